What follows belongs to an exercise in optimizing a design on an open flow for a short achievable clock period and few clock cycles per item; a production flow would make more cautious choices.
At most, simulation tests tie the RTL to the original design; equivalence was not proved.
Runs are listed by start time; runs that overlapped did not see each other's results, and the first one shown may already differ from the original design.
The series may have gaps, and a smaller design here may also do less where the tests do not look.
Function not checked in runs 1 to 4: the RTL went through the layout flow alone.

==> design/flow/design.v <==
`default_nettype none
package rv_pkg;
    localparam int XLEN   = 32;
    localparam int REG_AW = 5;
    typedef logic [XLEN-1:0]   word_t;
    typedef logic [REG_AW-1:0] reg_idx_t;
    typedef enum logic [6:0] {
        OP_R      = 7'b0110011,
        OP_I      = 7'b0010011,
        OP_LUI    = 7'b0110111,
        OP_AUIPC  = 7'b0010111,
        OP_BRANCH = 7'b1100011,
        OP_JAL    = 7'b1101111,
        OP_JALR   = 7'b1100111
    } opcode_e;
    localparam logic [2:0] F3_ADD  = 3'b000;
    localparam logic [2:0] F3_SLL  = 3'b001;
    localparam logic [2:0] F3_SLT  = 3'b010;
    localparam logic [2:0] F3_SLTU = 3'b011;
    localparam logic [2:0] F3_XOR  = 3'b100;
    localparam logic [2:0] F3_SR   = 3'b101;  
    localparam logic [2:0] F3_OR   = 3'b110;
    localparam logic [2:0] F3_AND  = 3'b111;
    localparam logic [2:0] F3_BEQ  = 3'b000;
    localparam logic [2:0] F3_BNE  = 3'b001;
    localparam logic [2:0] F3_BLT  = 3'b100;
    localparam logic [2:0] F3_BGE  = 3'b101;
    localparam logic [2:0] F3_BLTU = 3'b110;
    localparam logic [2:0] F3_BGEU = 3'b111;
    localparam logic [6:0] F7_ALT  = 7'b0100000;  
    typedef enum logic [3:0] {
        ALU_ADD,
        ALU_SUB,
        ALU_XOR,
        ALU_OR,
        ALU_AND,
        ALU_SLL,
        ALU_SRL,
        ALU_SRA,
        ALU_SLT,
        ALU_SLTU,
        ALU_PASS_B
    } alu_op_e;
    typedef union packed {
        struct packed {
            logic [6:0] funct7;
            reg_idx_t   rs2;
            reg_idx_t   rs1;
            logic [2:0] funct3;
            reg_idx_t   rd;
            opcode_e    opcode;
        } r;
        struct packed {
            logic [11:0] imm12;
            reg_idx_t    rs1;
            logic [2:0]  funct3;
            reg_idx_t    rd;
            opcode_e     opcode;
        } i;
    } instr_t;
    localparam word_t NOP_INSTR = 32'h0000_0013;  
endpackage
`default_nettype wire
`default_nettype none
import rv_pkg::*;
module rv_regfile
(
    input  logic     clk,
    input  logic     rst,
    input  logic     wb_we,
    input  rv_pkg::reg_idx_t wb_addr,
    input  rv_pkg::word_t    wb_data,
    input  rv_pkg::reg_idx_t rs1_addr,
    input  rv_pkg::reg_idx_t rs2_addr,
    output rv_pkg::word_t    rs1_data,
    output rv_pkg::word_t    rs2_data,
    input  rv_pkg::reg_idx_t dbg_addr,
    output rv_pkg::word_t    dbg_data
);
    localparam int NREGS = 2 ** REG_AW;
    rv_pkg::word_t regs [0:NREGS-1];
    logic  wr_en;
    assign wr_en = wb_we && (wb_addr != '0);  
    always_ff @(posedge clk) begin
        if (rst) begin
            for (int k = 0; k < NREGS; k++) begin
                regs[k] <= '0;
            end
        end else if (wr_en) begin
            regs[wb_addr] <= wb_data;
        end
    end
    always_comb begin
        rs1_data = (wr_en && wb_addr == rs1_addr) ? wb_data : regs[rs1_addr];
        rs2_data = (wr_en && wb_addr == rs2_addr) ? wb_data : regs[rs2_addr];
    end
    assign dbg_data = regs[dbg_addr];
endmodule
`default_nettype wire
`default_nettype none
import rv_pkg::*;
module rv_fetch
#(
    parameter int IMEM_DEPTH = 64
) (
    input  logic                          clk,
    input  logic                          rst,
    input  logic                          run,
    input  logic                          imem_we,
    input  logic [$clog2(IMEM_DEPTH)-1:0] imem_addr,
    input  rv_pkg::word_t                         imem_wdata,
    input  logic                          redirect,
    input  rv_pkg::word_t                         redirect_pc,
    output rv_pkg::word_t                         f_instr,
    output rv_pkg::word_t                         f_pc
);
    localparam int IMEM_AW = $clog2(IMEM_DEPTH);
    rv_pkg::word_t imem [0:IMEM_DEPTH-1];
    rv_pkg::word_t pc;
    rv_pkg::word_t rd_word;
    logic  pending;  
    logic  is_ctrl;
    always_ff @(posedge clk) begin
        if (imem_we && !run) begin
            imem[imem_addr] <= imem_wdata;
        end
    end
    assign rd_word = imem[pc[IMEM_AW+1:2]];  
    assign is_ctrl = (rd_word[6:0] == OP_BRANCH) || (rd_word[6:0] == OP_JAL) || (rd_word[6:0] == OP_JALR);
    always_ff @(posedge clk) begin
        if (rst || !run) begin
            pc      <= '0;
            pending <= 1'b0;
            f_instr <= NOP_INSTR;
        end else if (redirect) begin
            pc      <= redirect_pc;
            pending <= 1'b0;
            f_instr <= NOP_INSTR;  
        end else if (pending) begin
            f_instr <= NOP_INSTR;
        end else begin
            pc      <= pc + 32'd4;
            pending <= is_ctrl;
            f_instr <= rd_word;
        end
    end
    always_ff @(posedge clk) begin
        f_pc <= pc;
    end
endmodule
`default_nettype wire
`default_nettype none
import rv_pkg::*;
module rv_decode
(
    input  logic     clk,
    input  logic     rst,
    input  rv_pkg::word_t    f_instr,
    input  rv_pkg::word_t    f_pc,
    output rv_pkg::reg_idx_t rs1_addr,
    output rv_pkg::reg_idx_t rs2_addr,
    input  rv_pkg::word_t    rs1_data,
    input  rv_pkg::word_t    rs2_data,
    output rv_pkg::instr_t   d_instr,
    output rv_pkg::word_t    d_pc,
    output rv_pkg::word_t    d_op_a,
    output rv_pkg::word_t    d_op_b,
    output rv_pkg::word_t    d_imm,
    output rv_pkg::alu_op_e  d_alu_op
);
    rv_pkg::instr_t  fi;
    rv_pkg::word_t   imm;
    rv_pkg::alu_op_e alu_op;
    logic    use_imm;
    logic    sub_sel;
    logic    sra_sel;
    assign fi       = f_instr;
    assign rs1_addr = fi.r.rs1;
    assign rs2_addr = fi.r.rs2;
    assign use_imm  = (fi.i.opcode == OP_I) || (fi.i.opcode == OP_LUI);
    always_comb begin
        case (fi.r.opcode)
            OP_LUI, OP_AUIPC: imm = {f_instr[31:12], 12'b0};
            OP_BRANCH: imm = {{20{f_instr[31]}}, f_instr[7], f_instr[30:25], f_instr[11:8], 1'b0};
            OP_JAL: imm = {{12{f_instr[31]}}, f_instr[19:12], f_instr[20], f_instr[30:21], 1'b0};
            default: imm = {{20{fi.i.imm12[11]}}, fi.i.imm12};  
        endcase
    end
    assign sub_sel = (fi.r.opcode == OP_R) && (fi.r.funct7 == F7_ALT);
    assign sra_sel = (fi.r.opcode == OP_R) ? (fi.r.funct7 == F7_ALT)
                                           : (fi.i.imm12[11:5] == F7_ALT);
    always_comb begin
        alu_op = ALU_ADD;
        if (fi.r.opcode == OP_LUI) begin
            alu_op = ALU_PASS_B;
        end else if (fi.r.opcode == OP_R || fi.r.opcode == OP_I) begin
            case (fi.r.funct3)
                F3_ADD:  alu_op = sub_sel ? ALU_SUB : ALU_ADD;
                F3_SLL:  alu_op = ALU_SLL;
                F3_SLT:  alu_op = ALU_SLT;
                F3_SLTU: alu_op = ALU_SLTU;
                F3_XOR:  alu_op = ALU_XOR;
                F3_SR:   alu_op = sra_sel ? ALU_SRA : ALU_SRL;
                F3_OR:   alu_op = ALU_OR;
                F3_AND:  alu_op = ALU_AND;
                default: alu_op = ALU_ADD;
            endcase
        end
    end
    always_ff @(posedge clk) begin
        if (rst) begin
            d_instr <= NOP_INSTR;
        end else begin
            d_instr <= fi;
        end
    end
    always_ff @(posedge clk) begin
        d_pc     <= f_pc;
        d_op_a   <= rs1_data;
        d_op_b   <= use_imm ? imm : rs2_data;
        d_imm    <= imm;
        d_alu_op <= alu_op;
    end
endmodule
`default_nettype wire
`default_nettype none
import rv_pkg::*;
module rv_execute
(
    input  logic       clk,
    input  logic       rst,
    input  rv_pkg::instr_t     d_instr,
    input  rv_pkg::word_t      d_pc,
    input  rv_pkg::word_t      d_op_a,
    input  rv_pkg::word_t      d_op_b,
    input  rv_pkg::word_t      d_imm,
    input  logic [3:0] d_alu_op,
    output rv_pkg::instr_t     e_instr,
    output rv_pkg::word_t      e_result,
    output rv_pkg::word_t      e_target
);
    rv_pkg::alu_op_e    alu_op;
    logic [4:0] shamt;
    rv_pkg::word_t      alu_out;
    rv_pkg::word_t      pc_plus4;
    rv_pkg::word_t      pc_imm;
    rv_pkg::word_t      jalr_sum;
    rv_pkg::word_t      result;
    rv_pkg::word_t      target;
    logic       taken;
    assign alu_op   = rv_pkg::alu_op_e'(d_alu_op);
    assign shamt    = d_op_b[4:0];
    assign pc_plus4 = d_pc + 32'd4;
    assign pc_imm   = d_pc + d_imm;
    assign jalr_sum = d_op_a + d_imm;
    always_comb begin
        case (alu_op)
            ALU_ADD:    alu_out = d_op_a + d_op_b;
            ALU_SUB:    alu_out = d_op_a - d_op_b;
            ALU_XOR:    alu_out = d_op_a ^ d_op_b;
            ALU_OR:     alu_out = d_op_a | d_op_b;
            ALU_AND:    alu_out = d_op_a & d_op_b;
            ALU_SLL:    alu_out = d_op_a << shamt;
            ALU_SRL:    alu_out = d_op_a >> shamt;
            ALU_SRA:    alu_out = $signed(d_op_a) >>> shamt;
            ALU_SLT:    alu_out = {31'b0, $signed(d_op_a) < $signed(d_op_b)};
            ALU_SLTU:   alu_out = {31'b0, d_op_a < d_op_b};
            ALU_PASS_B: alu_out = d_op_b;  
            default:    alu_out = '0;
        endcase
    end
    always_comb begin
        case (d_instr.r.funct3)
            F3_BEQ:  taken = (d_op_a == d_op_b);
            F3_BNE:  taken = (d_op_a != d_op_b);
            F3_BLT:  taken = ($signed(d_op_a) < $signed(d_op_b));
            F3_BGE:  taken = ($signed(d_op_a) >= $signed(d_op_b));
            F3_BLTU: taken = (d_op_a < d_op_b);
            F3_BGEU: taken = (d_op_a >= d_op_b);
            default: taken = 1'b0;
        endcase
    end
    always_comb begin
        result = alu_out;
        target = pc_plus4;  
        case (d_instr.r.opcode)
            OP_AUIPC: begin
                result = pc_imm;
            end
            OP_JAL: begin
                result = pc_plus4;
                target = pc_imm;
            end
            OP_JALR: begin
                result = pc_plus4;
                target = {jalr_sum[31:1], 1'b0};
            end
            OP_BRANCH: begin
                if (taken) begin
                    target = pc_imm;
                end
            end
            default: begin
                result = alu_out;
            end
        endcase
    end
    always_ff @(posedge clk) begin
        if (rst) begin
            e_instr <= NOP_INSTR;
        end else begin
            e_instr <= d_instr;
        end
    end
    always_ff @(posedge clk) begin
        e_result <= result;
        e_target <= target;
    end
endmodule
`default_nettype wire
`default_nettype none
import rv_pkg::*;
module rv_retire
(
    input  logic     clk,
    input  logic     rst,
    input  rv_pkg::instr_t   e_instr,
    input  rv_pkg::word_t    e_result,
    input  rv_pkg::word_t    e_target,
    output logic     wb_we,
    output rv_pkg::reg_idx_t wb_addr,
    output rv_pkg::word_t    wb_data,
    output logic     redirect,
    output rv_pkg::word_t    redirect_pc
);
    logic writes_rd;
    logic is_ctrl;
    assign writes_rd = (e_instr.r.opcode == OP_R) || (e_instr.r.opcode == OP_I) || (e_instr.r.opcode == OP_LUI) ||
                       (e_instr.r.opcode == OP_AUIPC) || (e_instr.r.opcode == OP_JAL) || (e_instr.r.opcode == OP_JALR);
    assign is_ctrl   = (e_instr.r.opcode == OP_BRANCH) || (e_instr.r.opcode == OP_JAL) || (e_instr.r.opcode == OP_JALR);
    always_ff @(posedge clk) begin
        if (rst) begin
            wb_we    <= 1'b0;
            redirect <= 1'b0;
        end else begin
            wb_we    <= writes_rd;
            redirect <= is_ctrl;  
        end
    end
    always_ff @(posedge clk) begin
        wb_addr     <= e_instr.r.rd;
        wb_data     <= e_result;
        redirect_pc <= e_target;
    end
endmodule
`default_nettype wire
`default_nettype none
module rv_core #(
    parameter int IMEM_DEPTH = 64
) (
    input  logic                          clk,
    input  logic                          rst,
    input  logic                          run,
    input  logic                          imem_we,
    input  logic [$clog2(IMEM_DEPTH)-1:0] imem_addr,
    input  logic [31:0]                   imem_wdata,
    input  logic [4:0]                    dbg_addr,
    output logic [31:0]                   dbg_data
);
    logic [31:0] f_instr;
    logic [31:0] f_pc;
    logic [4:0]  rs1_addr;
    logic [4:0]  rs2_addr;
    logic [31:0] rs1_data;
    logic [31:0] rs2_data;
    logic [31:0] d_instr;
    logic [31:0] d_pc;
    logic [31:0] d_op_a;
    logic [31:0] d_op_b;
    logic [31:0] d_imm;
    logic [3:0]  d_alu_op;
    logic [31:0] e_instr;
    logic [31:0] e_result;
    logic [31:0] e_target;
    logic        wb_we;
    logic [4:0]  wb_addr;
    logic [31:0] wb_data;
    logic        redirect;
    logic [31:0] redirect_pc;
    rv_fetch #(
        .IMEM_DEPTH (IMEM_DEPTH)
    ) i_fetch (
        .clk         (clk),
        .rst         (rst),
        .run         (run),
        .imem_we     (imem_we),
        .imem_addr   (imem_addr),
        .imem_wdata  (imem_wdata),
        .redirect    (redirect),
        .redirect_pc (redirect_pc),
        .f_instr     (f_instr),
        .f_pc        (f_pc)
    );
    rv_decode i_decode (
        .clk      (clk),
        .rst      (rst),
        .f_instr  (f_instr),
        .f_pc     (f_pc),
        .rs1_addr (rs1_addr),
        .rs2_addr (rs2_addr),
        .rs1_data (rs1_data),
        .rs2_data (rs2_data),
        .d_instr  (d_instr),
        .d_pc     (d_pc),
        .d_op_a   (d_op_a),
        .d_op_b   (d_op_b),
        .d_imm    (d_imm),
        .d_alu_op (d_alu_op)
    );
    rv_execute i_execute (
        .clk      (clk),
        .rst      (rst),
        .d_instr  (d_instr),
        .d_pc     (d_pc),
        .d_op_a   (d_op_a),
        .d_op_b   (d_op_b),
        .d_imm    (d_imm),
        .d_alu_op (d_alu_op),
        .e_instr  (e_instr),
        .e_result (e_result),
        .e_target (e_target)
    );
    rv_retire i_retire (
        .clk         (clk),
        .rst         (rst),
        .e_instr     (e_instr),
        .e_result    (e_result),
        .e_target    (e_target),
        .wb_we       (wb_we),
        .wb_addr     (wb_addr),
        .wb_data     (wb_data),
        .redirect    (redirect),
        .redirect_pc (redirect_pc)
    );
    rv_regfile i_regfile (
        .clk      (clk),
        .rst      (rst),
        .wb_we    (wb_we),
        .wb_addr  (wb_addr),
        .wb_data  (wb_data),
        .rs1_addr (rs1_addr),
        .rs2_addr (rs2_addr),
        .rs1_data (rs1_data),
        .rs2_data (rs2_data),
        .dbg_addr (dbg_addr),
        .dbg_data (dbg_data)
    );
endmodule
`default_nettype wire
==> design/flow/run.sh <==
#!/bin/bash
# synth_recipe.tcl (not shown) runs the flow's synth.tcl, then flattens the netlist and writes it again
# the make line also repeats each setting of config.mk as NAME=value (left out here)
make -C /OpenROAD-flow-scripts/flow DESIGN_CONFIG=/design/flow/config.mk WORK_HOME=/design/flow/orfs CLKGATE_MAP_FILE= SYNTH_SCRIPT=/design/flow/synth_recipe.tcl finish
==> design/flow/config.mk <==
export PLATFORM = sky130hd
export DESIGN_NAME = rv_core
export DESIGN_NICKNAME = rv_core
export VERILOG_FILES = /design/flow/design.v
export SDC_FILE = /design/flow/constraint.sdc
export NUM_CORES = 4
export LEC_CHECK = 0
export CAP_MARGIN = 20
export CORE_MARGIN = 2
export CORE_UTILIZATION = 40
export SLEW_MARGIN = 20
==> design/flow/constraint.sdc <==
create_clock -name core_clock -period 7.5 [get_ports {clk}]
set_input_delay 1.5000 -clock core_clock [delete_from_list [all_inputs] [get_ports {clk}]]
set_output_delay 1.5000 -clock core_clock [all_outputs]
set_load 0.01 [all_outputs]
==> results of run 1 <==
cell usage after synthesis (35+ instances only):
master and count:
nor2_1 403, a21o_1 80, clkbuf_1 552, or2_2 46, dfxtp_1 397, ha_1 160, and2_1 1011, a211oi_1 66
o221ai_1 36, a21oi_1 202, nor2b_1 65, nand2_1 255, mux4_2 1675, mux2i_1 138, xor2_1 59, nor3_1 46
buf_2 86, inv_1 112, edfxtp_1 3072, xnor2_1 91, nand3_1 68, mux2_2 35, buf_1 96, o21ai_0 226
worst min path at each step:
| stage | slack, ps | cells after the start | to |
|---|---|---|---|
| after floorplan | 310 | 0 | i_decode.d_pc[0]$_DFF_P_ |
| after global placement | 310 | 0 | i_decode.d_pc[0]$_DFF_P_ |
| after detailed placement | 310 | 0 | i_decode.d_pc[12]$_DFF_P_ |
| after CTS | 310 | 0 | i_decode.d_pc[1]$_DFF_P_ |
| after global routing | 330 | 0 | i_decode.d_pc[31]$_DFF_P_ |
| final | 310 | 0 | i_decode.d_pc[22]$_DFF_P_ |
metrics by stage:
stage	worst slack [ps]	hold slack (ps)	util, %	cell area, µm²	std cells
2_1_floorplan	2060	310	-	164000	9462
3_5_place_dp	1660	312	42.3	172000	14500
5_1_grt	1520	327	45.3	184000	15200
4_1_cts	1640	314	45.2	184000	15200
6_report	1640	307	45.3	184000	15200
3_3_place_gp	1660	314	42.1	171000	14500
cells by family after synthesis:
logic type	after synthesis	share of synthesized area (%)
AOI/OAI and AO/OA	881	3.51
xor gates and xnor gates	150	0.804
adders and majority gates	164	1.27
buffers and inverters	860	2.07
DFF	3469	61.3
muxes	1848	24.2
other	1	0.00229
and+or+nand+nor	2058	6.87
layout make-up:
type,instances,area (µm²)
multi-input combinational,5133,60800
sequential,3469,100000
fill,34700,222000
clock inverter,212,2180
timing repair buffer,367,3590
tap,5428,6790
clock buffer,456,9860
antenna,20,50.0
inverter,114,428
routing by layer:
| metal | routed length (µm) | track usage, % | up-vias |
|---|---|---|---|
| met5 | 80 | 0 | - |
| met4 | 25100 | 10.8 | 12 |
| met3 | 47700 | 4.52 | 995 |
| met2 | 244000 | 39.1 | 5391 |
| met1 | 206000 | 34.4 | 50300 |
| li1 | - | - | 38100 |
registers in the layout (all words and copies together) (netlist names), 4 cells and up, named ones only:
signal / cells
i_fetch.pc: 32
i_decode.d_imm: 32
i_decode.d_pc: 32
i_execute.e_result: 32
i_decode.d_op_a: 32
i_fetch.f_instr: 32
i_retire.redirect_pc: 32
i_retire.wb_data: 32
i_decode.d_instr: 15
i_decode.d_alu_op: 4
i_execute.e_target: 32
i_regfile.regs: 1024
i_execute.e_instr: 12
i_retire.wb_addr: 5
i_fetch.f_pc: 32
i_fetch.imem: 2048
i_decode.d_op_b: 32
worst max-delay path, stage by stage:
cell and delay, ps:
buf_8 480, buf_4 400, mux4_2 370, mux4_2 530
mux2_2 380, clkdlybuf4s50_1 510
==> reports/results.tsv, run 1 <==
metric	value	unit
finalHoldViolCount	0	
cts_max_level	5	
layout_commonest_cell	edfxtp_1	
cp-endpoint	dbg_data[4]	
finClkSkew	70.7	ps
cts_buffers	370	
hold_buffers	0	
synth_ff_type	edfxtp_1	
cts.sinks	3469	
end_kind	output port	
fin_crit_sh	78.1	%
layout_common_cells	edfxtp_1, mux4_2, and2_1	
cp-startpoint	dbg_addr[1]	
postCtsSetupBuffers	0	
synth_seq_cells	3469	
syn_area	163000	µm²
grt_pass1_vias	94400	
syn_inst	9431	
synth_top_area_share	56.4	%
max_freq	171	MHz
tightestPinTransition	1220	ps
viasPerCell	6.23	
syn-mean-instance-area	17.3	µm²
grt_antenna_before_repair	47	
drt-initial-drc-count	13700	
crit_type	primary input to output port	
drcViolationCount	0	
io_pins	79	
outcome	timing/DRC/antenna clean	
setup_viol	0	
path_clk_slew	60	ps
grt_pass1_wl	737	mm
rsz0062_at_grt	false	
rr_endpoint	i_execute.e_target[29]$_DFF_P_	
synth.distinct_cells	90	
r2r-start	i_decode.d_op_a[18]$_DFF_P_	
start_kind	primary input	
hold_class	flip-flop to flip-flop	
dr.pass1.iters	8	
dp_hpwl	322	mm
die-area	414000	µm²
synth_area_leaders	edfxtp_1, mux4_2, dfxtp_1	
grtUsageTotal	25.0	%
drv_cap	0	
period_needed	5860	ps
grt_max_degree	144	
cts_tree	built	
drtAntennaViolNets	0	
clk_latency	980	ps
coreArea	406000	µm²
hp-start	i_fetch.f_pc[22]$_DFF_P_	
r2r_setup_slack	2230	ps
synth_top_area_cell	edfxtp_1	
slew-limit-headroom	16.6	%
cp_max_fo	70	
area_growth	12.6	%
synth_warnings	5	
slew_viol_final	0	
overflow	0	
final_nets	9666	
fin_setup_tns	0	ps
final_layout_size_suffix_gt1_share	28.4	%
reg2reg_depth	12	
routed_wl	523	mm
routabilityCongestion	0.962	
synthArstFlopShare	0	%
vias	94700	
initial_core_util	40.2	%
die-height	643	µm
synth-edff-count	3072	
root_buffer	clkbuf_16	
port_buffers	78	
yosysSeqAreaShare	61.3	%
cts_resized	0	
wl_per_cell	34.4	µm
die_w	643	µm
rows	234	
required	6000	ps
arrival	4360	ps
ctsLongestPathBuffers	4	
Power of run 1 is not shown: the default activity estimate is doubtful for this run.
==> run 2, diff against run 1 <==
==> design/flow/design.v (replaced) <==
`default_nettype none
package rv_pkg;
    localparam int AW = 6;   
    localparam int NS = 3;   
    localparam logic [6:0] OP_R      = 7'b0110011;
    localparam logic [6:0] OP_I      = 7'b0010011;
    localparam logic [6:0] OP_LUI    = 7'b0110111;
    localparam logic [6:0] OP_AUIPC  = 7'b0010111;
    localparam logic [6:0] OP_BRANCH = 7'b1100011;
    localparam logic [6:0] OP_JAL    = 7'b1101111;
    localparam logic [6:0] OP_JALR   = 7'b1100111;
    localparam int A_ADD  = 0;
    localparam int A_SUB  = 1;
    localparam int A_SLL  = 2;
    localparam int A_SLT  = 3;
    localparam int A_SLTU = 4;
    localparam int A_XOR  = 5;
    localparam int A_SR   = 6;   
    localparam int A_OR   = 7;
    localparam int A_AND  = 8;
    localparam int A_PASS = 9;   
    localparam int NA     = 10;
endpackage
`default_nettype wire
`default_nettype none
module rv_decode (
    input  logic [31:0]             w,
    input  logic [rv_pkg::AW-1:0]   addr,
    output logic                    wen,      
    output logic [4:0]              rd,
    output logic [4:0]              rs1,
    output logic [4:0]              rs2,
    output logic                    use_rs2,  
    output logic [rv_pkg::NA-1:0]   alu,
    output logic                    sra,
    output logic [31:0]             k,        
    output logic                    br,       
    output logic [2:0]              f3
);
    logic [6:0] op;
    logic       isr, isi;
    assign op      = w[6:0];
    assign isr     = (op == rv_pkg::OP_R);
    assign isi     = (op == rv_pkg::OP_I);
    assign rd      = w[11:7];
    assign rs1     = w[19:15];
    assign rs2     = w[24:20];
    assign f3      = w[14:12];
    assign br      = (op == rv_pkg::OP_BRANCH);
    assign use_rs2 = isr || (op == rv_pkg::OP_BRANCH);
    assign wen     = (w[11:7] != 5'd0) &&
                     (isr || isi || op == rv_pkg::OP_LUI || op == rv_pkg::OP_AUIPC ||
                      op == rv_pkg::OP_JAL || op == rv_pkg::OP_JALR);
    assign sra     = w[30];
    always_comb begin
        alu = '0;
        if (isr || isi) begin
            case (w[14:12])
                3'd0: begin
                    alu[rv_pkg::A_ADD] = !(isr && w[30]);
                    alu[rv_pkg::A_SUB] = isr && w[30];
                end
                3'd1: alu[rv_pkg::A_SLL]  = 1'b1;
                3'd2: alu[rv_pkg::A_SLT]  = 1'b1;
                3'd3: alu[rv_pkg::A_SLTU] = 1'b1;
                3'd4: alu[rv_pkg::A_XOR]  = 1'b1;
                3'd5: alu[rv_pkg::A_SR]   = 1'b1;
                3'd6: alu[rv_pkg::A_OR]   = 1'b1;
                default: alu[rv_pkg::A_AND] = 1'b1;
            endcase
        end else begin
            alu[rv_pkg::A_PASS] = 1'b1;
        end
    end
    always_comb begin
        case (op)
            rv_pkg::OP_LUI:   k = {w[31:12], 12'b0};
            rv_pkg::OP_AUIPC: k = {w[31:12], {(10-rv_pkg::AW){1'b0}}, addr, 2'b00};
            rv_pkg::OP_JAL, rv_pkg::OP_JALR:
                              k = {{(29-rv_pkg::AW){1'b0}}, {1'b0, addr} + 7'd1, 2'b00};
            default:          k = {{20{w[31]}}, w[31:20]};
        endcase
    end
endmodule
`default_nettype wire
`default_nettype none
module rv_core #(
    parameter int IMEM_DEPTH = 64
) (
    input  logic                          clk,
    input  logic                          rst,
    input  logic                          run,
    input  logic                          imem_we,
    input  logic [$clog2(IMEM_DEPTH)-1:0] imem_addr,
    input  logic [31:0]                   imem_wdata,
    input  logic [4:0]                    dbg_addr,
    output logic [31:0]                   dbg_data
);
    localparam int AW = rv_pkg::AW;
    localparam int NS = rv_pkg::NS;
    logic [31:0]   m_raw [0:IMEM_DEPTH-1];
    logic [2:0]    m_cls [0:IMEM_DEPTH-1];
    logic [AW-1:0] m_tgt [0:IMEM_DEPTH-1];
    logic [6:0]    w_op;
    logic [2:0]    w_cls;
    logic [7:0]    w_off;
    assign w_op  = imem_wdata[6:0];
    assign w_cls = {w_op == rv_pkg::OP_JALR, w_op == rv_pkg::OP_JAL, w_op == rv_pkg::OP_BRANCH};
    assign w_off = (w_op == rv_pkg::OP_JAL) ? {imem_wdata[27:21], 1'b0}
                                            : {imem_wdata[27:25], imem_wdata[11:8], 1'b0};
    always_ff @(posedge clk) begin
        if (imem_we && !run) begin
            m_raw[imem_addr] <= imem_wdata;
            m_cls[imem_addr] <= w_cls;
            m_tgt[imem_addr] <= imem_addr + w_off[7:2];
        end
    end
    logic [31:0] regs [1:31];
    logic [31:0] rf   [0:31];
    always_comb begin
        rf[0] = '0;
        for (int r = 1; r < 32; r++) rf[r] = regs[r];
    end
    assign dbg_data = rf[dbg_addr];
    logic                  x_valid [0:NS-1];
    logic                  x_wen   [0:NS-1];
    logic [4:0]            x_rd    [0:NS-1];
    logic [4:0]            x_rs1   [0:NS-1];
    logic [4:0]            x_rs2   [0:NS-1];
    logic                  x_use2  [0:NS-1];
    logic [rv_pkg::NA-1:0] x_alu   [0:NS-1];
    logic                  x_sra   [0:NS-1];
    logic [31:0]           x_k     [0:NS-1];
    logic                  x_br    [0:NS-1];
    logic [2:0]            x_f3    [0:NS-1];
    logic                  x_jalr;   
    logic [4:0]            x_jrs1;   
    logic [7:0]            x_jimm;   
    logic [AW-1:0]         x_nt;     
    logic [AW-1:0]         x_nn;     
    logic [31:0] x_res [0:NS-1];
    logic        x_tk;    
    logic [7:0]  x_jsum;
    always_comb begin
        x_tk = 1'b0;
        for (int s = 0; s < NS; s++) begin
            logic [31:0] a, b, sum, dif, sl, sr;
            logic        eq, lt, ltu, cond;
            a   = rf[x_rs1[s]];
            b   = x_use2[s] ? rf[x_rs2[s]] : x_k[s];
            sum = a + b;
            dif = a - b;
            eq  = (a == b);
            ltu = (a < b);
            lt  = ($signed(a) < $signed(b));
            sl  = a << b[4:0];
            sr  = 32'($signed({x_sra[s] & a[31], a}) >>> b[4:0]);
            x_res[s] = ({32{x_alu[s][rv_pkg::A_ADD]}}  & sum) |
                       ({32{x_alu[s][rv_pkg::A_SUB]}}  & dif) |
                       ({32{x_alu[s][rv_pkg::A_SLL]}}  & sl) |
                       ({32{x_alu[s][rv_pkg::A_SLT]}}  & {31'b0, lt}) |
                       ({32{x_alu[s][rv_pkg::A_SLTU]}} & {31'b0, ltu}) |
                       ({32{x_alu[s][rv_pkg::A_XOR]}}  & (a ^ b)) |
                       ({32{x_alu[s][rv_pkg::A_SR]}}   & sr) |
                       ({32{x_alu[s][rv_pkg::A_OR]}}   & (a | b)) |
                       ({32{x_alu[s][rv_pkg::A_AND]}}  & (a & b)) |
                       ({32{x_alu[s][rv_pkg::A_PASS]}} & x_k[s]);
            cond = (x_f3[s][2] ? (x_f3[s][1] ? ltu : lt) : eq) ^ x_f3[s][0];
            if (x_br[s] && cond) x_tk = 1'b1;
        end
    end
    assign x_jsum = rf[x_jrs1][7:0] + x_jimm;
    always_ff @(posedge clk) begin
        for (int r = 1; r < 32; r++) begin
            if (rst) begin
                regs[r] <= '0;
            end else if (run) begin
                for (int s = 0; s < NS; s++) begin
                    if (x_wen[s] && x_rd[s] == 5'(r)) regs[r] <= x_res[s];
                end
            end
        end
    end
    localparam int NC = 3;
    logic [AW-1:0]         f_p     [0:NC-1];
    logic                  f_valid [0:NC-1][0:NS-1];
    logic                  f_wen   [0:NC-1][0:NS-1];
    logic [4:0]            f_rd    [0:NC-1][0:NS-1];
    logic [4:0]            f_rs1   [0:NC-1][0:NS-1];
    logic [4:0]            f_rs2   [0:NC-1][0:NS-1];
    logic                  f_use2  [0:NC-1][0:NS-1];
    logic [rv_pkg::NA-1:0] f_alu   [0:NC-1][0:NS-1];
    logic                  f_sra   [0:NC-1][0:NS-1];
    logic [31:0]           f_k     [0:NC-1][0:NS-1];
    logic                  f_br    [0:NC-1][0:NS-1];
    logic [2:0]            f_f3    [0:NC-1][0:NS-1];
    logic [31:0]           f_w     [0:NC-1][0:NS-1];
    logic [2:0]            f_cls   [0:NC-1][0:NS-1];
    logic [AW-1:0]         f_tgt   [0:NC-1][0:NS-1];
    logic                  f_jalr  [0:NC-1];
    logic [4:0]            f_jrs1  [0:NC-1];
    logic [7:0]            f_jimm  [0:NC-1];
    logic [AW-1:0]         f_nt    [0:NC-1];
    logic [AW-1:0]         f_nn    [0:NC-1];
    assign f_p[0] = x_nt;
    assign f_p[1] = x_nn;
    assign f_p[2] = '0;
    for (genvar c = 0; c < NC; c++) begin : g_cand
        for (genvar s = 0; s < NS; s++) begin : g_word
            logic [AW-1:0] a;
            assign a            = f_p[c] + AW'(s);
            assign f_w[c][s]    = m_raw[a];
            assign f_cls[c][s]  = m_cls[a];
            assign f_tgt[c][s]  = m_tgt[a];
            rv_decode i_dec (
                .w       (f_w[c][s]),
                .addr    (a),
                .wen     (f_wen[c][s]),
                .rd      (f_rd[c][s]),
                .rs1     (f_rs1[c][s]),
                .rs2     (f_rs2[c][s]),
                .use_rs2 (f_use2[c][s]),
                .alu     (f_alu[c][s]),
                .sra     (f_sra[c][s]),
                .k       (f_k[c][s]),
                .br      (f_br[c][s]),
                .f3      (f_f3[c][s])
            );
        end
        always_comb begin
            logic cut;
            cut        = 1'b0;
            f_jalr[c]  = 1'b0;
            f_jrs1[c]  = '0;
            f_jimm[c]  = '0;
            f_nt[c]    = f_p[c] + AW'(NS);
            f_nn[c]    = f_p[c] + AW'(NS);
            for (int s = 0; s < NS; s++) begin
                f_valid[c][s] = !cut;
                if (!cut && f_cls[c][s] != 3'b000) begin
                    cut       = 1'b1;
                    f_jalr[c] = f_cls[c][s][2];
                    f_jrs1[c] = f_w[c][s][19:15];
                    f_jimm[c] = f_w[c][s][27:20];
                    f_nt[c]   = f_tgt[c][s];
                    f_nn[c]   = f_cls[c][s][1] ? f_tgt[c][s] : f_p[c] + AW'(s + 1);
                end
            end
        end
    end
    logic sel_jalr, sel_t;
    logic [1:0] sel;
    assign sel_jalr = !rst && run && x_jalr;
    assign sel      = (rst || !run) ? 2'd2 : (x_tk ? 2'd0 : 2'd1);
    always_ff @(posedge clk) begin
        for (int s = 0; s < NS; s++) begin
            x_valid[s] <= f_valid[sel][s] && !sel_jalr;
            x_wen[s]   <= f_wen[sel][s] && f_valid[sel][s] && !sel_jalr;
            x_br[s]    <= f_br[sel][s] && f_valid[sel][s] && !sel_jalr;
            x_rd[s]    <= f_rd[sel][s];
            x_rs1[s]   <= f_rs1[sel][s];
            x_rs2[s]   <= f_rs2[sel][s];
            x_use2[s]  <= f_use2[sel][s];
            x_alu[s]   <= f_alu[sel][s];
            x_sra[s]   <= f_sra[sel][s];
            x_k[s]     <= f_k[sel][s];
            x_f3[s]    <= f_f3[sel][s];
        end
        x_jalr <= f_jalr[sel] && !sel_jalr;
        x_jrs1 <= f_jrs1[sel];
        x_jimm <= f_jimm[sel];
        x_nt   <= sel_jalr ? x_jsum[7:2] : f_nt[sel];
        x_nn   <= sel_jalr ? x_jsum[7:2] : f_nn[sel];
    end
endmodule
`default_nettype wire
--- a/design/flow/config.mk
+++ b/design/flow/config.mk
@@ -8,4 +8,5 @@
 export CAP_MARGIN = 20
 export CORE_MARGIN = 2
 export CORE_UTILIZATION = 40
+export SETUP_SLACK_MARGIN = 3.0
 export SLEW_MARGIN = 20
==> reports/results.tsv, run 2 <==
metric	value	unit
outcome	stopped before the end	
stop_stage	global routing (5_1_grt)	
error	[ERROR GRT-0116] Global routing finished with congestion. Check the congestion regions in the DRC Viewer.	
dp_hpwl	2430	mm
synthArstFlopShare	0	%
synth_top_area_cell	mux4_2	
cts_buffers	444	
root_buffer	clkbuf_16	
syn-mean-instance-area	11.3	µm²
synth_warnings	60	
yosysSeqAreaShare	30.4	%
synth.distinct_cells	109	
synth-edff-count	2624	
initial_core_util	40.1	%
numPlacedInstances	42000	
synth_area_leaders	mux4_2, edfxtp_1, dfxtp_1	
syn_inst	30100	
synthTopCellsByCount	mux4_2, clkbuf_1, edfxtp_1	
synth_top_area_share	32.5	%
post-place-ws	-1330	ps
synth_seq_cells	3834	
grtUsageTotal	91.7	%
synth.most_common_cell	mux4_2	
routabilityCongestion	1.40	
cts.sinks	3834	
port_buffers	78	
cts_max_level	5	
die-height	925	µm
hold_buffers	0	
grt_pass1_wl	5390	mm
grt_max_degree	139	
overflow	13400	
rows	338	
syn_area	339000	µm²
synth_ff_type	edfxtp_1	
io_pins	79	
die_w	925	µm
ctsLongestPathBuffers	4	
grt_pass1_vias	454000	
run 2: cell types whose count changed after synthesis, moves of 495 or more:
cell	before	now
mux4_2	1675	4895
a22oi_1	34	2251
clkbuf_1	552	2736
nand2_1	255	2048
nor2_1	403	1885
and2_1	1011	85
nand3_1	68	988
dfxtp_1	397	1210
o21ai_0	226	1031
and3_1	21	779
a21oi_1	202	952
buf_1	96	651
buf_2	86	627
mux2i_1	138	633
run 2: how the worst min path moves through the flow:
| stage | startpoint | endpoint | slack, ps | depth (start not counted) |
|---|---|---|---|---|
| after CTS | regs[3][16]$_SDFFE_PP0P_ | regs[3][16]$_SDFFE_PP0P_ | 500 | 2 |
| after global placement | regs[29][11]$_SDFFE_PP0P_ | regs[29][11]$_SDFFE_PP0P_ | 470 | 2 |
| after detailed placement | regs[3][16]$_SDFFE_PP0P_ | regs[3][16]$_SDFFE_PP0P_ | 480 | 2 |
| after floorplan | regs[21][28]$_SDFFE_PP0P_ | regs[21][28]$_SDFFE_PP0P_ | 500 | 2 |
run 2: through the flow:
step / util, % / area [µm²]
2_1_floorplan: - / 345000
3_3_place_gp: 46.2 / 391000
3_5_place_dp: 46.2 / 391000
4_1_cts: 48.6 / 411000
run 2: repair_timing:
| item | 4_1_cts |
|---|---|
| gates cloned | 13 |
| setup buffers | 202 |
| gates resized for setup | 512 |
| pin swaps | 170 |
| endpoints found under the setup margin | 1242 |
run 2: cells by family after synthesis:
| kind of cell | Yosys count | share of synthesized area (%) |
|---|---|---|
| AND/OR/NAND/NOR | 7677 | 11.0 |
| AO/OA/AOI/OAI | 7985 | 17.1 |
| multiplexers | 5651 | 34.8 |
| XOR/XNOR | 60 | 0.155 |
| buffers and inverters | 4578 | 5.44 |
| adder cells (fa/ha/maj) | 323 | 1.21 |
| flip-flops | 3834 | 30.4 |
run 2: layer usage:
| layer | overflow | track usage (%) |
|---|---|---|
| met3 | 1227 | 86.8 |
| met5 | 120 | 73.8 |
| met1 | 1072 | 90.4 |
| met2 | 7175 | 99.7 |
| met4 | 3855 | 89.7 |
==> run 3, diff against run 2 <==
==> design/flow/design.v (replaced) <==
`default_nettype none
package rv_pkg;
    localparam int AW = 6;   
    localparam int NS = 3;   
    localparam logic [6:0] OP_R      = 7'b0110011;
    localparam logic [6:0] OP_I      = 7'b0010011;
    localparam logic [6:0] OP_LUI    = 7'b0110111;
    localparam logic [6:0] OP_AUIPC  = 7'b0010111;
    localparam logic [6:0] OP_BRANCH = 7'b1100011;
    localparam logic [6:0] OP_JAL    = 7'b1101111;
    localparam logic [6:0] OP_JALR   = 7'b1100111;
    localparam int A_ADD  = 0;
    localparam int A_SUB  = 1;
    localparam int A_SLL  = 2;
    localparam int A_SLT  = 3;
    localparam int A_SLTU = 4;
    localparam int A_XOR  = 5;
    localparam int A_SR   = 6;   
    localparam int A_OR   = 7;
    localparam int A_AND  = 8;
    localparam int A_PASS = 9;   
    localparam int NA     = 10;
endpackage
`default_nettype wire
`default_nettype none
module rv_fetch (
    input  logic [rv_pkg::AW-1:0]                       p,
    input  logic [63:0]                                 p_oh,
    input  logic [rv_pkg::NS-1:0][31:0]                 w,
    input  logic [rv_pkg::NS-1:0][2:0]                  cls,
    input  logic [rv_pkg::NS-1:0][rv_pkg::AW-1:0]       tgt,
    output logic [rv_pkg::NS-1:0]                       wen,
    output logic [rv_pkg::NS-1:0][4:0]                  rd,
    output logic [rv_pkg::NS-1:0][4:0]                  rs1,
    output logic [rv_pkg::NS-1:0][4:0]                  rs2,
    output logic [rv_pkg::NS-1:0][31:0]                 rs1_oh,
    output logic [rv_pkg::NS-1:0][31:0]                 rs2_oh,
    output logic [rv_pkg::NS-1:0]                       use2,
    output logic [rv_pkg::NS-1:0][rv_pkg::NA-1:0]       alu,
    output logic [rv_pkg::NS-1:0]                       sra,
    output logic [rv_pkg::NS-1:0][31:0]                 k,
    output logic [rv_pkg::NS-1:0]                       br,
    output logic [rv_pkg::NS-1:0]                       after,    
    output logic [rv_pkg::NS-1:0][2:0]                  f3,
    output logic                                        jalr,
    output logic [rv_pkg::NS-1:0]                       jslot,
    output logic [7:0]                                  jimm,
    output logic [rv_pkg::AW-1:0]                       nt,
    output logic [rv_pkg::AW-1:0]                       nn,
    output logic [63:0]                                 nt_oh,
    output logic [63:0]                                 nn_oh
);
    localparam int NS = rv_pkg::NS;
    localparam int AW = rv_pkg::AW;
    logic [NS-1:0]       d_wen;
    logic [NS-1:0]       d_br;
    function automatic logic [63:0] rot(input logic [63:0] v, input int n);
        rot = (v << n) | (v >> (64 - n));
    endfunction
    for (genvar s = 0; s < NS; s++) begin : g_dec
        rv_decode i_dec (
            .w       (w[s]),
            .addr    (p + AW'(s)),
            .wen     (d_wen[s]),
            .rd      (rd[s]),
            .rs1     (rs1[s]),
            .rs2     (rs2[s]),
            .use_rs2 (use2[s]),
            .alu     (alu[s]),
            .sra     (sra[s]),
            .k       (k[s]),
            .br      (d_br[s]),
            .f3      (f3[s])
        );
        for (genvar r = 0; r < 32; r++) begin : g_oh
            assign rs1_oh[s][r] = (r != 0) && (rs1[s] == 5'(r));
            assign rs2_oh[s][r] = (r != 0) && (rs2[s] == 5'(r));
        end
    end
    always_comb begin
        logic cut;
        logic hasbr;
        cut   = 1'b0;
        hasbr = 1'b0;
        jalr  = 1'b0;
        jslot = '0;
        jimm  = '0;
        nt    = p + AW'(NS);
        nn    = p + AW'(NS);
        nt_oh = rot(p_oh, NS);
        nn_oh = rot(p_oh, NS);
        for (int s = 0; s < NS; s++) begin
            if (!cut && hasbr && cls[s][0]) begin
                cut   = 1'b1;
                nn    = p + AW'(s);
                nn_oh = rot(p_oh, s);
            end
            wen[s]   = d_wen[s] && !cut;
            br[s]    = d_br[s] && !cut;
            after[s] = hasbr && !cut;
            if (!cut && cls[s][0]) begin
                hasbr = 1'b1;
                nt    = tgt[s];
                nt_oh = 64'd1 << tgt[s];
            end else if (!cut && cls[s] != 3'b000) begin
                cut      = 1'b1;
                jalr     = cls[s][2];
                jslot[s] = cls[s][2];
                jimm     = w[s][27:20];
                nn       = tgt[s];
                nn_oh    = 64'd1 << tgt[s];
            end
        end
    end
endmodule
`default_nettype wire
`default_nettype none
module rv_decode (
    input  logic [31:0]             w,
    input  logic [rv_pkg::AW-1:0]   addr,
    output logic                    wen,      
    output logic [4:0]              rd,
    output logic [4:0]              rs1,
    output logic [4:0]              rs2,
    output logic                    use_rs2,  
    output logic [rv_pkg::NA-1:0]   alu,
    output logic                    sra,
    output logic [31:0]             k,        
    output logic                    br,       
    output logic [2:0]              f3
);
    logic [6:0] op;
    logic       isr, isi;
    assign op      = w[6:0];
    assign isr     = (op == rv_pkg::OP_R);
    assign isi     = (op == rv_pkg::OP_I);
    assign rd      = w[11:7];
    assign rs1     = w[19:15];
    assign rs2     = w[24:20];
    assign f3      = w[14:12];
    assign br      = (op == rv_pkg::OP_BRANCH);
    assign use_rs2 = isr || (op == rv_pkg::OP_BRANCH);
    assign wen     = (w[11:7] != 5'd0) &&
                     (isr || isi || op == rv_pkg::OP_LUI || op == rv_pkg::OP_AUIPC ||
                      op == rv_pkg::OP_JAL || op == rv_pkg::OP_JALR);
    assign sra     = w[30];
    always_comb begin
        alu = '0;
        if (isr || isi) begin
            case (w[14:12])
                3'd0: begin
                    alu[rv_pkg::A_ADD] = !(isr && w[30]);
                    alu[rv_pkg::A_SUB] = isr && w[30];
                end
                3'd1: alu[rv_pkg::A_SLL]  = 1'b1;
                3'd2: alu[rv_pkg::A_SLT]  = 1'b1;
                3'd3: alu[rv_pkg::A_SLTU] = 1'b1;
                3'd4: alu[rv_pkg::A_XOR]  = 1'b1;
                3'd5: alu[rv_pkg::A_SR]   = 1'b1;
                3'd6: alu[rv_pkg::A_OR]   = 1'b1;
                default: alu[rv_pkg::A_AND] = 1'b1;
            endcase
        end else begin
            alu[rv_pkg::A_PASS] = 1'b1;
        end
    end
    always_comb begin
        case (op)
            rv_pkg::OP_LUI:   k = {w[31:12], 12'b0};
            rv_pkg::OP_AUIPC: k = {w[31:12], {(10-rv_pkg::AW){1'b0}}, addr, 2'b00};
            rv_pkg::OP_JAL, rv_pkg::OP_JALR:
                              k = {{(29-rv_pkg::AW){1'b0}}, {1'b0, addr} + 7'd1, 2'b00};
            default:          k = {{20{w[31]}}, w[31:20]};
        endcase
    end
endmodule
`default_nettype wire
`default_nettype none
module rv_core #(
    parameter int IMEM_DEPTH = 64
) (
    input  logic                          clk,
    input  logic                          rst,
    input  logic                          run,
    input  logic                          imem_we,
    input  logic [$clog2(IMEM_DEPTH)-1:0] imem_addr,
    input  logic [31:0]                   imem_wdata,
    input  logic [4:0]                    dbg_addr,
    output logic [31:0]                   dbg_data
);
    localparam int AW = rv_pkg::AW;
    localparam int NS = rv_pkg::NS;
    localparam int NA = rv_pkg::NA;
    logic [31:0]   m_raw [0:IMEM_DEPTH-1];
    logic [2:0]    m_cls [0:IMEM_DEPTH-1];
    logic [AW-1:0] m_tgt [0:IMEM_DEPTH-1];
    logic [6:0]    w_op;
    logic [2:0]    w_cls;
    logic [7:0]    w_off;
    assign w_op  = imem_wdata[6:0];
    assign w_cls = {w_op == rv_pkg::OP_JALR, w_op == rv_pkg::OP_JAL, w_op == rv_pkg::OP_BRANCH};
    assign w_off = (w_op == rv_pkg::OP_JAL) ? {imem_wdata[27:21], 1'b0}
                                            : {imem_wdata[27:25], imem_wdata[11:8], 1'b0};
    always_ff @(posedge clk) begin
        if (imem_we && !run) begin
            m_raw[imem_addr] <= imem_wdata;
            m_cls[imem_addr] <= w_cls;
            m_tgt[imem_addr] <= imem_addr + w_off[7:2];
        end
    end
    logic [31:0] regs [1:31];
    logic [3:0]  dbg_lo;
    logic [7:0]  dbg_hi;
    logic [31:0] dbg_oh;
    always_comb begin
        for (int i = 0; i < 4; i++) dbg_lo[i] = (dbg_addr[1:0] == 2'(i));
        for (int i = 0; i < 8; i++) dbg_hi[i] = (dbg_addr[4:2] == 3'(i));
        for (int r = 0; r < 32; r++) dbg_oh[r] = dbg_hi[r / 4] & dbg_lo[r % 4];
        dbg_data = '0;
        for (int r = 1; r < 32; r++) dbg_data = dbg_data | ({32{dbg_oh[r]}} & regs[r]);
    end
    logic [NS-1:0]       w_we;
    logic [NS-1:0][4:0]  w_rd;
    logic [NS-1:0][31:0] w_res;
    always_ff @(posedge clk) begin
        for (int r = 1; r < 32; r++) begin
            if (rst) begin
                regs[r] <= '0;
            end else begin
                for (int s = 0; s < NS; s++) begin
                    if (w_we[s] && w_rd[s] == 5'(r)) regs[r] <= w_res[s];
                end
            end
        end
    end
    logic [NS-1:0]         x_wen;
    logic [NS-1:0][4:0]    x_rd;
    logic [NS-1:0][31:0]   x_rs1;    
    logic [NS-1:0][31:0]   x_rs2;
    logic [NS-1:0][NS-1:0] x_by1;    
    logic [NS-1:0][NS-1:0] x_by2;
    logic [NS-1:0]         x_use2;
    logic [NS-1:0][NA-1:0] x_alu;
    logic [NS-1:0]         x_sra;
    logic [NS-1:0][31:0]   x_k;
    logic [NS-1:0]         x_br;
    logic [NS-1:0]         x_after;  
    logic [NS-1:0][2:0]    x_f3;
    logic                  x_jalr;
    logic [NS-1:0]         x_jslot;
    logic [7:0]            x_jimm;
    logic [AW-1:0]         x_nt;
    logic [AW-1:0]         x_nn;
    logic [63:0]           x_nt_oh;
    logic [63:0]           x_nn_oh;
    logic [NS-1:0][31:0] x_a;
    logic [NS-1:0][31:0] x_b;
    logic [NS-1:0][31:0] x_res;
    logic [NS-1:0]       x_cond;
    logic                x_tk;     
    logic [7:0]          x_jsum;   
    always_comb begin
        for (int s = 0; s < NS; s++) begin
            logic [31:0] r2;
            x_a[s] = '0;
            r2     = '0;
            for (int r = 1; r < 32; r++) begin
                x_a[s] = x_a[s] | ({32{x_rs1[s][r]}} & regs[r]);
                r2     = r2     | ({32{x_rs2[s][r]}} & regs[r]);
            end
            for (int k = 0; k < NS; k++) begin
                x_a[s] = x_a[s] | ({32{x_by1[s][k]}} & w_res[k]);
                r2     = r2     | ({32{x_by2[s][k]}} & w_res[k]);
            end
            x_b[s] = x_use2[s] ? r2 : x_k[s];
        end
    end
    for (genvar s = 0; s < NS; s++) begin : g_alu
        logic [31:0] a, b, sum, dif, sl, sr;
        logic        eq, ltu, lt;
        assign a = x_a[s];
        assign b = x_b[s];
        logic [31:0] lt0, eq0;
        logic [15:0] lt1, eq1;
        logic [7:0]  lt2, eq2;
        logic [3:0]  lt3, eq3;
        logic [1:0]  lt4, eq4;
        assign lt0 = ~a & b;
        assign eq0 = ~(a ^ b);
        for (genvar i = 0; i < 16; i++) begin : g_c1
            assign lt1[i] = lt0[2*i+1] | (eq0[2*i+1] & lt0[2*i]);
            assign eq1[i] = eq0[2*i+1] & eq0[2*i];
        end
        for (genvar i = 0; i < 8; i++) begin : g_c2
            assign lt2[i] = lt1[2*i+1] | (eq1[2*i+1] & lt1[2*i]);
            assign eq2[i] = eq1[2*i+1] & eq1[2*i];
        end
        for (genvar i = 0; i < 4; i++) begin : g_c3
            assign lt3[i] = lt2[2*i+1] | (eq2[2*i+1] & lt2[2*i]);
            assign eq3[i] = eq2[2*i+1] & eq2[2*i];
        end
        for (genvar i = 0; i < 2; i++) begin : g_c4
            assign lt4[i] = lt3[2*i+1] | (eq3[2*i+1] & lt3[2*i]);
            assign eq4[i] = eq3[2*i+1] & eq3[2*i];
        end
        assign ltu = lt4[1] | (eq4[1] & lt4[0]);
        assign eq  = eq4[1] & eq4[0];
        assign lt  = (a[31] ^ b[31]) ? a[31] : ltu;
        assign sum = a + b;
        assign dif = a - b;
        assign sl  = a << b[4:0];
        assign sr  = 32'($signed({x_sra[s] & a[31], a}) >>> b[4:0]);
        assign x_res[s] = ({32{x_alu[s][rv_pkg::A_ADD]}}  & sum) |
                          ({32{x_alu[s][rv_pkg::A_SUB]}}  & dif) |
                          ({32{x_alu[s][rv_pkg::A_SLL]}}  & sl) |
                          ({32{x_alu[s][rv_pkg::A_SLT]}}  & {31'b0, lt}) |
                          ({32{x_alu[s][rv_pkg::A_SLTU]}} & {31'b0, ltu}) |
                          ({32{x_alu[s][rv_pkg::A_XOR]}}  & (a ^ b)) |
                          ({32{x_alu[s][rv_pkg::A_SR]}}   & sr) |
                          ({32{x_alu[s][rv_pkg::A_OR]}}   & (a | b)) |
                          ({32{x_alu[s][rv_pkg::A_AND]}}  & (a & b)) |
                          ({32{x_alu[s][rv_pkg::A_PASS]}} & x_k[s]);
        assign x_cond[s] = x_br[s] &
                           ((x_f3[s][2] ? (x_f3[s][1] ? ltu : lt) : eq) ^ x_f3[s][0]);
    end
    assign x_tk = |x_cond;
    always_comb begin
        logic [7:0] ja;
        ja = '0;
        for (int s = 0; s < NS; s++) ja = ja | ({8{x_jslot[s]}} & x_a[s][7:0]);
        x_jsum = ja + x_jimm;
    end
    logic stop;
    assign stop = rst || !run;
    always_ff @(posedge clk) begin
        for (int s = 0; s < NS; s++) begin
            w_we[s]  <= !stop && x_wen[s] && !(x_tk && x_after[s]);
            w_rd[s]  <= x_rd[s];
            w_res[s] <= x_res[s];
        end
    end
    localparam int NC = 3;
    logic [NC-1:0][AW-1:0]         f_p;
    logic [NC-1:0][63:0]           f_p_oh;
    logic [NC-1:0][NS-1:0][31:0]   f_w;
    logic [NC-1:0][NS-1:0][2:0]    f_cls;
    logic [NC-1:0][NS-1:0][AW-1:0] f_tgt;
    logic [NC-1:0][NS-1:0]         f_wen;
    logic [NC-1:0][NS-1:0][4:0]    f_rd;
    logic [NC-1:0][NS-1:0][4:0]    f_rs1b;
    logic [NC-1:0][NS-1:0][4:0]    f_rs2b;
    logic [NC-1:0][NS-1:0][31:0]   f_rs1oh;
    logic [NC-1:0][NS-1:0][31:0]   f_rs2oh;
    logic [NC-1:0][NS-1:0][31:0]   f_rs1;
    logic [NC-1:0][NS-1:0][31:0]   f_rs2;
    logic [NC-1:0][NS-1:0][NS-1:0] f_by1;
    logic [NC-1:0][NS-1:0][NS-1:0] f_by2;
    logic [NC-1:0][NS-1:0]         f_use2;
    logic [NC-1:0][NS-1:0][NA-1:0] f_alu;
    logic [NC-1:0][NS-1:0]         f_sra;
    logic [NC-1:0][NS-1:0][31:0]   f_k;
    logic [NC-1:0][NS-1:0]         f_br;
    logic [NC-1:0][NS-1:0]         f_after;
    logic [NC-1:0][NS-1:0][2:0]    f_f3;
    logic [NC-1:0]                 f_jalr;
    logic [NC-1:0][NS-1:0]         f_jslot;
    logic [NC-1:0][7:0]            f_jimm;
    logic [NC-1:0][AW-1:0]         f_nt;
    logic [NC-1:0][AW-1:0]         f_nn;
    logic [NC-1:0][63:0]           f_nt_oh;
    logic [NC-1:0][63:0]           f_nn_oh;
    assign f_p[0]    = x_nt;
    assign f_p[1]    = x_nn;
    assign f_p[2]    = '0;
    assign f_p_oh[0] = x_nt_oh;
    assign f_p_oh[1] = x_nn_oh;
    assign f_p_oh[2] = 64'd1;
    for (genvar c = 0; c < NC; c++) begin : g_cand
        for (genvar s = 0; s < NS; s++) begin : g_word
            if (c == 2) begin : g_fixed
                assign f_w[c][s]   = m_raw[s];
                assign f_cls[c][s] = m_cls[s];
                assign f_tgt[c][s] = m_tgt[s];
            end else begin : g_read
                logic [63:0]   oh;
                logic [31:0]   rw;
                logic [2:0]    rc;
                logic [AW-1:0] rt;
                assign oh = (f_p_oh[c] << s) | (f_p_oh[c] >> (64 - s));
                always_comb begin
                    rw = '0;
                    rc = '0;
                    rt = '0;
                    for (int i = 0; i < IMEM_DEPTH; i++) begin
                        rw = rw | ({32{oh[i]}} & m_raw[i]);
                        rc = rc | ({3{oh[i]}}  & m_cls[i]);
                        rt = rt | ({AW{oh[i]}} & m_tgt[i]);
                    end
                end
                assign f_w[c][s]   = rw;
                assign f_cls[c][s] = rc;
                assign f_tgt[c][s] = rt;
            end
        end
        rv_fetch i_group (
            .p      (f_p[c]),
            .p_oh   (f_p_oh[c]),
            .w      (f_w[c]),
            .cls    (f_cls[c]),
            .tgt    (f_tgt[c]),
            .wen    (f_wen[c]),
            .rd     (f_rd[c]),
            .rs1    (f_rs1b[c]),
            .rs2    (f_rs2b[c]),
            .rs1_oh (f_rs1oh[c]),
            .rs2_oh (f_rs2oh[c]),
            .use2   (f_use2[c]),
            .alu    (f_alu[c]),
            .sra    (f_sra[c]),
            .k      (f_k[c]),
            .br     (f_br[c]),
            .after  (f_after[c]),
            .f3     (f_f3[c]),
            .jalr   (f_jalr[c]),
            .jslot  (f_jslot[c]),
            .jimm   (f_jimm[c]),
            .nt     (f_nt[c]),
            .nn     (f_nn[c]),
            .nt_oh  (f_nt_oh[c]),
            .nn_oh  (f_nn_oh[c])
        );
        always_comb begin
            for (int s = 0; s < NS; s++) begin
                logic h1, h2;
                h1 = 1'b0;
                h2 = 1'b0;
                for (int k = NS - 1; k >= 0; k--) begin
                    f_by1[c][s][k] = (c != 2) && !h1 && x_wen[k] && !(c == 0 && x_after[k]) &&
                                     (x_rd[k] == f_rs1b[c][s]);
                    f_by2[c][s][k] = (c != 2) && !h2 && x_wen[k] && !(c == 0 && x_after[k]) &&
                                     (x_rd[k] == f_rs2b[c][s]);
                    h1 = h1 | f_by1[c][s][k];
                    h2 = h2 | f_by2[c][s][k];
                end
                f_rs1[c][s] = h1 ? 32'd0 : f_rs1oh[c][s];
                f_rs2[c][s] = h2 ? 32'd0 : f_rs2oh[c][s];
            end
        end
    end
    logic [1:0] sel;
    assign sel = stop ? 2'd2 : (x_tk ? 2'd0 : 2'd1);
    always_ff @(posedge clk) begin
        if (!stop && !x_tk && x_jalr) begin
            x_wen   <= '0;
            x_br    <= '0;
            x_jalr  <= 1'b0;
            x_nt    <= x_jsum[7:2];
            x_nn    <= x_jsum[7:2];
            x_nt_oh <= 64'd1 << x_jsum[7:2];
            x_nn_oh <= 64'd1 << x_jsum[7:2];
        end else begin
            x_wen   <= f_wen[sel];
            x_rd    <= f_rd[sel];
            x_rs1   <= f_rs1[sel];
            x_rs2   <= f_rs2[sel];
            x_by1   <= f_by1[sel];
            x_by2   <= f_by2[sel];
            x_use2  <= f_use2[sel];
            x_alu   <= f_alu[sel];
            x_sra   <= f_sra[sel];
            x_k     <= f_k[sel];
            x_br    <= f_br[sel];
            x_after <= f_after[sel];
            x_f3    <= f_f3[sel];
            x_jalr  <= f_jalr[sel];
            x_jslot <= f_jslot[sel];
            x_jimm  <= f_jimm[sel];
            x_nt    <= f_nt[sel];
            x_nn    <= f_nn[sel];
            x_nt_oh <= f_nt_oh[sel];
            x_nn_oh <= f_nn_oh[sel];
        end
    end
endmodule
`default_nettype wire
--- a/design/flow/config.mk
+++ b/design/flow/config.mk
@@ -7,6 +7,6 @@
 export LEC_CHECK = 0
 export CAP_MARGIN = 20
 export CORE_MARGIN = 2
-export CORE_UTILIZATION = 40
-export SETUP_SLACK_MARGIN = 3.0
+export CORE_UTILIZATION = 30
+export SETUP_SLACK_MARGIN = 2.0
 export SLEW_MARGIN = 20
==> reports/results.tsv, run 3 <==
metric	value	unit
outcome	stopped before the end	
stop_stage	global routing (5_1_grt)	
error	[ERROR GRT-0116] Global routing finished with congestion. Check the congestion regions in the DRC Viewer.	
ctsLongestPathBuffers	5	
synth-edff-count	2997	
synth_top_area_share	26.5	%
synth_top_area_cell	edfxtp_1	
synth_compound_area_share	39.7	%
routabilityCongestion	1.30	
synth_warnings	4	
synth_ff_type	edfxtp_1	
io_pins	79	
synthAdderAreaFrac	1.52	%
die-height	1.07	mm
numPlacedInstances	52600	
yosysSeqAreaShare	33.9	%
syn-mean-instance-area	8.82	µm²
synth_xor_area_share	0.638	%
cts_max_level	6	
die_w	1.07	mm
synth_area_leaders	edfxtp_1, a221oi_1, a22o_1	
synth_comb_area_leader	compound AO/OA/AOI/OAI gates	
cts_buffers	573	
synthTopCellsByCount	a221oi_1, a22oi_1, a22o_1	
synthArstFlopShare	0	%
yosys.area_share.simple	12.7	%
grt_pass1_wl	5860	mm
root_buffer	clkbuf_16	
synth.most_common_cell	a221oi_1	
place_area	384000	µm²
overflow	883	
grt_pass1_vias	492000	
synth_seq_cells	4250	
cts.sinks	4250	
grtUsageTotal	77.4	%
grt_max_degree	149	
rows	390	
dp_hpwl	2960	mm
syn_inst	38500	
synthMuxAreaShare	4.69	%
syn_area	339000	µm²
initial_core_util	30.1	%
synth.distinct_cells	100	
port_buffers	78	
hold_buffers	0	
[run 3: changes by cell type after synthesis, sizes merged, moves of 1085 or more]
cell    delta
clkbuf  +1085
a22o    +3487
a22oi   +1662
mux4    -4895
nor2    +1247
nand4   +1159
a221oi  +3520
[run 3: worst max-delay path by stage]
stage	from	end	slack, ps	depth (start not counted)
global placement	x_rs1[24]$_DFFE_PN_	x_rs1[25]$_DFFE_PN_	-1940	25
floorplan	x_rs2[66]$_DFFE_PN_	x_after[1]$_DFFE_PN_	-3290	19
detailed placement	x_rs1[9]$_DFFE_PN_	x_rs1[25]$_DFFE_PN_	-1330	24
CTS	x_rs1[19]$_DFFE_PN_	x_rs1[19]$_DFFE_PN_	190	25
[run 3: metrics by stage]
stage	setup slack, ps	hold slack [ps]	setup TNS (ps)
4_1_cts	185	503	0
2_1_floorplan	-3290	346	-1252140
3_5_place_dp	-1330	489	-643430
3_3_place_gp	-1940	480	-1094460
[run 3: kinds of logic after synthesis]
kind of cell | Yosys count
AO/OA/AOI/OAI | 17200
XOR/XNOR | 247
adder cells (fa/ha/maj) | 408
buffers and inverters | 5966
flip-flops | 4250
multiplexers | 1585
AND/OR/NAND/NOR | 8762
[run 3: metal layers]
metal	track usage, %	overflow
met4	75.5	348
met2	89.7	478
met5	43.3	0
met3	67.4	25
met1	77.0	32
[run 3: timing repair]
| item | 4_1_cts |
|---|---|
| gates resized for setup | 304 |
| pin swaps | 74 |
| setup endpoints to repair | 1005 |
| setup buffers | 163 |
| cloned | 19 |
==> run 4, diff against run 3 <==
--- a/design/flow/design.v
+++ b/design/flow/design.v
@@ -25,7 +25,6 @@
 `default_nettype none
 module rv_fetch (
     input  logic [rv_pkg::AW-1:0]                       p,
-    input  logic [63:0]                                 p_oh,
     input  logic [rv_pkg::NS-1:0][31:0]                 w,
     input  logic [rv_pkg::NS-1:0][2:0]                  cls,
     input  logic [rv_pkg::NS-1:0][rv_pkg::AW-1:0]       tgt,
@@ -47,16 +46,15 @@
     output logic [7:0]                                  jimm,
     output logic [rv_pkg::AW-1:0]                       nt,
     output logic [rv_pkg::AW-1:0]                       nn,
-    output logic [63:0]                                 nt_oh,
-    output logic [63:0]                                 nn_oh
+    output logic [15:0]                                 nt_row,   
+    output logic [15:0]                                 nn_row,
+    output logic [3:0]                                  nt_lo,    
+    output logic [3:0]                                  nn_lo
 );
     localparam int NS = rv_pkg::NS;
     localparam int AW = rv_pkg::AW;
     logic [NS-1:0]       d_wen;
     logic [NS-1:0]       d_br;
-    function automatic logic [63:0] rot(input logic [63:0] v, input int n);
-        rot = (v << n) | (v >> (64 - n));
-    endfunction
     for (genvar s = 0; s < NS; s++) begin : g_dec
         rv_decode i_dec (
             .w       (w[s]),
@@ -74,41 +72,62 @@
         );
         for (genvar r = 0; r < 32; r++) begin : g_oh
             assign rs1_oh[s][r] = (r != 0) && (rs1[s] == 5'(r));
-            assign rs2_oh[s][r] = (r != 0) && (rs2[s] == 5'(r));
+            assign rs2_oh[s][r] = (r != 0) && use2[s] && (rs2[s] == 5'(r));
+        end
+    end
+    logic [NS:0][AW-1:0] pk;       
+    logic [NS:0][15:0]   pk_row;
+    logic [NS:0][3:0]    pk_lo;
+    logic [NS-1:0][15:0] t_row;
+    logic [NS-1:0][3:0]  t_lo;
+    always_comb begin
+        for (int k = 0; k <= NS; k++) begin
+            pk[k]     = p + AW'(k);
+            pk_row[k] = 16'd1 << pk[k][5:2];
+            pk_lo[k]  = 4'd1 << pk[k][1:0];
+        end
+        for (int s = 0; s < NS; s++) begin
+            t_row[s] = 16'd1 << tgt[s][5:2];
+            t_lo[s]  = 4'd1 << tgt[s][1:0];
         end
     end
     always_comb begin
         logic cut;
         logic hasbr;
-        cut   = 1'b0;
-        hasbr = 1'b0;
-        jalr  = 1'b0;
-        jslot = '0;
-        jimm  = '0;
-        nt    = p + AW'(NS);
-        nn    = p + AW'(NS);
-        nt_oh = rot(p_oh, NS);
-        nn_oh = rot(p_oh, NS);
+        cut    = 1'b0;
+        hasbr  = 1'b0;
+        jalr   = 1'b0;
+        jslot  = '0;
+        jimm   = '0;
+        nt     = pk[NS];
+        nt_row = pk_row[NS];
+        nt_lo  = pk_lo[NS];
+        nn     = pk[NS];
+        nn_row = pk_row[NS];
+        nn_lo  = pk_lo[NS];
         for (int s = 0; s < NS; s++) begin
             if (!cut && hasbr && cls[s][0]) begin
-                cut   = 1'b1;
-                nn    = p + AW'(s);
-                nn_oh = rot(p_oh, s);
+                cut    = 1'b1;
+                nn     = pk[s];
+                nn_row = pk_row[s];
+                nn_lo  = pk_lo[s];
             end
             wen[s]   = d_wen[s] && !cut;
             br[s]    = d_br[s] && !cut;
             after[s] = hasbr && !cut;
             if (!cut && cls[s][0]) begin
-                hasbr = 1'b1;
-                nt    = tgt[s];
-                nt_oh = 64'd1 << tgt[s];
+                hasbr  = 1'b1;
+                nt     = tgt[s];
+                nt_row = t_row[s];
+                nt_lo  = t_lo[s];
             end else if (!cut && cls[s] != 3'b000) begin
                 cut      = 1'b1;
                 jalr     = cls[s][2];
                 jslot[s] = cls[s][2];
                 jimm     = w[s][27:20];
                 nn       = tgt[s];
-                nn_oh    = 64'd1 << tgt[s];
+                nn_row   = t_row[s];
+                nn_lo    = t_lo[s];
             end
         end
     end
@@ -170,6 +189,8 @@
             rv_pkg::OP_AUIPC: k = {w[31:12], {(10-rv_pkg::AW){1'b0}}, addr, 2'b00};
             rv_pkg::OP_JAL, rv_pkg::OP_JALR:
                               k = {{(29-rv_pkg::AW){1'b0}}, {1'b0, addr} + 7'd1, 2'b00};
+            rv_pkg::OP_R, rv_pkg::OP_BRANCH:
+                              k = '0;   
             default:          k = {{20{w[31]}}, w[31:20]};
         endcase
     end
@@ -222,37 +243,89 @@
     logic [NS-1:0]       w_we;
     logic [NS-1:0][4:0]  w_rd;
     logic [NS-1:0][31:0] w_res;
-    always_ff @(posedge clk) begin
+    logic [31:0] regs_nx [1:31];
+    always_comb begin
         for (int r = 1; r < 32; r++) begin
-            if (rst) begin
-                regs[r] <= '0;
-            end else begin
-                for (int s = 0; s < NS; s++) begin
-                    if (w_we[s] && w_rd[s] == 5'(r)) regs[r] <= w_res[s];
-                end
+            regs_nx[r] = regs[r];
+            for (int s = 0; s < NS; s++) begin
+                if (w_we[s] && w_rd[s] == 5'(r)) regs_nx[r] = w_res[s];
             end
+            for (int s = 0; s < NS; s++) begin
+                if (!stop && x_dwr[s] && x_rd[s] == 5'(r)) regs_nx[r] = x_k[s];
+            end
+            if (rst) regs_nx[r] = '0;
         end
     end
-    logic [NS-1:0]         x_wen;
-    logic [NS-1:0][4:0]    x_rd;
-    logic [NS-1:0][31:0]   x_rs1;    
-    logic [NS-1:0][31:0]   x_rs2;
-    logic [NS-1:0][NS-1:0] x_by1;    
-    logic [NS-1:0][NS-1:0] x_by2;
-    logic [NS-1:0]         x_use2;
-    logic [NS-1:0][NA-1:0] x_alu;
-    logic [NS-1:0]         x_sra;
-    logic [NS-1:0][31:0]   x_k;
-    logic [NS-1:0]         x_br;
-    logic [NS-1:0]         x_after;  
-    logic [NS-1:0][2:0]    x_f3;
-    logic                  x_jalr;
-    logic [NS-1:0]         x_jslot;
-    logic [7:0]            x_jimm;
-    logic [AW-1:0]         x_nt;
-    logic [AW-1:0]         x_nn;
-    logic [63:0]           x_nt_oh;
-    logic [63:0]           x_nn_oh;
+    always_ff @(posedge clk) begin
+        for (int r = 1; r < 32; r++) regs[r] <= regs_nx[r];
+    end
+    logic                  q_useb;
+    logic [1:0][NS-1:0]          q_wen;    
+    logic [1:0][NS-1:0]          q_dwr;    
+    logic [1:0][NS-1:0][4:0]     q_rd;
+    logic [1:0][NS-1:0][31:0]    q_rs1;    
+    logic [1:0][NS-1:0][31:0]    q_rs2;    
+    logic [1:0][NS-1:0][NS-1:0]  q_by1;    
+    logic [1:0][NS-1:0][NS-1:0]  q_by2;
+    logic [1:0][NS-1:0][NA-1:0]  q_alu;
+    logic [1:0][NS-1:0]          q_sra;
+    logic [1:0][NS-1:0][31:0]    q_k;
+    logic [1:0][NS-1:0]          q_br;
+    logic [1:0][NS-1:0]          q_after;  
+    logic [1:0][NS-1:0][5:0]     q_bc;     
+    logic [1:0]                  q_jalr;
+    logic [1:0][NS-1:0]          q_jslot;
+    logic [1:0][7:0]             q_jimm;
+    logic [1:0][AW-1:0]          q_nt;
+    logic [1:0][AW-1:0]          q_nn;
+    logic [1:0][15:0]            q_nt_row;  
+    logic [1:0][15:0]            q_nn_row;
+    logic [1:0][3:0]             q_nt_lo;   
+    logic [1:0][3:0]             q_nn_lo;
+    logic [NS-1:0]               x_wen;
+    logic [NS-1:0]               x_dwr;
+    logic [NS-1:0][4:0]          x_rd;
+    logic [NS-1:0][31:0]         x_rs1;
+    logic [NS-1:0][31:0]         x_rs2;
+    logic [NS-1:0][NS-1:0]       x_by1;
+    logic [NS-1:0][NS-1:0]       x_by2;
+    logic [NS-1:0][NA-1:0]       x_alu;
+    logic [NS-1:0]               x_sra;
+    logic [NS-1:0][31:0]         x_k;
+    logic [NS-1:0]               x_br;
+    logic [NS-1:0]               x_after;
+    logic [NS-1:0][5:0]          x_bc;
+    logic                        x_jalr;
+    logic [NS-1:0]               x_jslot;
+    logic [7:0]                  x_jimm;
+    logic [AW-1:0]               x_nt;
+    logic [AW-1:0]               x_nn;
+    logic [15:0]                 x_nt_row;
+    logic [15:0]                 x_nn_row;
+    logic [3:0]                  x_nt_lo;
+    logic [3:0]                  x_nn_lo;
+    assign x_wen     = q_useb ? q_wen[1] : q_wen[0];
+    assign x_dwr     = q_useb ? q_dwr[1] : q_dwr[0];
+    assign x_rd      = q_useb ? q_rd[1] : q_rd[0];
+    assign x_rs1     = q_useb ? q_rs1[1] : q_rs1[0];
+    assign x_rs2     = q_useb ? q_rs2[1] : q_rs2[0];
+    assign x_by1     = q_useb ? q_by1[1] : q_by1[0];
+    assign x_by2     = q_useb ? q_by2[1] : q_by2[0];
+    assign x_alu     = q_useb ? q_alu[1] : q_alu[0];
+    assign x_sra     = q_useb ? q_sra[1] : q_sra[0];
+    assign x_k       = q_useb ? q_k[1] : q_k[0];
+    assign x_br      = q_useb ? q_br[1] : q_br[0];
+    assign x_after   = q_useb ? q_after[1] : q_after[0];
+    assign x_bc      = q_useb ? q_bc[1] : q_bc[0];
+    assign x_jalr    = q_useb ? q_jalr[1] : q_jalr[0];
+    assign x_jslot   = q_useb ? q_jslot[1] : q_jslot[0];
+    assign x_jimm    = q_useb ? q_jimm[1] : q_jimm[0];
+    assign x_nt      = q_useb ? q_nt[1] : q_nt[0];
+    assign x_nn      = q_useb ? q_nn[1] : q_nn[0];
+    assign x_nt_row  = q_useb ? q_nt_row[1] : q_nt_row[0];
+    assign x_nn_row  = q_useb ? q_nn_row[1] : q_nn_row[0];
+    assign x_nt_lo   = q_useb ? q_nt_lo[1] : q_nt_lo[0];
+    assign x_nn_lo   = q_useb ? q_nn_lo[1] : q_nn_lo[0];
     logic [NS-1:0][31:0] x_a;
     logic [NS-1:0][31:0] x_b;
     logic [NS-1:0][31:0] x_res;
@@ -272,11 +345,11 @@
                 x_a[s] = x_a[s] | ({32{x_by1[s][k]}} & w_res[k]);
                 r2     = r2     | ({32{x_by2[s][k]}} & w_res[k]);
             end
-            x_b[s] = x_use2[s] ? r2 : x_k[s];
+            x_b[s] = r2 | x_k[s];
         end
     end
     for (genvar s = 0; s < NS; s++) begin : g_alu
-        logic [31:0] a, b, sum, dif, sl, sr;
+        logic [31:0] a, b, sum, sl, sr;
         logic        eq, ltu, lt;
         assign a = x_a[s];
         assign b = x_b[s];
@@ -306,12 +379,10 @@
         assign ltu = lt4[1] | (eq4[1] & lt4[0]);
         assign eq  = eq4[1] & eq4[0];
         assign lt  = (a[31] ^ b[31]) ? a[31] : ltu;
-        assign sum = a + b;
-        assign dif = a - b;
+        assign sum = a + (b ^ {32{x_alu[s][rv_pkg::A_SUB]}}) + 32'(x_alu[s][rv_pkg::A_SUB]);
         assign sl  = a << b[4:0];
         assign sr  = 32'($signed({x_sra[s] & a[31], a}) >>> b[4:0]);
-        assign x_res[s] = ({32{x_alu[s][rv_pkg::A_ADD]}}  & sum) |
-                          ({32{x_alu[s][rv_pkg::A_SUB]}}  & dif) |
+        assign x_res[s] = ({32{x_alu[s][rv_pkg::A_ADD] | x_alu[s][rv_pkg::A_SUB]}} & sum) |
                           ({32{x_alu[s][rv_pkg::A_SLL]}}  & sl) |
                           ({32{x_alu[s][rv_pkg::A_SLT]}}  & {31'b0, lt}) |
                           ({32{x_alu[s][rv_pkg::A_SLTU]}} & {31'b0, ltu}) |
@@ -321,7 +392,9 @@
                           ({32{x_alu[s][rv_pkg::A_AND]}}  & (a & b)) |
                           ({32{x_alu[s][rv_pkg::A_PASS]}} & x_k[s]);
         assign x_cond[s] = x_br[s] &
-                           ((x_f3[s][2] ? (x_f3[s][1] ? ltu : lt) : eq) ^ x_f3[s][0]);
+                           ((x_bc[s][0] & eq)  | (x_bc[s][1] & !eq) |
+                            (x_bc[s][2] & lt)  | (x_bc[s][3] & !lt) |
+                            (x_bc[s][4] & ltu) | (x_bc[s][5] & !ltu));
     end
     assign x_tk = |x_cond;
     always_comb begin
@@ -341,11 +414,17 @@
     end
     localparam int NC = 3;
     logic [NC-1:0][AW-1:0]         f_p;
-    logic [NC-1:0][63:0]           f_p_oh;
+    logic [NC-1:0][15:0]           f_row;
+    logic [NC-1:0][3:0]            f_lo;
     logic [NC-1:0][NS-1:0][31:0]   f_w;
     logic [NC-1:0][NS-1:0][2:0]    f_cls;
     logic [NC-1:0][NS-1:0][AW-1:0] f_tgt;
+    logic [1:0][3:0][31:0]         f_bw;    
+    logic [1:0][3:0][2:0]          f_bc;
+    logic [1:0][3:0][AW-1:0]       f_bt;
     logic [NC-1:0][NS-1:0]         f_wen;
+    logic [NC-1:0][NS-1:0]         f_wwr;
+    logic [NC-1:0][NS-1:0]         f_dwr;
     logic [NC-1:0][NS-1:0][4:0]    f_rd;
     logic [NC-1:0][NS-1:0][4:0]    f_rs1b;
     logic [NC-1:0][NS-1:0][4:0]    f_rs2b;
@@ -362,49 +441,76 @@
     logic [NC-1:0][NS-1:0]         f_br;
     logic [NC-1:0][NS-1:0]         f_after;
     logic [NC-1:0][NS-1:0][2:0]    f_f3;
+    logic [NC-1:0][NS-1:0][5:0]    f_bcnd;
     logic [NC-1:0]                 f_jalr;
     logic [NC-1:0][NS-1:0]         f_jslot;
     logic [NC-1:0][7:0]            f_jimm;
     logic [NC-1:0][AW-1:0]         f_nt;
     logic [NC-1:0][AW-1:0]         f_nn;
-    logic [NC-1:0][63:0]           f_nt_oh;
-    logic [NC-1:0][63:0]           f_nn_oh;
+    logic [NC-1:0][15:0]           f_nt_row;
+    logic [NC-1:0][15:0]           f_nn_row;
+    logic [NC-1:0][3:0]            f_nt_lo;
+    logic [NC-1:0][3:0]            f_nn_lo;
     assign f_p[0]    = x_nt;
     assign f_p[1]    = x_nn;
     assign f_p[2]    = '0;
-    assign f_p_oh[0] = x_nt_oh;
-    assign f_p_oh[1] = x_nn_oh;
-    assign f_p_oh[2] = 64'd1;
+    assign f_row[0]  = x_nt_row;
+    assign f_row[1]  = x_nn_row;
+    assign f_row[2]  = 16'd1;
+    assign f_lo[0]   = x_nt_lo;
+    assign f_lo[1]   = x_nn_lo;
+    assign f_lo[2]   = 4'd1;
     for (genvar c = 0; c < NC; c++) begin : g_cand
-        for (genvar s = 0; s < NS; s++) begin : g_word
-            if (c == 2) begin : g_fixed
+        if (c == 2) begin : g_fixed
+            for (genvar s = 0; s < NS; s++) begin : g_word
                 assign f_w[c][s]   = m_raw[s];
                 assign f_cls[c][s] = m_cls[s];
                 assign f_tgt[c][s] = m_tgt[s];
-            end else begin : g_read
-                logic [63:0]   oh;
+            end
+        end else begin : g_read
+            for (genvar b = 0; b < 4; b++) begin : g_bank
+                logic          wrap;   
+                logic [15:0]   row;
                 logic [31:0]   rw;
                 logic [2:0]    rc;
                 logic [AW-1:0] rt;
-                assign oh = (f_p_oh[c] << s) | (f_p_oh[c] >> (64 - s));
+                assign wrap = |(f_lo[c] >> (b + 1));
+                assign row  = wrap ? {f_row[c][14:0], f_row[c][15]} : f_row[c];
                 always_comb begin
                     rw = '0;
                     rc = '0;
                     rt = '0;
-                    for (int i = 0; i < IMEM_DEPTH; i++) begin
-                        rw = rw | ({32{oh[i]}} & m_raw[i]);
-                        rc = rc | ({3{oh[i]}}  & m_cls[i]);
-                        rt = rt | ({AW{oh[i]}} & m_tgt[i]);
+                    for (int i = 0; i < 16; i++) begin
+                        rw = rw | ({32{row[i]}} & m_raw[4*i+b]);
+                        rc = rc | ({3{row[i]}}  & m_cls[4*i+b]);
+                        rt = rt | ({AW{row[i]}} & m_tgt[4*i+b]);
+                    end
+                end
+                assign f_bw[c][b] = rw;
+                assign f_bc[c][b] = rc;
+                assign f_bt[c][b] = rt;
+            end
+            for (genvar s = 0; s < NS; s++) begin : g_word
+                logic [31:0]   sw;
+                logic [2:0]    sc;
+                logic [AW-1:0] st;
+                always_comb begin
+                    sw = '0;
+                    sc = '0;
+                    st = '0;
+                    for (int b = 0; b < 4; b++) begin
+                        sw = sw | ({32{f_lo[c][(b + 4 - s) % 4]}} & f_bw[c][b]);
+                        sc = sc | ({3{f_lo[c][(b + 4 - s) % 4]}}  & f_bc[c][b]);
+                        st = st | ({AW{f_lo[c][(b + 4 - s) % 4]}} & f_bt[c][b]);
                     end
                 end
-                assign f_w[c][s]   = rw;
-                assign f_cls[c][s] = rc;
-                assign f_tgt[c][s] = rt;
+                assign f_w[c][s]   = sw;
+                assign f_cls[c][s] = sc;
+                assign f_tgt[c][s] = st;
             end
         end
         rv_fetch i_group (
             .p      (f_p[c]),
-            .p_oh   (f_p_oh[c]),
             .w      (f_w[c]),
             .cls    (f_cls[c]),
             .tgt    (f_tgt[c]),
@@ -426,8 +532,10 @@
             .jimm   (f_jimm[c]),
             .nt     (f_nt[c]),
             .nn     (f_nn[c]),
-            .nt_oh  (f_nt_oh[c]),
-            .nn_oh  (f_nn_oh[c])
+            .nt_row (f_nt_row[c]),
+            .nn_row (f_nn_row[c]),
+            .nt_lo  (f_nt_lo[c]),
+            .nn_lo  (f_nn_lo[c])
         );
         always_comb begin
             for (int s = 0; s < NS; s++) begin
@@ -437,7 +545,7 @@
                 for (int k = NS - 1; k >= 0; k--) begin
                     f_by1[c][s][k] = (c != 2) && !h1 && x_wen[k] && !(c == 0 && x_after[k]) &&
                                      (x_rd[k] == f_rs1b[c][s]);
-                    f_by2[c][s][k] = (c != 2) && !h2 && x_wen[k] && !(c == 0 && x_after[k]) &&
+                    f_by2[c][s][k] = (c != 2) && !h2 && f_use2[c][s] && x_wen[k] && !(c == 0 && x_after[k]) &&
                                      (x_rd[k] == f_rs2b[c][s]);
                     h1 = h1 | f_by1[c][s][k];
                     h2 = h2 | f_by2[c][s][k];
@@ -447,39 +555,131 @@
             end
         end
     end
-    logic [1:0] sel;
-    assign sel = stop ? 2'd2 : (x_tk ? 2'd0 : 2'd1);
-    always_ff @(posedge clk) begin
-        if (!stop && !x_tk && x_jalr) begin
-            x_wen   <= '0;
-            x_br    <= '0;
-            x_jalr  <= 1'b0;
-            x_nt    <= x_jsum[7:2];
-            x_nn    <= x_jsum[7:2];
-            x_nt_oh <= 64'd1 << x_jsum[7:2];
-            x_nn_oh <= 64'd1 << x_jsum[7:2];
-        end else begin
-            x_wen   <= f_wen[sel];
-            x_rd    <= f_rd[sel];
-            x_rs1   <= f_rs1[sel];
-            x_rs2   <= f_rs2[sel];
-            x_by1   <= f_by1[sel];
-            x_by2   <= f_by2[sel];
-            x_use2  <= f_use2[sel];
-            x_alu   <= f_alu[sel];
-            x_sra   <= f_sra[sel];
-            x_k     <= f_k[sel];
-            x_br    <= f_br[sel];
-            x_after <= f_after[sel];
-            x_f3    <= f_f3[sel];
-            x_jalr  <= f_jalr[sel];
-            x_jslot <= f_jslot[sel];
-            x_jimm  <= f_jimm[sel];
-            x_nt    <= f_nt[sel];
-            x_nn    <= f_nn[sel];
-            x_nt_oh <= f_nt_oh[sel];
-            x_nn_oh <= f_nn_oh[sel];
+    always_comb begin
+        for (int c = 0; c < NC; c++) begin
+            for (int s = 0; s < NS; s++) begin
+                f_bcnd[c][s] = {f_f3[c][s] == 3'd7, f_f3[c][s] == 3'd6, f_f3[c][s] == 3'd5,
+                                f_f3[c][s] == 3'd4, f_f3[c][s] == 3'd1, f_f3[c][s] == 3'd0};
+            end
+        end
+    end
+    always_comb begin
+        for (int c = 0; c < NC; c++) begin
+            for (int s = 0; s < NS; s++) begin
+                f_dwr[c][s] = f_wen[c][s] && f_alu[c][s][rv_pkg::A_PASS] && !f_after[c][s];
+            end
+            for (int s = 0; s < NS; s++) begin
+                f_wwr[c][s] = f_wen[c][s] && !f_dwr[c][s];
+                for (int t = s + 1; t < NS; t++) begin
+                    if (f_dwr[c][t] && f_rd[c][t] == f_rd[c][s]) f_wwr[c][s] = 1'b0;
+                end
+            end
         end
     end
+    logic [NS-1:0]             n_wen;
+    logic [NS-1:0]             n_dwr;
+    logic [NS-1:0][4:0]        n_rd;
+    logic [NS-1:0][31:0]       n_rs1;
+    logic [NS-1:0][31:0]       n_rs2;
+    logic [NS-1:0][NS-1:0]     n_by1;
+    logic [NS-1:0][NS-1:0]     n_by2;
+    logic [NS-1:0][NA-1:0]     n_alu;
+    logic [NS-1:0]             n_sra;
+    logic [NS-1:0][31:0]       n_k;
+    logic [NS-1:0]             n_br;
+    logic [NS-1:0]             n_after;
+    logic [NS-1:0][5:0]        n_bc;
+    logic                      n_jalr;
+    logic [NS-1:0]             n_jslot;
+    logic [7:0]                n_jimm;
+    logic [AW-1:0]             n_nt;
+    logic [AW-1:0]             n_nn;
+    logic [15:0]               n_nt_row;
+    logic [15:0]               n_nn_row;
+    logic [3:0]                n_nt_lo;
+    logic [3:0]                n_nn_lo;
+    always_comb begin
+        n_wen    = stop ? f_wwr[2] : f_wwr[1];
+        n_dwr    = stop ? f_dwr[2] : f_dwr[1];
+        n_rd     = stop ? f_rd[2] : f_rd[1];
+        n_rs1    = stop ? f_rs1[2] : f_rs1[1];
+        n_rs2    = stop ? f_rs2[2] : f_rs2[1];
+        n_by1    = stop ? f_by1[2] : f_by1[1];
+        n_by2    = stop ? f_by2[2] : f_by2[1];
+        n_alu    = stop ? f_alu[2] : f_alu[1];
+        n_sra    = stop ? f_sra[2] : f_sra[1];
+        n_k      = stop ? f_k[2] : f_k[1];
+        n_br     = stop ? f_br[2] : f_br[1];
+        n_after  = stop ? f_after[2] : f_after[1];
+        n_bc     = stop ? f_bcnd[2] : f_bcnd[1];
+        n_jalr   = stop ? f_jalr[2] : f_jalr[1];
+        n_jslot  = stop ? f_jslot[2] : f_jslot[1];
+        n_jimm   = stop ? f_jimm[2] : f_jimm[1];
+        n_nt     = stop ? f_nt[2] : f_nt[1];
+        n_nn     = stop ? f_nn[2] : f_nn[1];
+        n_nt_row = stop ? f_nt_row[2] : f_nt_row[1];
+        n_nn_row = stop ? f_nn_row[2] : f_nn_row[1];
+        n_nt_lo  = stop ? f_nt_lo[2] : f_nt_lo[1];
+        n_nn_lo  = stop ? f_nn_lo[2] : f_nn_lo[1];
+        if (!stop && x_jalr) begin
+            n_wen    = '0;
+            n_dwr    = '0;
+            n_br     = '0;
+            n_jalr   = 1'b0;
+            n_nt     = x_jsum[7:2];
+            n_nn     = x_jsum[7:2];
+            n_nt_row = 16'd1 << x_jsum[7:4];
+            n_nn_row = 16'd1 << x_jsum[7:4];
+            n_nt_lo  = 4'd1 << x_jsum[3:2];
+            n_nn_lo  = 4'd1 << x_jsum[3:2];
+        end
+    end
+    always_ff @(posedge clk) begin
+        q_wen[0] <= stop ? f_wwr[2] : f_wwr[0];
+        q_wen[1] <= n_wen;
+        q_dwr[0] <= stop ? f_dwr[2] : f_dwr[0];
+        q_dwr[1] <= n_dwr;
+        q_rd[0] <= stop ? f_rd[2] : f_rd[0];
+        q_rd[1] <= n_rd;
+        q_rs1[0] <= stop ? f_rs1[2] : f_rs1[0];
+        q_rs1[1] <= n_rs1;
+        q_rs2[0] <= stop ? f_rs2[2] : f_rs2[0];
+        q_rs2[1] <= n_rs2;
+        q_by1[0] <= stop ? f_by1[2] : f_by1[0];
+        q_by1[1] <= n_by1;
+        q_by2[0] <= stop ? f_by2[2] : f_by2[0];
+        q_by2[1] <= n_by2;
+        q_alu[0] <= stop ? f_alu[2] : f_alu[0];
+        q_alu[1] <= n_alu;
+        q_sra[0] <= stop ? f_sra[2] : f_sra[0];
+        q_sra[1] <= n_sra;
+        q_k[0] <= stop ? f_k[2] : f_k[0];
+        q_k[1] <= n_k;
+        q_br[0] <= stop ? f_br[2] : f_br[0];
+        q_br[1] <= n_br;
+        q_after[0] <= stop ? f_after[2] : f_after[0];
+        q_after[1] <= n_after;
+        q_bc[0] <= stop ? f_bcnd[2] : f_bcnd[0];
+        q_bc[1] <= n_bc;
+        q_jalr[0] <= stop ? f_jalr[2] : f_jalr[0];
+        q_jalr[1] <= n_jalr;
+        q_jslot[0] <= stop ? f_jslot[2] : f_jslot[0];
+        q_jslot[1] <= n_jslot;
+        q_jimm[0] <= stop ? f_jimm[2] : f_jimm[0];
+        q_jimm[1] <= n_jimm;
+        q_nt[0] <= stop ? f_nt[2] : f_nt[0];
+        q_nt[1] <= n_nt;
+        q_nn[0] <= stop ? f_nn[2] : f_nn[0];
+        q_nn[1] <= n_nn;
+        q_nt_row[0] <= stop ? f_nt_row[2] : f_nt_row[0];
+        q_nt_row[1] <= n_nt_row;
+        q_nn_row[0] <= stop ? f_nn_row[2] : f_nn_row[0];
+        q_nn_row[1] <= n_nn_row;
+        q_nt_lo[0] <= stop ? f_nt_lo[2] : f_nt_lo[0];
+        q_nt_lo[1] <= n_nt_lo;
+        q_nn_lo[0] <= stop ? f_nn_lo[2] : f_nn_lo[0];
+        q_nn_lo[1] <= n_nn_lo;
+        q_useb <= !stop && !x_tk;
+    end
 endmodule
 `default_nettype wire
==> design/flow/flow/run.sh (new file) <==
#!/bin/bash
# The standard layout (standard.sh, the standard flow's own ORFS run, with the standard
# synthesis unchanged), with two placement/repair options changed:
#  - ports are buffered with sky130_fd_sc_hd__buf_4 instead of the default
#    cell, so that timing repair can size the port buffers;
#  - timing repair may swap cells of a different footprint.
# make's full output goes to flow_make.log here; ORFS keeps each step's log
# under orfs/logs.
set -euo pipefail
bash standard.sh MATCH_CELL_FOOTPRINT=0 "BUFFER_PORTS_ARGS=-buffer_cell sky130_fd_sc_hd__buf_4" finish > flow_make.log 2>&1
==> design/flow/standard.sh (new file) <==
#!/bin/bash
# synth_recipe.tcl (not shown) runs the flow's synth.tcl, then flattens the netlist and writes it again
# the make line also repeats each setting of config.mk as NAME=value (left out here)
make -C /OpenROAD-flow-scripts/flow DESIGN_CONFIG=/design/flow/config.mk WORK_HOME=/design/flow/orfs CLKGATE_MAP_FILE= SYNTH_SCRIPT=/design/flow/synth_recipe.tcl "${@:-finish}"
--- a/design/flow/config.mk
+++ b/design/flow/config.mk
@@ -8,5 +8,6 @@
 export CAP_MARGIN = 20
 export CORE_MARGIN = 2
 export CORE_UTILIZATION = 30
+export PLACE_DENSITY = 0.5
 export SETUP_SLACK_MARGIN = 2.0
 export SLEW_MARGIN = 20
removed: design/flow/run.sh
==> reports/results.tsv, run 4 <==
metric	value	unit
numPlacedInstances	52000	
outcome	stopped before the end	
dp_hpwl	2890	mm
overflow	16400	
die_w	1.03	mm
root_buffer	clkbuf_16	
grt_pass1_vias	506000	
rows	378	
synthTopCellsByCount	nor2_1, clkbuf_1, a211oi_1	
port_buffers	78	
grt_pass1_wl	6370	mm
ctsLongestPathBuffers	5	
stop_stage	global routing (5_1_grt)	
cts.sinks	4613	
synth_warnings	5	
synth_seq_cells	4613	
yosysSeqAreaShare	37.2	%
hold_buffers	0	
die-height	1.03	mm
grt_max_degree	185	
syn-mean-instance-area	8.60	µm²
grtUsageTotal	85.1	%
syn_area	319000	µm²
synth_top_area_share	24.7	%
cts_max_level	6	
synth.most_common_cell	nor2_1	
cts_buffers	569	
error	[ERROR GRT-0116] Global routing finished with congestion. Check the congestion regions in the DRC Viewer.	
syn_inst	37100	
routabilityCongestion	1.28	
synth_ff_type	edfxtp_1	
synthArstFlopShare	0	%
initial_core_util	30.1	%
synth.distinct_cells	135	
synth_top_area_cell	edfxtp_1	
synth-edff-count	2624	
io_pins	79	
synth_area_leaders	edfxtp_1, dfxtp_1, a211oi_1	
run 4: kinds of logic after synthesis:
kind of cell,count (synthesis),share of synthesized area (%)
AO/OA/AOI/OAI,13900,31.7
AND/OR/NAND/NOR,10300,15.1
buffers and inverters,5458,6.97
flip-flops,4613,37.2
multiplexers,1944,6.29
XOR/XNOR,436,1.20
adder cells (fa/ha/maj),408,1.61
run 4: repair_timing:
action | CTS
resized for setup | 619
setup endpoints to repair | 1022
hold endpoints to repair | 0
setup buffers | 192
gates cloned | 20
pin swaps | 111
run 4: per-layer routing:
| layer | GRT overflow | GRT usage, % |
|---|---|---|
| met1 | 595 | 85.5 |
| met5 | 124 | 48.7 |
| met2 | 9543 | 97.6 |
| met4 | 5344 | 84.9 |
| met3 | 797 | 73.2 |
run 4: worst max-delay path by stage:
stage	startpoint	endpoint	slack, ps	cells after the start
2_1_floorplan	q_useb$_DFF_P_	w_res[30]$_DFF_P_	1460	33
3_3_place_gp	q_useb$_DFF_P_	w_res[64]$_DFF_P_	-1710	25
3_5_place_dp	q_useb$_DFF_P_	w_res[64]$_DFF_P_	-1120	27
4_1_cts	q_useb$_DFF_P_	w_we[1]$_DFF_P_	460	26
run 4: through the flow:
| stage | TNS, ps | setup slack (ps) | cell area [µm²] |
|---|---|---|---|
| 2_1_floorplan | 0 | 1460 | 320000 |
| 3_3_place_gp | -55850 | -1710 | 375000 |
| 3_5_place_dp | -17540 | -1120 | 376000 |
| 4_1_cts | 0 | 464 | 400000 |
==> run 5, diff against run 4 <==
--- a/design/flow/design.v
+++ b/design/flow/design.v
@@ -1,7 +1,7 @@
 `default_nettype none
 package rv_pkg;
     localparam int AW = 6;   
-    localparam int NS = 3;   
+    localparam int NS = 2;   
     localparam logic [6:0] OP_R      = 7'b0110011;
     localparam logic [6:0] OP_I      = 7'b0010011;
     localparam logic [6:0] OP_LUI    = 7'b0110111;
@@ -243,89 +243,38 @@
     logic [NS-1:0]       w_we;
     logic [NS-1:0][4:0]  w_rd;
     logic [NS-1:0][31:0] w_res;
-    logic [31:0] regs_nx [1:31];
-    always_comb begin
+    always_ff @(posedge clk) begin
         for (int r = 1; r < 32; r++) begin
-            regs_nx[r] = regs[r];
-            for (int s = 0; s < NS; s++) begin
-                if (w_we[s] && w_rd[s] == 5'(r)) regs_nx[r] = w_res[s];
-            end
-            for (int s = 0; s < NS; s++) begin
-                if (!stop && x_dwr[s] && x_rd[s] == 5'(r)) regs_nx[r] = x_k[s];
+            if (rst) begin
+                regs[r] <= '0;
+            end else begin
+                for (int s = 0; s < NS; s++) begin
+                    if (w_we[s] && w_rd[s] == 5'(r)) regs[r] <= w_res[s];
+                end
             end
-            if (rst) regs_nx[r] = '0;
         end
     end
-    always_ff @(posedge clk) begin
-        for (int r = 1; r < 32; r++) regs[r] <= regs_nx[r];
-    end
-    logic                  q_useb;
-    logic [1:0][NS-1:0]          q_wen;    
-    logic [1:0][NS-1:0]          q_dwr;    
-    logic [1:0][NS-1:0][4:0]     q_rd;
-    logic [1:0][NS-1:0][31:0]    q_rs1;    
-    logic [1:0][NS-1:0][31:0]    q_rs2;    
-    logic [1:0][NS-1:0][NS-1:0]  q_by1;    
-    logic [1:0][NS-1:0][NS-1:0]  q_by2;
-    logic [1:0][NS-1:0][NA-1:0]  q_alu;
-    logic [1:0][NS-1:0]          q_sra;
-    logic [1:0][NS-1:0][31:0]    q_k;
-    logic [1:0][NS-1:0]          q_br;
-    logic [1:0][NS-1:0]          q_after;  
-    logic [1:0][NS-1:0][5:0]     q_bc;     
-    logic [1:0]                  q_jalr;
-    logic [1:0][NS-1:0]          q_jslot;
-    logic [1:0][7:0]             q_jimm;
-    logic [1:0][AW-1:0]          q_nt;
-    logic [1:0][AW-1:0]          q_nn;
-    logic [1:0][15:0]            q_nt_row;  
-    logic [1:0][15:0]            q_nn_row;
-    logic [1:0][3:0]             q_nt_lo;   
-    logic [1:0][3:0]             q_nn_lo;
-    logic [NS-1:0]               x_wen;
-    logic [NS-1:0]               x_dwr;
-    logic [NS-1:0][4:0]          x_rd;
-    logic [NS-1:0][31:0]         x_rs1;
-    logic [NS-1:0][31:0]         x_rs2;
-    logic [NS-1:0][NS-1:0]       x_by1;
-    logic [NS-1:0][NS-1:0]       x_by2;
-    logic [NS-1:0][NA-1:0]       x_alu;
-    logic [NS-1:0]               x_sra;
-    logic [NS-1:0][31:0]         x_k;
-    logic [NS-1:0]               x_br;
-    logic [NS-1:0]               x_after;
-    logic [NS-1:0][5:0]          x_bc;
-    logic                        x_jalr;
-    logic [NS-1:0]               x_jslot;
-    logic [7:0]                  x_jimm;
-    logic [AW-1:0]               x_nt;
-    logic [AW-1:0]               x_nn;
-    logic [15:0]                 x_nt_row;
-    logic [15:0]                 x_nn_row;
-    logic [3:0]                  x_nt_lo;
-    logic [3:0]                  x_nn_lo;
-    assign x_wen     = q_useb ? q_wen[1] : q_wen[0];
-    assign x_dwr     = q_useb ? q_dwr[1] : q_dwr[0];
-    assign x_rd      = q_useb ? q_rd[1] : q_rd[0];
-    assign x_rs1     = q_useb ? q_rs1[1] : q_rs1[0];
-    assign x_rs2     = q_useb ? q_rs2[1] : q_rs2[0];
-    assign x_by1     = q_useb ? q_by1[1] : q_by1[0];
-    assign x_by2     = q_useb ? q_by2[1] : q_by2[0];
-    assign x_alu     = q_useb ? q_alu[1] : q_alu[0];
-    assign x_sra     = q_useb ? q_sra[1] : q_sra[0];
-    assign x_k       = q_useb ? q_k[1] : q_k[0];
-    assign x_br      = q_useb ? q_br[1] : q_br[0];
-    assign x_after   = q_useb ? q_after[1] : q_after[0];
-    assign x_bc      = q_useb ? q_bc[1] : q_bc[0];
-    assign x_jalr    = q_useb ? q_jalr[1] : q_jalr[0];
-    assign x_jslot   = q_useb ? q_jslot[1] : q_jslot[0];
-    assign x_jimm    = q_useb ? q_jimm[1] : q_jimm[0];
-    assign x_nt      = q_useb ? q_nt[1] : q_nt[0];
-    assign x_nn      = q_useb ? q_nn[1] : q_nn[0];
-    assign x_nt_row  = q_useb ? q_nt_row[1] : q_nt_row[0];
-    assign x_nn_row  = q_useb ? q_nn_row[1] : q_nn_row[0];
-    assign x_nt_lo   = q_useb ? q_nt_lo[1] : q_nt_lo[0];
-    assign x_nn_lo   = q_useb ? q_nn_lo[1] : q_nn_lo[0];
+    logic [NS-1:0]         x_wen;
+    logic [NS-1:0][4:0]    x_rd;
+    logic [NS-1:0][31:0]   x_rs1;    
+    logic [NS-1:0][31:0]   x_rs2;
+    logic [NS-1:0][NS-1:0] x_by1;    
+    logic [NS-1:0][NS-1:0] x_by2;
+    logic [NS-1:0][NA-1:0] x_alu;
+    logic [NS-1:0]         x_sra;
+    logic [NS-1:0][31:0]   x_k;
+    logic [NS-1:0]         x_br;
+    logic [NS-1:0]         x_after;  
+    logic [NS-1:0][5:0]    x_bc;     
+    logic                  x_jalr;
+    logic [NS-1:0]         x_jslot;
+    logic [7:0]            x_jimm;
+    logic [AW-1:0]         x_nt;
+    logic [AW-1:0]         x_nn;
+    logic [15:0]           x_nt_row;  
+    logic [15:0]           x_nn_row;
+    logic [3:0]            x_nt_lo;   
+    logic [3:0]            x_nn_lo;
     logic [NS-1:0][31:0] x_a;
     logic [NS-1:0][31:0] x_b;
     logic [NS-1:0][31:0] x_res;
@@ -423,8 +372,6 @@
     logic [1:0][3:0][2:0]          f_bc;
     logic [1:0][3:0][AW-1:0]       f_bt;
     logic [NC-1:0][NS-1:0]         f_wen;
-    logic [NC-1:0][NS-1:0]         f_wwr;
-    logic [NC-1:0][NS-1:0]         f_dwr;
     logic [NC-1:0][NS-1:0][4:0]    f_rd;
     logic [NC-1:0][NS-1:0][4:0]    f_rs1b;
     logic [NC-1:0][NS-1:0][4:0]    f_rs2b;
@@ -563,21 +510,9 @@
             end
         end
     end
-    always_comb begin
-        for (int c = 0; c < NC; c++) begin
-            for (int s = 0; s < NS; s++) begin
-                f_dwr[c][s] = f_wen[c][s] && f_alu[c][s][rv_pkg::A_PASS] && !f_after[c][s];
-            end
-            for (int s = 0; s < NS; s++) begin
-                f_wwr[c][s] = f_wen[c][s] && !f_dwr[c][s];
-                for (int t = s + 1; t < NS; t++) begin
-                    if (f_dwr[c][t] && f_rd[c][t] == f_rd[c][s]) f_wwr[c][s] = 1'b0;
-                end
-            end
-        end
-    end
+    logic tk;    
+    assign tk = x_tk && !stop;
     logic [NS-1:0]             n_wen;
-    logic [NS-1:0]             n_dwr;
     logic [NS-1:0][4:0]        n_rd;
     logic [NS-1:0][31:0]       n_rs1;
     logic [NS-1:0][31:0]       n_rs2;
@@ -599,8 +534,7 @@
     logic [3:0]                n_nt_lo;
     logic [3:0]                n_nn_lo;
     always_comb begin
-        n_wen    = stop ? f_wwr[2] : f_wwr[1];
-        n_dwr    = stop ? f_dwr[2] : f_dwr[1];
+        n_wen    = stop ? f_wen[2] : f_wen[1];
         n_rd     = stop ? f_rd[2] : f_rd[1];
         n_rs1    = stop ? f_rs1[2] : f_rs1[1];
         n_rs2    = stop ? f_rs2[2] : f_rs2[1];
@@ -623,7 +557,6 @@
         n_nn_lo  = stop ? f_nn_lo[2] : f_nn_lo[1];
         if (!stop && x_jalr) begin
             n_wen    = '0;
-            n_dwr    = '0;
             n_br     = '0;
             n_jalr   = 1'b0;
             n_nt     = x_jsum[7:2];
@@ -635,51 +568,27 @@
         end
     end
     always_ff @(posedge clk) begin
-        q_wen[0] <= stop ? f_wwr[2] : f_wwr[0];
-        q_wen[1] <= n_wen;
-        q_dwr[0] <= stop ? f_dwr[2] : f_dwr[0];
-        q_dwr[1] <= n_dwr;
-        q_rd[0] <= stop ? f_rd[2] : f_rd[0];
-        q_rd[1] <= n_rd;
-        q_rs1[0] <= stop ? f_rs1[2] : f_rs1[0];
-        q_rs1[1] <= n_rs1;
-        q_rs2[0] <= stop ? f_rs2[2] : f_rs2[0];
-        q_rs2[1] <= n_rs2;
-        q_by1[0] <= stop ? f_by1[2] : f_by1[0];
-        q_by1[1] <= n_by1;
-        q_by2[0] <= stop ? f_by2[2] : f_by2[0];
-        q_by2[1] <= n_by2;
-        q_alu[0] <= stop ? f_alu[2] : f_alu[0];
-        q_alu[1] <= n_alu;
-        q_sra[0] <= stop ? f_sra[2] : f_sra[0];
-        q_sra[1] <= n_sra;
-        q_k[0] <= stop ? f_k[2] : f_k[0];
-        q_k[1] <= n_k;
-        q_br[0] <= stop ? f_br[2] : f_br[0];
-        q_br[1] <= n_br;
-        q_after[0] <= stop ? f_after[2] : f_after[0];
-        q_after[1] <= n_after;
-        q_bc[0] <= stop ? f_bcnd[2] : f_bcnd[0];
-        q_bc[1] <= n_bc;
-        q_jalr[0] <= stop ? f_jalr[2] : f_jalr[0];
-        q_jalr[1] <= n_jalr;
-        q_jslot[0] <= stop ? f_jslot[2] : f_jslot[0];
-        q_jslot[1] <= n_jslot;
-        q_jimm[0] <= stop ? f_jimm[2] : f_jimm[0];
-        q_jimm[1] <= n_jimm;
-        q_nt[0] <= stop ? f_nt[2] : f_nt[0];
-        q_nt[1] <= n_nt;
-        q_nn[0] <= stop ? f_nn[2] : f_nn[0];
-        q_nn[1] <= n_nn;
-        q_nt_row[0] <= stop ? f_nt_row[2] : f_nt_row[0];
-        q_nt_row[1] <= n_nt_row;
-        q_nn_row[0] <= stop ? f_nn_row[2] : f_nn_row[0];
-        q_nn_row[1] <= n_nn_row;
-        q_nt_lo[0] <= stop ? f_nt_lo[2] : f_nt_lo[0];
-        q_nt_lo[1] <= n_nt_lo;
-        q_nn_lo[0] <= stop ? f_nn_lo[2] : f_nn_lo[0];
-        q_nn_lo[1] <= n_nn_lo;
-        q_useb <= !stop && !x_tk;
+        x_wen    <= tk ? f_wen[0] : n_wen;
+        x_rd     <= tk ? f_rd[0] : n_rd;
+        x_rs1    <= tk ? f_rs1[0] : n_rs1;
+        x_rs2    <= tk ? f_rs2[0] : n_rs2;
+        x_by1    <= tk ? f_by1[0] : n_by1;
+        x_by2    <= tk ? f_by2[0] : n_by2;
+        x_alu    <= tk ? f_alu[0] : n_alu;
+        x_sra    <= tk ? f_sra[0] : n_sra;
+        x_k      <= tk ? f_k[0] : n_k;
+        x_br     <= tk ? f_br[0] : n_br;
+        x_after  <= tk ? f_after[0] : n_after;
+        x_bc     <= tk ? f_bcnd[0] : n_bc;
+        x_jalr   <= tk ? f_jalr[0] : n_jalr;
+        x_jslot  <= tk ? f_jslot[0] : n_jslot;
+        x_jimm   <= tk ? f_jimm[0] : n_jimm;
+        x_nt     <= tk ? f_nt[0] : n_nt;
+        x_nn     <= tk ? f_nn[0] : n_nn;
+        x_nt_row <= tk ? f_nt_row[0] : n_nt_row;
+        x_nn_row <= tk ? f_nn_row[0] : n_nn_row;
+        x_nt_lo  <= tk ? f_nt_lo[0] : n_nt_lo;
+        x_nn_lo  <= tk ? f_nn_lo[0] : n_nn_lo;
     end
 endmodule
 `default_nettype wire
--- a/design/flow/config.mk
+++ b/design/flow/config.mk
@@ -7,7 +7,7 @@
 export LEC_CHECK = 0
 export CAP_MARGIN = 20
 export CORE_MARGIN = 2
-export CORE_UTILIZATION = 30
-export PLACE_DENSITY = 0.5
+export CORE_UTILIZATION = 20
+export PLACE_DENSITY = 0.35
 export SETUP_SLACK_MARGIN = 2.0
 export SLEW_MARGIN = 20
==> reports/results.tsv, run 5 <==
metric	value	unit
outcome	timing/DRC/antenna clean	
yosysSeqAreaShare	45.9	%
grt_max_degree	175	
regMostFlops	m_raw	
numPlacedInstances	38700	
synth_top_area_share	34.0	%
cts.sinks	4000	
layout_common_cells	a22oi_1, edfxtp_1, buf_4	
synth_top_area_cell	edfxtp_1	
wl_per_cell	55.0	µm
synth.distinct_cells	111	
grt-busiest-layer	met2	
reg2reg_depth	22	
die_w	1.08	mm
cts_buffers	533	
hold_buffers	0	
start_kind	flip-flop	
final_nets	24600	
root_buffer	clkbuf_16	
ctsLongestPathBuffers	5	
whs_path_depth	1	
port_buffers	78	
area_growth	26.9	%
drcViolationCount	0	
path_clk_slew	60	ps
period_needed	7060	ps
rsz0062_at_grt	true	
drv_cap	0	
coreArea	1160000	µm²
clk_latency	1230	ps
syn_area	232000	µm²
overflow	0	
finClkSkew	117	ps
synthTopCellsByCount	a22oi_1, edfxtp_1, nor2_1	
synth_warnings	4	
dp_hpwl	1530	mm
crit_type	flip-flop to flip-flop	
synth_seq_cells	4000	
grt_antenna_before_repair	326	
required	8540	ps
viasPerCell	6.66	
rows	395	
layout_commonest_cell	a22oi_1	
grt_pass1_wl	2780	mm
synth.most_common_cell	a22oi_1	
die-area	1170000	µm²
io_pins	79	
end_kind	flip-flop	
vias	270000	
dr.pass1.iters	22	
cp_max_fo	12	
cts_max_level	6	
synth_ff_type	edfxtp_1	
reg_top3	m_raw (2048), regs (992), m_tgt (384)	
hold_class	flip-flop to flip-flop	
drt-initial-drc-count	52600	
met3_usage	14.4	%
grtUsageTotal	36.2	%
die-height	1.08	mm
finalHoldViolCount	0	
initial_core_util	20.1	%
final_cells	40500	
setup_viol	0	
final_layout_size_suffix_gt1_share	20.6	%
routed_wl	2220	mm
arrival	8090	ps
tightestPinTransition	1390	ps
slew_viol_final	0	
routabilityCongestion	1.08	
grtUsageMet1	42.2	%
synth-edff-count	2625	
syn_inst	23300	
cts_tree	built	
synthArstFlopShare	0	%
max_freq	142	MHz
grtUsageMet2	50.9	%
slew-limit-headroom	6.67	%
largest_register_ffs	2048	
synth_area_leaders	edfxtp_1, dfxtp_1, a22oi_1	
syn-mean-instance-area	9.93	µm²
fin_crit_sh	94.1	%
fin_setup_tns	0	ps
grt_pass1_vias	240000	
drtAntennaViolNets	0	
[run 5: cell count changes after synthesis, moves of 677 or more]
cell / delta
a211oi_1: -1956
a21oi_1: -2160
a22o_1: -677
clkbuf_1: -1579
nand3_1: -1245
nor2_1: -2411
o21ai_0: +1002
[run 5: path summary, 6_finish.rpt]
kind                                   startpoint                 to  slack, ps
worst max register to register  x_rs2[47]$_DFF_P_   x_alu[0]$_DFF_P_        440
worst min-delay path            x_alu[14]$_DFF_P_  w_res[32]$_DFF_P_        540
worst min register to register  x_alu[14]$_DFF_P_  w_res[32]$_DFF_P_        540
worst max-delay path            x_rs2[47]$_DFF_P_   x_alu[0]$_DFF_P_        440
[run 5: critical path, stage by stage (launching register included)]
cell and delay, ps:
dfxtp_4 520, a221oi_2 300, nand3_1 130, nor3_1 190, nand4_1 950, buf_4 500
ha_4 240, nor4_4 410, nand4_1 210, or4_4 560, a41oi_4 410, buf_6 190
or2_4 140, mux2_4 320, o31a_1 410, buf_6 170, buf_6 110, o211ai_1 490
buf_4 250, nor2_4 40, nand2_2 90, o31ai_2 80, buf_4 150
[run 5: per-layer routing]
metal  up-vias  part of all wire [%]
met5         -                  0.16
met4       118                    11
met3      8545                    12
met2     26700                    40
met1    137000                    36
li1      96900                     -
[run 5: through the flow]
step	hold slack (ps)	area [µm²]	utilization [%]	worst slack, ps
2_1_floorplan	329	232000	-	1570
3_3_place_gp	541	266000	23.0	-898
3_5_place_dp	519	266000	23.0	-728
4_1_cts	529	288000	24.9	945
5_1_grt	543	294000	25.4	682
6_report	537	294000	25.4	445
[run 5: logic make-up after synthesis]
| family | after synthesis | share of synthesized area (%) |
|---|---|---|
| AND/OR/NAND/NOR | 5470 | 11.7 |
| multiplexers | 1503 | 6.55 |
| AO/OA/AOI/OAI | 9252 | 29.2 |
| flip-flops | 4000 | 45.9 |
| buffers and inverters | 2647 | 4.42 |
| adder cells (fa/ha/maj) | 278 | 1.51 |
| XOR/XNOR | 188 | 0.710 |
[run 5: final cells by class]
class	count	area (µm²)
inverters	260	998
repair buffers	2807	25800
diodes	477	1190
flip-flops and latches	4000	107000
fillers	122000	862000
multi-input cells	16700	123000
clock buffers	673	14500
well taps	15300	19100
clock inverters	277	3110
[run 5: timing repair]
action | in CTS | in global routing
pin swaps | 145 | 258
setup buffers | 126 | 159
endpoints found under the setup margin | 391 | 397
cloned | 18 | 10
gates resized for setup | 509 | 753
Testbench counts for the RTL of run 5, summed over its fixed seeds: cycles 77,191, instrs 139,500.
Power of run 5 is not shown: the default activity estimate is doubtful for this run.
==> run 6, diff against run 5 <==
==> design/flow/design.v (replaced) <==
`default_nettype none
package rv_pkg;
    localparam int XLEN   = 32;
    localparam int REG_AW = 5;
    typedef logic [XLEN-1:0]   word_t;
    typedef logic [REG_AW-1:0] reg_idx_t;
    typedef enum logic [6:0] {
        OP_R      = 7'b0110011,
        OP_I      = 7'b0010011,
        OP_LUI    = 7'b0110111,
        OP_AUIPC  = 7'b0010111,
        OP_BRANCH = 7'b1100011,
        OP_JAL    = 7'b1101111,
        OP_JALR   = 7'b1100111
    } opcode_e;
    localparam logic [2:0] F3_ADD  = 3'b000;
    localparam logic [2:0] F3_SLL  = 3'b001;
    localparam logic [2:0] F3_SLT  = 3'b010;
    localparam logic [2:0] F3_SLTU = 3'b011;
    localparam logic [2:0] F3_XOR  = 3'b100;
    localparam logic [2:0] F3_SR   = 3'b101;  
    localparam logic [2:0] F3_OR   = 3'b110;
    localparam logic [2:0] F3_AND  = 3'b111;
    localparam logic [2:0] F3_BEQ  = 3'b000;
    localparam logic [2:0] F3_BNE  = 3'b001;
    localparam logic [2:0] F3_BLT  = 3'b100;
    localparam logic [2:0] F3_BGE  = 3'b101;
    localparam logic [2:0] F3_BLTU = 3'b110;
    localparam logic [2:0] F3_BGEU = 3'b111;
    localparam logic [6:0] F7_ALT  = 7'b0100000;  
    typedef enum logic [3:0] {
        ALU_ADD,
        ALU_SUB,
        ALU_XOR,
        ALU_OR,
        ALU_AND,
        ALU_SLL,
        ALU_SRL,
        ALU_SRA,
        ALU_SLT,
        ALU_SLTU,
        ALU_PASS_B
    } alu_op_e;
    typedef union packed {
        struct packed {
            logic [6:0] funct7;
            reg_idx_t   rs2;
            reg_idx_t   rs1;
            logic [2:0] funct3;
            reg_idx_t   rd;
            opcode_e    opcode;
        } r;
        struct packed {
            logic [11:0] imm12;
            reg_idx_t    rs1;
            logic [2:0]  funct3;
            reg_idx_t    rd;
            opcode_e     opcode;
        } i;
    } instr_t;
    localparam word_t NOP_INSTR = 32'h0000_0013;  
endpackage
`default_nettype wire
`default_nettype none
import rv_pkg::*;
module rv_regfile
(
    input  logic     clk,
    input  logic     rst,
    input  logic     wb_we,
    input  rv_pkg::reg_idx_t wb_addr,
    input  rv_pkg::word_t    wb_data,
    input  rv_pkg::reg_idx_t rs1_addr,
    input  rv_pkg::reg_idx_t rs2_addr,
    output rv_pkg::word_t    rs1_data,
    output rv_pkg::word_t    rs2_data,
    input  rv_pkg::reg_idx_t dbg_addr,
    output rv_pkg::word_t    dbg_data
);
    localparam int NREGS = 2 ** REG_AW;
    rv_pkg::word_t regs [0:NREGS-1];
    logic  wr_en;
    assign wr_en = wb_we && (wb_addr != '0);  
    always_ff @(posedge clk) begin
        if (rst) begin
            for (int k = 0; k < NREGS; k++) begin
                regs[k] <= '0;
            end
        end else if (wr_en) begin
            regs[wb_addr] <= wb_data;
        end
    end
    always_comb begin
        rs1_data = (wr_en && wb_addr == rs1_addr) ? wb_data : regs[rs1_addr];
        rs2_data = (wr_en && wb_addr == rs2_addr) ? wb_data : regs[rs2_addr];
    end
    assign dbg_data = regs[dbg_addr];
endmodule
`default_nettype wire
`default_nettype none
import rv_pkg::*;
module rv_fetch
#(
    parameter int IMEM_DEPTH = 64
) (
    input  logic                          clk,
    input  logic                          rst,
    input  logic                          run,
    input  logic                          imem_we,
    input  logic [$clog2(IMEM_DEPTH)-1:0] imem_addr,
    input  rv_pkg::word_t                         imem_wdata,
    input  logic                          redirect,
    input  rv_pkg::word_t                         redirect_pc,
    output rv_pkg::word_t                         f_instr,
    output rv_pkg::word_t                         f_pc
);
    localparam int IMEM_AW = $clog2(IMEM_DEPTH);
    rv_pkg::word_t imem [0:IMEM_DEPTH-1];
    rv_pkg::word_t pc;
    rv_pkg::word_t rd_word;
    logic  pending;  
    logic  is_ctrl;
    rv_pkg::word_t tg_word;
    logic  tg_ctrl;
    always_ff @(posedge clk) begin
        if (imem_we && !run) begin
            imem[imem_addr] <= imem_wdata;
        end
    end
    assign rd_word = imem[pc[IMEM_AW+1:2]];  
    assign tg_word = imem[redirect_pc[IMEM_AW+1:2]];
    assign tg_ctrl = (tg_word[6:0] == OP_BRANCH) || (tg_word[6:0] == OP_JAL) || (tg_word[6:0] == OP_JALR);
    assign is_ctrl = (rd_word[6:0] == OP_BRANCH) || (rd_word[6:0] == OP_JAL) || (rd_word[6:0] == OP_JALR);
    always_ff @(posedge clk) begin
        if (rst || !run) begin
            pc      <= '0;
            pending <= 1'b0;
            f_instr <= NOP_INSTR;
        end else if (redirect) begin
            pc      <= redirect_pc + 32'd4;
            pending <= tg_ctrl;
            f_instr <= tg_word;
        end else if (pending) begin
            f_instr <= NOP_INSTR;
        end else begin
            pc      <= pc + 32'd4;
            pending <= is_ctrl;
            f_instr <= rd_word;
        end
    end
    always_ff @(posedge clk) begin
        f_pc <= redirect ? redirect_pc : pc;
    end
endmodule
`default_nettype wire
`default_nettype none
import rv_pkg::*;
module rv_decode
(
    input  logic     clk,
    input  logic     rst,
    input  rv_pkg::word_t    f_instr,
    input  rv_pkg::word_t    f_pc,
    output rv_pkg::reg_idx_t rs1_addr,
    output rv_pkg::reg_idx_t rs2_addr,
    input  rv_pkg::word_t    rs1_data,
    input  rv_pkg::word_t    rs2_data,
    output rv_pkg::instr_t   d_instr,
    output rv_pkg::word_t    d_pc,
    output rv_pkg::word_t    d_op_a,
    output rv_pkg::word_t    d_op_b,
    output rv_pkg::word_t    d_imm,
    output rv_pkg::alu_op_e  d_alu_op
);
    rv_pkg::instr_t  fi;
    rv_pkg::word_t   imm;
    rv_pkg::alu_op_e alu_op;
    logic    use_imm;
    logic    sub_sel;
    logic    sra_sel;
    assign fi       = f_instr;
    assign rs1_addr = fi.r.rs1;
    assign rs2_addr = fi.r.rs2;
    assign use_imm  = (fi.i.opcode == OP_I) || (fi.i.opcode == OP_LUI);
    always_comb begin
        case (fi.r.opcode)
            OP_LUI, OP_AUIPC: imm = {f_instr[31:12], 12'b0};
            OP_BRANCH: imm = {{20{f_instr[31]}}, f_instr[7], f_instr[30:25], f_instr[11:8], 1'b0};
            OP_JAL: imm = {{12{f_instr[31]}}, f_instr[19:12], f_instr[20], f_instr[30:21], 1'b0};
            default: imm = {{20{fi.i.imm12[11]}}, fi.i.imm12};  
        endcase
    end
    assign sub_sel = (fi.r.opcode == OP_R) && (fi.r.funct7 == F7_ALT);
    assign sra_sel = (fi.r.opcode == OP_R) ? (fi.r.funct7 == F7_ALT)
                                           : (fi.i.imm12[11:5] == F7_ALT);
    always_comb begin
        alu_op = ALU_ADD;
        if (fi.r.opcode == OP_LUI) begin
            alu_op = ALU_PASS_B;
        end else if (fi.r.opcode == OP_R || fi.r.opcode == OP_I) begin
            case (fi.r.funct3)
                F3_ADD:  alu_op = sub_sel ? ALU_SUB : ALU_ADD;
                F3_SLL:  alu_op = ALU_SLL;
                F3_SLT:  alu_op = ALU_SLT;
                F3_SLTU: alu_op = ALU_SLTU;
                F3_XOR:  alu_op = ALU_XOR;
                F3_SR:   alu_op = sra_sel ? ALU_SRA : ALU_SRL;
                F3_OR:   alu_op = ALU_OR;
                F3_AND:  alu_op = ALU_AND;
                default: alu_op = ALU_ADD;
            endcase
        end
    end
    always_ff @(posedge clk) begin
        if (rst) begin
            d_instr <= NOP_INSTR;
        end else begin
            d_instr <= fi;
        end
    end
    always_ff @(posedge clk) begin
        d_pc     <= f_pc;
        d_op_a   <= rs1_data;
        d_op_b   <= use_imm ? imm : rs2_data;
        d_imm    <= imm;
        d_alu_op <= alu_op;
    end
endmodule
`default_nettype wire
`default_nettype none
import rv_pkg::*;
module rv_execute
(
    input  logic       clk,
    input  logic       rst,
    input  rv_pkg::instr_t     d_instr,
    input  rv_pkg::word_t      d_pc,
    input  rv_pkg::word_t      d_op_a,
    input  rv_pkg::word_t      d_op_b,
    input  rv_pkg::word_t      d_imm,
    input  logic [3:0] d_alu_op,
    output rv_pkg::instr_t     e_instr,
    output rv_pkg::word_t      e_result,
    output rv_pkg::word_t      e_target
);
    rv_pkg::alu_op_e    alu_op;
    logic [4:0] shamt;
    rv_pkg::word_t      alu_out;
    rv_pkg::word_t      pc_plus4;
    rv_pkg::word_t      pc_imm;
    rv_pkg::word_t      jalr_sum;
    rv_pkg::word_t      result;
    rv_pkg::word_t      target;
    logic       taken;
    assign alu_op   = rv_pkg::alu_op_e'(d_alu_op);
    assign shamt    = d_op_b[4:0];
    assign pc_plus4 = d_pc + 32'd4;
    assign pc_imm   = d_pc + d_imm;
    assign jalr_sum = d_op_a + d_imm;
    always_comb begin
        case (alu_op)
            ALU_ADD:    alu_out = d_op_a + d_op_b;
            ALU_SUB:    alu_out = d_op_a - d_op_b;
            ALU_XOR:    alu_out = d_op_a ^ d_op_b;
            ALU_OR:     alu_out = d_op_a | d_op_b;
            ALU_AND:    alu_out = d_op_a & d_op_b;
            ALU_SLL:    alu_out = d_op_a << shamt;
            ALU_SRL:    alu_out = d_op_a >> shamt;
            ALU_SRA:    alu_out = $signed(d_op_a) >>> shamt;
            ALU_SLT:    alu_out = {31'b0, $signed(d_op_a) < $signed(d_op_b)};
            ALU_SLTU:   alu_out = {31'b0, d_op_a < d_op_b};
            ALU_PASS_B: alu_out = d_op_b;  
            default:    alu_out = '0;
        endcase
    end
    always_comb begin
        case (d_instr.r.funct3)
            F3_BEQ:  taken = (d_op_a == d_op_b);
            F3_BNE:  taken = (d_op_a != d_op_b);
            F3_BLT:  taken = ($signed(d_op_a) < $signed(d_op_b));
            F3_BGE:  taken = ($signed(d_op_a) >= $signed(d_op_b));
            F3_BLTU: taken = (d_op_a < d_op_b);
            F3_BGEU: taken = (d_op_a >= d_op_b);
            default: taken = 1'b0;
        endcase
    end
    always_comb begin
        result = alu_out;
        target = pc_plus4;  
        case (d_instr.r.opcode)
            OP_AUIPC: begin
                result = pc_imm;
            end
            OP_JAL: begin
                result = pc_plus4;
                target = pc_imm;
            end
            OP_JALR: begin
                result = pc_plus4;
                target = {jalr_sum[31:1], 1'b0};
            end
            OP_BRANCH: begin
                if (taken) begin
                    target = pc_imm;
                end
            end
            default: begin
                result = alu_out;
            end
        endcase
    end
    always_ff @(posedge clk) begin
        if (rst) begin
            e_instr <= NOP_INSTR;
        end else begin
            e_instr <= d_instr;
        end
    end
    always_ff @(posedge clk) begin
        e_result <= result;
        e_target <= target;
    end
endmodule
`default_nettype wire
`default_nettype none
import rv_pkg::*;
module rv_retire
(
    input  logic     clk,
    input  logic     rst,
    input  rv_pkg::instr_t   e_instr,
    input  rv_pkg::word_t    e_result,
    input  rv_pkg::word_t    e_target,
    output logic     wb_we,
    output rv_pkg::reg_idx_t wb_addr,
    output rv_pkg::word_t    wb_data,
    output logic     redirect,
    output rv_pkg::word_t    redirect_pc
);
    logic writes_rd;
    logic is_ctrl;
    assign writes_rd = (e_instr.r.opcode == OP_R) || (e_instr.r.opcode == OP_I) || (e_instr.r.opcode == OP_LUI) ||
                       (e_instr.r.opcode == OP_AUIPC) || (e_instr.r.opcode == OP_JAL) || (e_instr.r.opcode == OP_JALR);
    assign is_ctrl   = (e_instr.r.opcode == OP_BRANCH) || (e_instr.r.opcode == OP_JAL) || (e_instr.r.opcode == OP_JALR);
    always_ff @(posedge clk) begin
        if (rst) begin
            wb_we    <= 1'b0;
        end else begin
            wb_we    <= writes_rd;
        end
    end
    always_ff @(posedge clk) begin
        wb_addr     <= e_instr.r.rd;
        wb_data     <= e_result;
    end
    assign redirect    = is_ctrl;
    assign redirect_pc = e_target;
endmodule
`default_nettype wire
`default_nettype none
module rv_core #(
    parameter int IMEM_DEPTH = 64
) (
    input  logic                          clk,
    input  logic                          rst,
    input  logic                          run,
    input  logic                          imem_we,
    input  logic [$clog2(IMEM_DEPTH)-1:0] imem_addr,
    input  logic [31:0]                   imem_wdata,
    input  logic [4:0]                    dbg_addr,
    output logic [31:0]                   dbg_data
);
    logic [31:0] f_instr;
    logic [31:0] f_pc;
    logic [4:0]  rs1_addr;
    logic [4:0]  rs2_addr;
    logic [31:0] rs1_data;
    logic [31:0] rs2_data;
    logic [31:0] d_instr;
    logic [31:0] d_pc;
    logic [31:0] d_op_a;
    logic [31:0] d_op_b;
    logic [31:0] d_imm;
    logic [3:0]  d_alu_op;
    logic [31:0] e_instr;
    logic [31:0] e_result;
    logic [31:0] e_target;
    logic        wb_we;
    logic [4:0]  wb_addr;
    logic [31:0] wb_data;
    logic        redirect;
    logic [31:0] redirect_pc;
    rv_fetch #(
        .IMEM_DEPTH (IMEM_DEPTH)
    ) i_fetch (
        .clk         (clk),
        .rst         (rst),
        .run         (run),
        .imem_we     (imem_we),
        .imem_addr   (imem_addr),
        .imem_wdata  (imem_wdata),
        .redirect    (redirect),
        .redirect_pc (redirect_pc),
        .f_instr     (f_instr),
        .f_pc        (f_pc)
    );
    rv_decode i_decode (
        .clk      (clk),
        .rst      (rst),
        .f_instr  (f_instr),
        .f_pc     (f_pc),
        .rs1_addr (rs1_addr),
        .rs2_addr (rs2_addr),
        .rs1_data (rs1_data),
        .rs2_data (rs2_data),
        .d_instr  (d_instr),
        .d_pc     (d_pc),
        .d_op_a   (d_op_a),
        .d_op_b   (d_op_b),
        .d_imm    (d_imm),
        .d_alu_op (d_alu_op)
    );
    rv_execute i_execute (
        .clk      (clk),
        .rst      (rst),
        .d_instr  (d_instr),
        .d_pc     (d_pc),
        .d_op_a   (d_op_a),
        .d_op_b   (d_op_b),
        .d_imm    (d_imm),
        .d_alu_op (d_alu_op),
        .e_instr  (e_instr),
        .e_result (e_result),
        .e_target (e_target)
    );
    rv_retire i_retire (
        .clk         (clk),
        .rst         (rst),
        .e_instr     (e_instr),
        .e_result    (e_result),
        .e_target    (e_target),
        .wb_we       (wb_we),
        .wb_addr     (wb_addr),
        .wb_data     (wb_data),
        .redirect    (redirect),
        .redirect_pc (redirect_pc)
    );
    rv_regfile i_regfile (
        .clk      (clk),
        .rst      (rst),
        .wb_we    (wb_we),
        .wb_addr  (wb_addr),
        .wb_data  (wb_data),
        .rs1_addr (rs1_addr),
        .rs2_addr (rs2_addr),
        .rs1_data (rs1_data),
        .rs2_data (rs2_data),
        .dbg_addr (dbg_addr),
        .dbg_data (dbg_data)
    );
endmodule
`default_nettype wire
==> design/flow/run.sh (new file) <==
#!/bin/bash
# synth_recipe.tcl (not shown) runs the flow's synth.tcl, then flattens the netlist and writes it again
# the make line also repeats each setting of config.mk as NAME=value (left out here)
make -C /OpenROAD-flow-scripts/flow DESIGN_CONFIG=/design/flow/config.mk WORK_HOME=/design/flow/orfs CLKGATE_MAP_FILE= SYNTH_SCRIPT=/design/flow/synth_recipe.tcl finish
--- a/design/flow/config.mk
+++ b/design/flow/config.mk
@@ -7,7 +7,5 @@
 export LEC_CHECK = 0
 export CAP_MARGIN = 20
 export CORE_MARGIN = 2
-export CORE_UTILIZATION = 20
-export PLACE_DENSITY = 0.35
-export SETUP_SLACK_MARGIN = 2.0
+export CORE_UTILIZATION = 40
 export SLEW_MARGIN = 20
removed: design/flow/flow/run.sh
removed: design/flow/standard.sh
==> reports/results.tsv, run 6 <==
metric	value	unit
tightestPinTransition	1280	ps
cpMaxStageDelayCell	mux4_2	
viasPerCell	6.58	
synth_xor_area_share	0.684	%
max_stage_delay	530	ps
end_kind	output port	
synth.most_common_cell	edfxtp_1	
grtUsageTotal	27.7	%
die-area	454000	µm²
cp_cell_sequence	buf_8 -> buf_12 -> buf_4 -> mux4_2 -> mux4_2 -> mux2_2 -> clkdlybuf4s50_1	
layout_commonest_cell	edfxtp_1	
fin_area	200000	µm²
hold_class	flip-flop to flip-flop	
place_area	188000	µm²
drt-initial-drc-count	15400	
cp_max_fo	37	
synth_area_leaders	edfxtp_1, mux4_2, dfxtp_1	
ctsLongestPathBuffers	4	
port_buffers	78	
cts_max_level	5	
grt-busiest-layer	met2	
layout_common_cells	edfxtp_1, mux4_2, and2_1	
hold_buffers	0	
synth_comb_area_leader	multiplexers	
wl_per_cell	38.1	µm
synth_warnings	5	
cts.sinks	3436	
path_clk_slew	60	ps
synthMuxAreaShare	30.4	%
cts_buffers	375	
path_common_cell	mux4_2	
synth_top_area_share	51.4	%
syn_area	179000	µm²
drtAntennaViolNets	0	
clk_latency	1020	ps
period_needed	6010	ps
yosys.area_share.simple	6.46	%
outcome	timing/DRC/antenna clean	
met3_usage	5.33	%
io_pins	79	
synth_ff_type	edfxtp_1	
fillers	37900	
slew-limit-headroom	11.9	%
syn_inst	10400	
max_freq	166	MHz
arrival	4510	ps
slew_viol_final	0	
synthAdderAreaFrac	1.16	%
start_kind	primary input	
synthTopCellsByCount	edfxtp_1, mux4_2, and2_1	
largest_register_ffs	2048	
rows	245	
synth_top_area_cell	edfxtp_1	
regMostFlops	i_fetch.imem	
finalHoldViolCount	0	
reg_top3	i_fetch.imem (2048), i_regfile.regs (1024)	
drcViolationCount	0	
synth.distinct_cells	93	
routed_wl	634	mm
overflow	0	
die-height	674	µm
grt_pass1_vias	111000	
grtUsageMet1	35.7	%
routabilityCongestion	0.952	
grt_max_degree	113	
final_nets	10600	
dr.pass1.iters	6	
synth_compound_area_share	3.41	%
syn-mean-instance-area	17.2	µm²
required	6000	ps
crit_type	primary input to output port	
fin_setup_tns	0	ps
synth_seq_cells	3436	
postCtsSetupBuffers	0	
path_buf_inv	4	
final_layout_size_suffix_gt1_share	33.1	%
post-place-ws	1460	ps
yosysSeqAreaShare	55.5	%
grt_antenna_before_repair	61	
dp_hpwl	400	mm
numPlacedInstances	15900	
area_growth	11.7	%
setup_viol	0	
fin_ws	1490	ps
fin_crit_sh	80.1	%
rsz0062_at_grt	false	
synth-edff-count	3072	
critical_path.top_delay_family	buffers and inverters	
cts_tree	built	
grtUsageMet2	44.4	%
grt_pass1_wl	885	mm
cts_resized	0	
final_cells	16600	
finClkSkew	77.2	ps
drv_cap	0	
root_buffer	clkbuf_16	
initial_core_util	40.2	%
coreArea	446000	µm²
vias	110000	
die_w	674	µm
synthArstFlopShare	0	%
## run 6: cell types whose count changed after synthesis, moves of 847 or more
cell | previous run | this run
a22oi_1 | 2867 | 46
mux4_2 | 0 | 2320
o21ai_0 | 1762 | 224
nor2_1 | 1872 | 414
mux2i_1 | 1392 | 166
clkbuf_1 | 1831 | 616
dfxtp_1 | 1375 | 364
a211oi_1 | 1064 | 67
and2_1 | 60 | 1015
nand4_1 | 947 | 21
a221oi_1 | 883 | 36
## run 6: layout make-up
type | instances | area, µm² | share of cell area [%]
diodes | 47 | 118 | 0.0587
clock buffers | 463 | 10000 | 5.01
clock inverters | 226 | 1980 | 0.991
inverters | 135 | 507 | 0.253
multi-input cells | 5978 | 76500 | 38.2
flip-flops and latches | 3436 | 99600 | 49.7
well taps | 5928 | 7420 | 3.70
repair buffers | 435 | 4150 | 2.07
## run 6: final timing paths
check,to,slack (ps),cells past startpoint,from
setup reg to reg,i_execute.e_result[30]$_DFF_P_,2630,13,i_decode.d_op_b[0]$_DFF_P_
setup / recovery,dbg_data[8],1490,7,dbg_addr[0]
hold reg to reg,i_retire.wb_data[16]$_DFF_P_,310,0,i_execute.e_result[16]$_DFF_P_
hold / removal,i_retire.wb_data[16]$_DFF_P_,310,0,i_execute.e_result[16]$_DFF_P_
## run 6: routing by layer
metal  vias up  wire length [µm]  share of wire, %
li1      42900                 -                 -
met1     58400            232000                37
met2      6780            301000                47
met3      1430             58400               9.2
met4        32             42100               6.6
met5         -               217             0.034
## run 6: metrics by stage
step                      utilization, %  hold slack [ps]
final                               44.9              310
after global routing                44.9              324
after CTS                           44.9              311
after detailed placement            42.2              312
after global placement              42.1              311
after floorplan                        -              310
## run 6: worst reg2reg max path, delay by kind of cell, from the launching register on
family          cells  cell delay, ps
compound gates      9            2780
xor+xnor            1             210
fa+ha+maj           2             520
buf+inv             1             400
flops               1             850
## run 6: cells by family after synthesis
logic type | Yosys count
flip-flops | 3436
multiplexers | 2540
AND/OR/NAND/NOR | 2180
buffers and inverters | 1046
AO/OA/AOI/OAI | 922
adder cells (fa/ha/maj) | 164
XOR/XNOR | 140
other | 1
Testbench counts for the RTL of run 6, summed over its fixed seeds: cycles 195,826, instrs 139,500.
Power of run 6 is not shown: the default activity estimate is doubtful for this run.
==> run 7, diff against run 6 <==
--- a/design/flow/design.v
+++ b/design/flow/design.v
@@ -241,7 +241,9 @@
     input  logic [3:0] d_alu_op,
     output rv_pkg::instr_t     e_instr,
     output rv_pkg::word_t      e_result,
-    output rv_pkg::word_t      e_target
+    output rv_pkg::word_t      e_target,
+    output logic       x_redirect,   
+    output rv_pkg::word_t      x_target
 );
     rv_pkg::alu_op_e    alu_op;
     logic [4:0] shamt;
@@ -316,6 +318,9 @@
             e_instr <= d_instr;
         end
     end
+    assign x_redirect = (d_instr.r.opcode == OP_BRANCH) || (d_instr.r.opcode == OP_JAL) ||
+                        (d_instr.r.opcode == OP_JALR);
+    assign x_target   = target;
     always_ff @(posedge clk) begin
         e_result <= result;
         e_target <= target;
@@ -390,6 +395,8 @@
     logic [31:0] wb_data;
     logic        redirect;
     logic [31:0] redirect_pc;
+    logic        r_redirect;    
+    logic [31:0] r_redirect_pc;
     rv_fetch #(
         .IMEM_DEPTH (IMEM_DEPTH)
     ) i_fetch (
@@ -429,9 +436,11 @@
         .d_op_b   (d_op_b),
         .d_imm    (d_imm),
         .d_alu_op (d_alu_op),
-        .e_instr  (e_instr),
-        .e_result (e_result),
-        .e_target (e_target)
+        .e_instr    (e_instr),
+        .e_result   (e_result),
+        .e_target   (e_target),
+        .x_redirect (redirect),
+        .x_target   (redirect_pc)
     );
     rv_retire i_retire (
         .clk         (clk),
@@ -442,8 +451,8 @@
         .wb_we       (wb_we),
         .wb_addr     (wb_addr),
         .wb_data     (wb_data),
-        .redirect    (redirect),
-        .redirect_pc (redirect_pc)
+        .redirect    (r_redirect),
+        .redirect_pc (r_redirect_pc)
     );
     rv_regfile i_regfile (
         .clk      (clk),
==> reports/results.tsv, run 7 <==
metric	value	unit
finalHoldViolCount	0	
fin_setup_tns	0	ps
cts_resized	0	
whs_path_depth	0	
max_freq	151	MHz
synthArstFlopShare	0	%
setup_viol	0	
seq_area	99000	µm²
finClkSkew	81.4	ps
tightestPinTransition	1330	ps
cts.sinks	3404	
drcViolationCount	0	
root_buffer	clkbuf_16	
viasPerCell	6.54	
reg_top3	i_fetch.imem (2048), i_regfile.regs (1024)	
end_kind	flip-flop	
numPlacedInstances	18900	
overflow	0	
cp_max_fo	51	
layout_common_cells	edfxtp_1, nand2_1, mux4_2	
hp-start	i_execute.e_result[14]$_DFF_P_	
postCtsSetupBuffers	0	
synthTopCellsByCount	edfxtp_1, nand2_1, mux4_2	
arrival	7470	ps
syn_area	182000	µm²
coreArea	453000	µm²
hold_class	flip-flop to flip-flop	
yosysSeqAreaShare	54.2	%
whs	288	ps
synth_area_leaders	edfxtp_1, mux4_2, nand2_1	
synth_ff_type	edfxtp_1	
r2r_setup_slack	880	ps
die-height	679	µm
grt_max_degree	108	
slew_viol_final	0	
grt_pass1_vias	123000	
hold_buffers	0	
synth-edff-count	3072	
synth_seq_cells	3404	
grt_antenna_before_repair	63	
dp_hpwl	417	mm
ctsLongestPathBuffers	4	
syn-mean-instance-area	13.5	µm²
synth_top_area_cell	edfxtp_1	
initial_core_util	40.2	%
grtUsageTotal	29.3	%
synth.most_common_cell	edfxtp_1	
rsz0062_at_grt	false	
drt-initial-drc-count	20000	
crit_type	flip-flop to flip-flop	
routabilityCongestion	0.984	
cts_buffers	379	
vias	129000	
grt_pass1_wl	962	mm
reg2reg_depth	23	
die-area	461000	µm²
synth.distinct_cells	112	
area_growth	12.0	%
multi_input_area	79000	µm²
required	8360	ps
clk_latency	1010	ps
fin_area	204000	µm²
rr_endpoint	i_fetch.f_instr[31]$_SDFF_PP0_	
outcome	timing/DRC/antenna clean	
period_needed	6620	ps
r2r-start	i_decode.d_op_a[0]$_DFF_P_	
cp-startpoint	i_decode.d_op_a[0]$_DFF_P_	
holdPathEnd	i_retire.wb_data[14]$_DFF_P_	
layout_commonest_cell	edfxtp_1	
fillers	39800	
synth_top_area_share	50.6	%
drv_cap	0	
port_buffers	78	
rows	247	
synth_warnings	5	
final_nets	13500	
final_cells	19700	
cts_max_level	5	
place_area	192000	µm²
die_w	679	µm
path_clk_slew	60	ps
syn_inst	13600	
drtAntennaViolNets	0	
routed_wl	690	mm
wl_per_cell	35.1	µm
fin_crit_sh	88.2	%
io_pins	79	
start_kind	flip-flop	
final_layout_size_suffix_gt1_share	22.0	%
largest_register_ffs	2048	
cts_tree	built	
dr.pass1.iters	8	
regMostFlops	i_fetch.imem	
slew-limit-headroom	11.4	%
==> run 7: cell type report <==
| type | instances | share of cell area, % |
|---|---|---|
| sequential | 3404 | 48.5 |
| multi-input combinational | 8822 | 38.7 |
| clock buffer | 490 | 5.03 |
| tap | 5976 | 3.66 |
| timing repair buffer | 548 | 2.69 |
| clock inverter | 212 | 1.05 |
| inverter | 173 | 0.318 |
| antenna | 58 | 0.0711 |
==> run 7: kinds of logic (layout without fill, tap and decap cells) <==
family                   after synthesis  in the layout  synth area share [%]
AND/OR/NAND/NOR                     4954           4954                  13.0
flip-flops                          3404           3404                  54.2
multiplexers                        1950           1950                  22.0
AO/OA/AOI/OAI                       1580           1580                  5.95
buffers and inverters               1357           1423                  3.00
adder cells (fa/ha/maj)              164            164                  1.14
XOR/XNOR                             142            142                 0.682
other                                  1             90               0.00206
==> run 7: layer usage <==
layer  up-vias  wire length [µm]  GRT usage [%]
met4        24             44600           16.5
li1      52100                 -              -
met2      9014            309000           44.6
met5         -               146              0
met3      1831             80900           6.51
met1     65700            256000           38.9
==> run 7: metrics by stage <==
| stage | util, % | worst slack, ps |
|---|---|---|
| 2_1_floorplan | - | 1550 |
| 3_3_place_gp | 42.2 | 1030 |
| 3_5_place_dp | 42.2 | 1090 |
| 4_1_cts | 45.0 | 1050 |
| 5_1_grt | 45.0 | 694 |
| 6_report | 45.0 | 884 |
==> run 7: how the worst max path moves through the flow <==
stage | to | slack [ps] | cells after the start
after global routing | i_fetch.f_instr[31]$_SDFF_PP0_ | 690 | 21
after CTS | i_fetch.f_instr[31]$_SDFF_PP0_ | 1050 | 23
after global placement | i_fetch.pending$_SDFF_PP0_ | 1030 | 23
after detailed placement | i_fetch.f_instr[31]$_SDFF_PP0_ | 1090 | 23
after floorplan | i_fetch.pc[26]$_SDFFE_PP0N_ | 1550 | 25
final | i_fetch.f_instr[31]$_SDFF_PP0_ | 880 | 23
==> run 7: worst max-delay path, cell delays in order, from the launching register on <==
cell	delay, ps
dfxtp_1	370
inv_1	120
ha_1	190
inv_1	60
fa_1	370
nor2b_1	160
o211ai_1	240
a21oi_1	200
a211oi_2	570
nor2_1	190
o21ai_0	430
buf_4	230
nand3_1	80
o221ai_1	390
and2_4	400
buf_12	410
buf_4	470
nand3_1	110
and3_1	230
a311oi_1	280
a21oi_1	70
a211oi_1	570
o31ai_1	130
buf_4	180
Testbench counts for the RTL of run 7, summed over its fixed seeds: cycles 170,863, instrs 139,500.
Power of run 7 is not shown: the default activity estimate is doubtful for this run.

[re-timing with driven ports]
The results above use ideal ports. As a check the final layouts listed here were re-extracted and re-timed, cells and wires unchanged.
Step 1 assumes that a clkbuf_16 drives the clock port and a buf_2 every other input.
Step 2, shift: input delay + t, output delay - t, t = (earliest + latest rising clock arrival at the registers) / 2. This alone moves slack from input paths to output paths.
Slacks: ideal / step 1 / step 2; pairs: ideal / step 1.
run | shift t [ns] | setup WS [ns] | hold WS [ns] | worst setup path at the end | clock arrival spread, ns
run 1 | 1.064 | 1.643 / 1.596 / 1.596 | 0.307 / 0.307 / 0.307 | input to output | 0.083 / 0.084
run 5 | 1.322 | 0.445 / 0.445 / 0.445 | 0.537 / 0.497 / 0.537 | register to register | 0.144 / 0.144
run 6 | 1.094 | 1.491 / 1.432 / 1.432 | 0.310 / 0.310 / 0.310 | input to output | 0.080 / 0.080
run 7 | 1.100 | 0.884 / 0.884 / 0.884 | 0.288 / 0.288 / 0.288 | register to register | 0.086 / 0.086
After both steps every run listed still meets setup and hold. The setup slack of run 6, which loses most, moves by -0.059 ns with the drivers and by -0.059 ns with both steps.
